What follows belongs to an exercise in optimizing a design on an open flow for a short achievable clock period and few clock cycles; a production flow would make more cautious choices.
Only simulation tests tie the RTL to the original design; equivalence was not proved.
Runs are listed by start time; runs that overlapped did not see each other's results, and the first one shown may already differ from the original design.
Some runs may be left out. An edit can pass the tests and still lose a function that they never use.
The flow treats the clock pin as an ideal source, which a real chip does not have.
No activity file was given, so power comes from the tool's default toggle rates.

==> design.v <==
package msi_ordering_pkg;
  localparam int NUM_VECTORS = 32;
  localparam int VEC_W       = 5;
  localparam int DATA_W      = 32;
  localparam int AXI_ADDR_W  = 36;
  localparam int AXI_ID_W    = 4;
  typedef logic [VEC_W-1:0]      vec_t;
  typedef logic [DATA_W-1:0]     msi_data_t;
  typedef logic [DATA_W/8-1:0]   byte_en_t;
  typedef logic [AXI_ADDR_W-1:0] axi_addr_t;
  typedef logic [7:0]            pend_cnt_t;
  typedef struct packed {
    vec_t      vec;
    msi_data_t data;
    byte_en_t  byte_en;
  } msi_req_t;
  typedef struct packed {
    vec_t      vec;
    msi_data_t data;
  } gic_msg_t;
  typedef struct packed {
    logic [AXI_ID_W-1:0] id;
    axi_addr_t           addr;
    logic [7:0]          len;
    logic [2:0]          prot;
  } aw_beat_t;
  typedef struct packed {
    logic [AXI_ID_W-1:0] id;
    logic [1:0]          resp;
  } b_beat_t;
endpackage
`timescale 1ns/1ps
module sync_fifo #(
  parameter int DEPTH = 16
 ,parameter int WIDTH = 8
) (
  input  logic             clk
 ,input  logic             rst
 ,input  logic             push
 ,input  logic             pop
 ,input  logic [WIDTH-1:0] wr_data
 ,output logic [WIDTH-1:0] head
 ,output logic [WIDTH-1:0] second
 ,output logic [$clog2(DEPTH+1)-1:0] count
 ,output logic [$clog2(DEPTH+1)-1:0] count_next
 ,output logic             nonempty
 ,output logic             one
 ,output logic             full
);
  localparam int CNT_W = $clog2(DEPTH + 1);
  logic [WIDTH-1:0] mem [DEPTH];
  assign head   = mem[0];
  assign second = mem[1];
  always_comb begin
    count_next = count;
    if (push & ~pop) begin
      count_next = count + CNT_W'(1);
    end else if (pop & ~push) begin
      count_next = count - CNT_W'(1);
    end
  end
  always_ff @(posedge clk) begin
    if (rst) begin
      count    <= '0;
      nonempty <= 1'b0;
      one      <= 1'b0;
      full     <= 1'b0;
    end else begin
      count    <= count_next;
      nonempty <= (count_next != '0);
      one      <= (count_next == CNT_W'(1));
      full     <= (count_next == CNT_W'(DEPTH));
    end
  end
  always_ff @(posedge clk) begin
    for (int i = 0; i < DEPTH; i++) begin
      if (push & (pop ? (count == CNT_W'(i + 1)) : (count == CNT_W'(i)))) begin
        mem[i] <= wr_data;
      end else if (pop & (i < DEPTH - 1) & (count > CNT_W'(i + 1))) begin
        mem[i] <= mem[(i < DEPTH - 1) ? i + 1 : i];
      end
    end
  end
endmodule
`timescale 1ns/1ps
module msi_ordering_bridge (
  input  logic        clk
 ,input  logic        rst
 ,input  logic        msi_valid
 ,input  logic [4:0]  msi_vec
 ,input  logic [31:0] msi_data
 ,input  logic [3:0]  msi_be
 ,output logic        msi_ready
 ,output logic        gic_valid
 ,output logic [4:0]  gic_vec
 ,output logic [31:0] gic_data
 ,input  logic        gic_ready
 ,output logic        flush_valid
 ,output logic [35:0] flush_addr
 ,input  logic        flush_ready
 ,input  logic        in_aw_valid
 ,input  logic [3:0]  in_aw_id
 ,input  logic [35:0] in_aw_addr
 ,input  logic [7:0]  in_aw_len
 ,input  logic [2:0]  in_aw_prot
 ,output logic        in_aw_ready
 ,output logic        out_aw_valid
 ,output logic [3:0]  out_aw_id
 ,output logic [35:0] out_aw_addr
 ,output logic [7:0]  out_aw_len
 ,output logic [2:0]  out_aw_prot
 ,input  logic        out_aw_ready
 ,input  logic        out_b_valid
 ,input  logic [3:0]  out_b_id
 ,input  logic [1:0]  out_b_resp
 ,output logic        out_b_ready
 ,output logic        in_b_valid
 ,output logic [3:0]  in_b_id
 ,output logic [1:0]  in_b_resp
 ,input  logic        in_b_ready
 ,input  logic [35:0] csr_flush_base
);
  localparam int FD    = 2;
  localparam int OD    = 48;
  localparam int TD    = 32;
  localparam int FBMAX = 32;
  localparam int FC_W = $clog2(FD + 1);
  localparam int OC_W = $clog2(OD + 1);
  localparam int TC_W = $clog2(TD + 1);
  localparam int DC_W = $clog2(FBMAX + 1);
  logic        msi_ready_q;
  logic        msi_acc;
  logic [31:0] masked;
  logic [31:0] tbl [32];
  assign msi_ready = msi_ready_q;
  assign msi_acc   = msi_valid & msi_ready_q;
  always_comb begin
    for (int i = 0; i < 4; i++) begin
      masked[8*i +: 8] = msi_be[i] ? msi_data[8*i +: 8] : 8'h00;
    end
  end
  always_ff @(posedge clk) begin
    for (int v = 0; v < 32; v++) begin
      if (rst) begin
        tbl[v] <= '0;
      end else if (msi_acc & (msi_vec == 5'(v))) begin
        tbl[v] <= masked;
      end
    end
  end
  logic [30:0]     fq_head;
  logic [30:0]     fq_second;
  logic [FC_W-1:0] fq_cnt;
  logic [FC_W-1:0] fq_cnt_next;
  logic            fq_nonempty;
  logic            fq_one;
  logic            fq_full;
  logic            flush_pop;
  assign flush_valid = fq_nonempty;
  assign flush_addr  = {fq_head, 5'b0};
  assign flush_pop   = fq_nonempty & flush_ready;
  sync_fifo #(
    .DEPTH (FD)
   ,.WIDTH (31)
  ) flush_fifo_i (
    .clk        (clk)
   ,.rst        (rst)
   ,.push       (msi_acc)
   ,.pop        (flush_pop)
   ,.wr_data    (csr_flush_base[35:5])
   ,.head       (fq_head)
   ,.second     (fq_second)
   ,.count      (fq_cnt)
   ,.count_next (fq_cnt_next)
   ,.nonempty   (fq_nonempty)
   ,.one        (fq_one)
   ,.full       (fq_full)
  );
  logic [4:0]      oq_head;
  logic [4:0]      oq_second;
  logic [OC_W-1:0] oq_cnt;
  logic [OC_W-1:0] oq_cnt_next;
  logic            oq_nonempty;
  logic            oq_one;
  logic            oq_full;
  logic            gic_valid_q;
  logic            gic_pop;
  assign gic_valid = gic_valid_q;
  assign gic_vec   = oq_head;
  assign gic_pop   = gic_valid_q & gic_ready;
  sync_fifo #(
    .DEPTH (OD)
   ,.WIDTH (5)
  ) order_fifo_i (
    .clk        (clk)
   ,.rst        (rst)
   ,.push       (msi_acc)
   ,.pop        (gic_pop)
   ,.wr_data    (msi_vec)
   ,.head       (oq_head)
   ,.second     (oq_second)
   ,.count      (oq_cnt)
   ,.count_next (oq_cnt_next)
   ,.nonempty   (oq_nonempty)
   ,.one        (oq_one)
   ,.full       (oq_full)
  );
  logic            base_match;
  logic            aw_block;
  logic            aw_fire;
  logic            b_fire;
  logic            fbk_fire;
  logic [7:0]      aw_idx;
  logic [7:0]      b_idx;
  assign base_match = in_aw_addr[35:5] == csr_flush_base[35:5];
  assign out_aw_valid = in_aw_valid & ~aw_block;
  assign in_aw_ready  = out_aw_ready & ~aw_block;
  assign out_aw_id    = in_aw_id;
  assign out_aw_len   = in_aw_len;
  assign out_aw_prot  = in_aw_prot;
  assign out_aw_addr  = {in_aw_addr[35:5], in_aw_addr[4:0] & {5{~base_match}}};
  assign in_b_valid  = out_b_valid;
  assign in_b_id     = out_b_id;
  assign in_b_resp   = out_b_resp;
  assign out_b_ready = in_b_ready;
  assign aw_fire  = in_aw_valid & out_aw_ready & ~aw_block;
  assign b_fire   = out_b_valid & in_b_ready;
  logic        aw_fire_q;
  logic [30:0] aw_addr_q;
  logic [30:0] aw_base_q;
  logic [7:0]  aw_tag_q;
  always_ff @(posedge clk) begin
    if (rst) begin
      aw_fire_q <= 1'b0;
    end else begin
      aw_fire_q <= aw_fire;
    end
    aw_addr_q <= in_aw_addr[35:5];
    aw_base_q <= csr_flush_base[35:5];
    aw_tag_q  <= aw_idx;
  end
  assign fbk_fire = aw_fire_q & (aw_addr_q == aw_base_q);
  logic [7:0]      tq_head;
  logic [7:0]      tq_second;
  logic [TC_W-1:0] tq_cnt;
  logic [TC_W-1:0] tq_cnt_next;
  logic            tq_nonempty;
  logic            tq_one;
  logic            tq_full;
  logic            tq_pop;
  logic            fbk_now;
  logic            tq_push;
  assign tq_pop  = b_fire & tq_nonempty & (tq_head == b_idx);
  assign fbk_now = b_fire & ~tq_nonempty & fbk_fire & (aw_tag_q == b_idx);
  assign tq_push = fbk_fire & ~fbk_now;
  sync_fifo #(
    .DEPTH (TD)
   ,.WIDTH (8)
  ) tag_fifo_i (
    .clk        (clk)
   ,.rst        (rst)
   ,.push       (tq_push)
   ,.pop        (tq_pop)
   ,.wr_data    (aw_tag_q)
   ,.head       (tq_head)
   ,.second     (tq_second)
   ,.count      (tq_cnt)
   ,.count_next (tq_cnt_next)
   ,.nonempty   (tq_nonempty)
   ,.one        (tq_one)
   ,.full       (tq_full)
  );
  logic [DC_W-1:0] done_cnt;
  logic [DC_W-1:0] done_next;
  always_comb begin
    done_next = done_cnt;
    if ((tq_pop | fbk_now) & ~gic_pop) begin
      done_next = done_cnt + DC_W'(1);
    end else if (gic_pop & ~(tq_pop | fbk_now)) begin
      done_next = done_cnt - DC_W'(1);
    end
  end
  logic [31:0] gic_data_q;
  logic [4:0]  next_vec;
  logic        next_new;
  logic [31:0] next_data;
  assign gic_data = gic_data_q;
  assign next_vec  = gic_pop ? oq_second : oq_head;
  assign next_new  = gic_pop ? oq_one : ~oq_nonempty;
  assign next_data = (next_new | (msi_acc & (msi_vec == next_vec))) ? masked : tbl[next_vec];
  always_ff @(posedge clk) begin
    if (rst) begin
      msi_ready_q <= 1'b1;
      gic_valid_q <= 1'b0;
      gic_data_q  <= '0;
      aw_block    <= 1'b0;
      aw_idx      <= '0;
      b_idx       <= '0;
      done_cnt    <= '0;
    end else begin
      msi_ready_q <= (fq_cnt_next != FC_W'(FD)) & (oq_cnt_next != OC_W'(OD));
      gic_valid_q <= (oq_cnt_next != '0) & (done_next != '0);
      gic_data_q  <= next_data;
      aw_block    <= (32'(tq_cnt_next) + 32'(done_next) + 32'(aw_fire)) >= FBMAX - 1;
      if (aw_fire) begin
        aw_idx <= aw_idx + 8'd1;
      end
      if (b_fire) begin
        b_idx <= b_idx + 8'd1;
      end
      done_cnt <= done_next;
    end
  end
endmodule
==> run.sh <==
#!/bin/bash
# synth_recipe.tcl (not shown) runs the flow's synth.tcl, then flattens the netlist and writes it again
# the make line also repeats each setting of config.mk as NAME=value (left out here)
make -C /OpenROAD-flow-scripts/flow DESIGN_CONFIG=/design/flow/config.mk WORK_HOME=/design/flow/orfs CLKGATE_MAP_FILE= SYNTH_SCRIPT=/design/flow/synth_recipe.tcl finish
==> config.mk <==
export PLATFORM = sky130hd
export DESIGN_NAME = msi_ordering_bridge
export DESIGN_NICKNAME = msi_ordering_bridge
export VERILOG_FILES = /design/flow/design.v
export SDC_FILE = /design/flow/constraint.sdc
export NUM_CORES = 4
export LEC_CHECK = 0
export CAP_MARGIN = 20
export CORE_MARGIN = 2
export CORE_UTILIZATION = 55
export SETUP_SLACK_MARGIN = 4.0
export SLEW_MARGIN = 20
==> constraint.sdc <==
create_clock -name core_clock -period 7.0 [get_ports {clk}]
set_input_delay 1.4000 -clock core_clock [delete_from_list [all_inputs] [get_ports {clk}]]
set_output_delay 1.4000 -clock core_clock [all_outputs]
set_load 0.01 [all_outputs]
==> metrics.yaml, run 1 <==
status: "complete, no violations"
synth-edff-count: 558
cp_data_required_time_ns: 5.60
multiInputGateArea_mm2: 0.0365
p_switching_mw: 9.21
maxSlewHeadroom_pct: 23.8
antenna_found_initial: 25
yosysTopAreaCell: "dfxtp_1"
cts_made_buffers: 180
slew_violations: 0
pwr-share-seq_pct: 39.0
track_usage_pct: 42.6
drc_errors: 0
netlist_area_mm2: 0.0749
finalPower_mw: 27.9
layout_commonest_cell: "nand2_1"
mostFrequentLayoutCells: "nand2_1, dfxtp_1, a21oi_1, nor2_1, edfxtp_1"
arrival_ns: 2.75
final-setup-viol-count: 0
yosys_warnings: 8
grt_pass1_wl_mm: 434
ys_ff_latch: 1728
critPathKind: "in -> out"
num_vias: 67400
synth_area_leaders: "dfxtp_1, edfxtp_1, mux2_2, nand2_1, a21oi_1"
wl_per_cell_um: 30.6
rows: 135
io_pins: 280
seq_area_frac_synth_pct: 53.6
area_growth_syn_to_layout_pct: 25.2
p_sw_share_pct: 33.0
hold_class: "reg -> reg"
synthCells: 8050
rsz0062_at_grt: "true"
p_per_area_mw_per_mm2: 297
ant_nets: 0
hpwlAfterDp_mm: 166
critPathCaptureType: "primary output"
clkPwrFrac_pct: 34.3
via_per_inst: 6.59
final.setup.tns_ns: 0
portBuffers: 227
cts_tree: "done"
wl_met3_mm: 48.3
drive_gt1_share_pct: 24.1
die-area_mm2: 0.139
die_h_um: 373
htree_levels: 4
p_leak_nw: 33.7
fmaxAchievable_ghz: 0.241
yosysUniqueCellTypes: 88
grt_overflow_total: 0
synth.top_cell.area_share_pct: 31.3
cts_root_buffer: "clkbuf_16"
n_fill_cell: 10200
grt_max_degree: 229
vdd_drop_max_mv: 0.243
cts.clk_slew.worst_paths_ns: 0.06
crit_path_max_fanout: 5
ff_latch_area_mm2: 0.0402
drt_iter0_markers: 11600
hold_viol_final: 0
grt_pass1_vias: 61500
async_flop_share_pct: 0
fin_skew_ns: 0.0457
routabilityCongestion: 0.896
fin_crit_sh_pct: 59.3
start_kind: "primary input"
max_slew.worst_pin.slew_ns: 1.14
dr.pass1.iters: 17
wl_met1_mm: 116
met2_length_mm: 125
syn_area_per_cell_um2: 9.31
intPower_mw: 18.7
drt-total-wl_mm: 313
fin_crit_ns: 4.15
nNetsFinal: 8442
topRoutingLayerUsed: "met5"
combPwrFrac_pct: 26.7
maxCapViolCount: 0
clkLatencyLatePin_ns: 0.84
fp.dieW_um: 373
start_util_pct: 55.4
cts_sinks: 1728
coreArea_mm2: 0.135
synth-main-ff-cell: "dfxtp_1"
cts_buffer_depth: 3
[logic make-up (layout without fill, tap and decap cells)]
kind of cell             after synthesis  after routing  share of synthesized area [%]
adder cells (fa/ha/maj)               24             24                          0.414
other                                  1             20                        0.00501
AO/OA/AOI/OAI                       1796           1797                           14.4
buffers and inverters                764           1119                           4.42
flip-flops                          1728           1728                           53.6
AND/OR/NAND/NOR                     3066           3079                           17.5
XOR/XNOR                             116            116                           1.36
multiplexers                         555            555                           8.29
[registers in the layout, indices dropped and copies added, names as in the netlist, 2 cells and up]
| name | cells |
|---|---|
| aw_base_q | 31 |
| order_fifo_i.count | 6 |
| aw_tag_q | 8 |
| aw_addr_q | 31 |
| tag_fifo_i.count | 6 |
| tbl | 1024 |
| flush_fifo_i.count | 2 |
| aw_idx | 8 |
| flush_fifo_i.mem | 62 |
| tag_fifo_i.mem | 256 |
| order_fifo_i.mem | 240 |
| gic_data_q | 32 |
| b_idx | 8 |
| done_cnt | 6 |
[final timing paths]
| check | slack, ns | endpoint | cells past startpoint | startpoint |
|---|---|---|---|---|
| worst min-delay path | 0.38 | aw_tag_q[7]$_DFF_P_ | 0 | aw_idx[7]$_SDFFE_PP0P_ |
| worst min register to register | 0.38 | aw_tag_q[7]$_DFF_P_ | 0 | aw_idx[7]$_SDFFE_PP0P_ |
| worst max-delay path | 2.85 | out_aw_addr[4] | 8 | csr_flush_base[5] |
| worst max register to register | 3.25 | aw_block$_SDFF_PP0_ | 18 | aw_base_q[13]$_DFF_P_ |
[synth_stat cells, types with 31 or more instances]
cell and number:
nand3_1 131, xor2_1 36, edfxtp_1 558, nor3_1 33, a22oi_1 189, a221oi_1 85, nand2_1 1555, a22o_1 100
buf_2 81, mux2_2 524, a21oi_1 1143, dfxtp_1 1170, and2_1 58, nand2b_1 34, and3_1 31, buf_4 79
clkbuf_1 568, nor2_1 921, xnor2_1 80, nand4_1 136, o21ai_0 85
[stage by stage]
stage	hold slack, ns	setup WS (ns)	instance area (um^2)	util [%]	cells
final	0.378	2.85	93800	69.3	10200
after detailed placement	0.364	1.17	81100	59.9	9476
after CTS	0.377	2.85	91200	67.4	10100
after floorplan	0.349	2.84	78700	-	8054
after global routing	0.384	2.83	93800	69.3	10200
after global placement	0.363	1.17	81000	59.9	9473
[what timing repair did]
item / 4_1_cts / 5_1_grt
hold buffers: 0 / 0
setup buffers: 251 / 115
cloned: 24 / 9
endpoints found under the setup margin: 2247 / 952
pin swaps: 152 / 158
gates resized for setup: 942 / 302
[worst max-delay path: stages]
cell and delay, ns:
buf_2 0.13, xnor2_2 0.18, nand4_1 0.16, nor4_2 0.31, nand4_1 0.16, buf_6 0.16
and2_4 0.13, buf_6 0.11
[power by group through the flow]
stage | Sequential [mW] | Clock [mW] | Combinational (mW)
5_1_grt | 10.9 | 9.98 | 7.30
2_1_floorplan | 11.1 | 0 | 2.81
3_3_place_gp | 11.1 | 0 | 4.83
3_5_place_dp | 11.1 | 0 | 4.86
6_report | 10.9 | 9.57 | 7.46
4_1_cts | 10.9 | 9.57 | 6.07
[routing by layer]
metal,vias up,global-route usage (%)
met1,32300,56.0
met4,26,23.5
met5,-,0.384
met3,1449,16.9
li1,28600,-
met2,4987,59.5
[layout make-up]
class	instances	share of cell area [%]
antenna	15	0.0400
clock buffer	277	5.65
clock inverter	51	0.534
inverter	14	0.0560
multi-input combinational	5576	39.0
sequential	1728	42.9
tap	1781	2.38
timing repair buffer	777	9.53
Testbench counts, summed over its fixed seeds: cycles 9,422.
==> inputs of run 2 (changes only) <==
--- a/design.v
+++ b/design.v
@@ -85,2 +85,46 @@
 `timescale 1ns/1ps
+module wrt_xor2 (input logic a, input logic b, output logic y);
+  assign y = a ^ b;
+endmodule
+module wrt_nor2 (input logic a, input logic b, output logic y);
+  assign y = ~(a | b);
+endmodule
+module wrt_nand2 (input logic a, input logic b, output logic y);
+  assign y = ~(a & b);
+endmodule
+module wrt_o21a (input logic a1, input logic a2, input logic b, output logic y);
+  assign y = (a1 | a2) & b;
+endmodule
+module write_response_tracker (
+  input  logic [30:0] addr_hi
+ ,input  logic [30:0] base_hi
+ ,input  logic [4:0]  addr_lo
+ ,output logic [4:0]  out_addr_lo
+);
+  logic [31:0] ne1;    
+  logic [15:0] eq2;    
+  logic [7:0]  ne4;    
+  logic [3:0]  eq8;    
+  logic [1:0]  ne16;   
+  for (genvar i = 0; i < 31; i++) begin : g_x
+    wrt_xor2 u (.a(addr_hi[i]), .b(base_hi[i]), .y(ne1[i]));
+  end
+  assign ne1[31] = 1'b0;
+  for (genvar i = 0; i < 16; i++) begin : g_e2
+    wrt_nor2 u (.a(ne1[2*i]), .b(ne1[2*i+1]), .y(eq2[i]));
+  end
+  for (genvar i = 0; i < 8; i++) begin : g_n4
+    wrt_nand2 u (.a(eq2[2*i]), .b(eq2[2*i+1]), .y(ne4[i]));
+  end
+  for (genvar i = 0; i < 4; i++) begin : g_e8
+    wrt_nor2 u (.a(ne4[2*i]), .b(ne4[2*i+1]), .y(eq8[i]));
+  end
+  for (genvar i = 0; i < 2; i++) begin : g_n16
+    wrt_nand2 u (.a(eq8[2*i]), .b(eq8[2*i+1]), .y(ne16[i]));
+  end
+  for (genvar i = 0; i < 5; i++) begin : g_out
+    wrt_o21a u (.a1(ne16[0]), .a2(ne16[1]), .b(addr_lo[i]), .y(out_addr_lo[i]));
+  end
+endmodule
+`timescale 1ns/1ps
 module msi_ordering_bridge (
@@ -143,5 +187,3 @@
     for (int v = 0; v < 32; v++) begin
-      if (rst) begin
-        tbl[v] <= '0;
-      end else if (msi_acc & (msi_vec == 5'(v))) begin
+      if (msi_acc & (msi_vec == 5'(v))) begin
         tbl[v] <= masked;
@@ -207,3 +249,2 @@
   );
-  logic            base_match;
   logic            aw_block;
@@ -214,3 +255,9 @@
   logic [7:0]      b_idx;
-  assign base_match = in_aw_addr[35:5] == csr_flush_base[35:5];
+  logic [4:0]      out_aw_addr_lo;
+  write_response_tracker strip_i (
+    .addr_hi     (in_aw_addr[35:5])
+   ,.base_hi     (csr_flush_base[35:5])
+   ,.addr_lo     (in_aw_addr[4:0])
+   ,.out_addr_lo (out_aw_addr_lo)
+  );
   assign out_aw_valid = in_aw_valid & ~aw_block;
@@ -220,3 +267,3 @@
   assign out_aw_prot  = in_aw_prot;
-  assign out_aw_addr  = {in_aw_addr[35:5], in_aw_addr[4:0] & {5{~base_match}}};
+  assign out_aw_addr  = {in_aw_addr[35:5], out_aw_addr_lo};
   assign in_b_valid  = out_b_valid;
@@ -274,2 +321,12 @@
   logic [DC_W-1:0] done_next;
+  logic [DC_W-1:0] fb_cnt;
+  logic [DC_W-1:0] fb_cnt_next;
+  always_comb begin
+    fb_cnt_next = fb_cnt;
+    if (fbk_fire & ~gic_pop) begin
+      fb_cnt_next = fb_cnt + DC_W'(1);
+    end else if (gic_pop & ~fbk_fire) begin
+      fb_cnt_next = fb_cnt - DC_W'(1);
+    end
+  end
   always_comb begin
@@ -299,2 +356,3 @@
       done_cnt    <= '0;
+      fb_cnt      <= '0;
     end else begin
@@ -303,3 +361,4 @@
       gic_data_q  <= next_data;
-      aw_block    <= (32'(tq_cnt_next) + 32'(done_next) + 32'(aw_fire)) >= FBMAX - 1;
+      fb_cnt      <= fb_cnt_next;
+      aw_block    <= fb_cnt_next >= DC_W'(FBMAX - 2);
       if (aw_fire) begin
--- a/config.mk
+++ b/config.mk
@@ -12 +12,2 @@
 export SLEW_MARGIN = 20
+export SYNTH_HIERARCHICAL = 1
==> run 2 against run 1 <==
Still clean on timing, DRC and antenna. Sequential cell count increased by 6. Global-route usage decreased by 9.1 points. Non-clock buffer count decreased by 258. Critical path depth unchanged. Via count decreased by 36%. Power decreased by 5.5%. First-iteration DRC count decreased by 47%. Critical endpoint is now out_aw_addr[0]. Largest cell class unchanged.
==> metrics.yaml, run 2 <==
netlist_area_mm2: 0.0697
grt_pass1_wl_mm: 308
fin_skew_ns: 0.0278
grt_max_degree: 55
track_usage_pct: 33.5
rows: 130
cts_sinks: 1734
layout_commonest_cell: "edfxtp_1"
grt_overflow_total: 0
postLayoutCoreUtil_pct: 67.7
io_pins: 280
hpwlAfterDp_mm: 114
fp.dieW_um: 360
start_util_pct: 55.4
hold_viol_final: 0
cts_made_buffers: 177
final.setup.tns_ns: 0
maxCapViolCount: 0
critPathSlowestCell: "o21a_1"
path_cells: "buf_8 > xor2_1 > nor2_1 > nand2_1 > nor2_1 > nand2_2 > o21a_1 > buf_2"
arrival_ns: 2.48
fin_crit_sh_pct: 55.4
drive_gt1_share_pct: 34.0
crit_path_max_fanout: 5
syn_area_per_cell_um2: 16.2
routabilityCongestion: 0.844
antenna_found_initial: 10
fin_cells: 6512
p_per_area_mw_per_mm2: 310
ctsHoldBuffers: 0
die_h_um: 360
coreArea_mm2: 0.126
vdd_drop_max_mv: 0.298
ant_nets: 0
area_growth_syn_to_layout_pct: 22.2
synthCells: 4292
dr.pass1.iters: 6
start_kind: "primary input"
htree_levels: 4
drt_iter0_markers: 6122
clkLatencyLatePin_ns: 0.83
wl_per_cell_um: 33.9
cts_root_buffer: "clkbuf_16"
nNetsFinal: 4869
cp_data_required_time_ns: 5.60
largest_register_ffs: 1024
placed_area_mm2: 0.0757
portBuffers: 227
grt_pass1_vias: 41400
top_register: "tbl"
cts_buffer_depth: 3
hold_class: "reg -> reg"
critical-path-max-stage-delay_ns: 0.20
status: "complete, no violations"
mostFrequentLayoutCells: "edfxtp_1, mux2_2, mux2_4, buf_4, clkbuf_16"
drc_errors: 0
reg_top3: "tbl (1024), tag_fifo_i.mem (256), order_fifo_i.mem (240)"
postLayoutCellArea_mm2: 0.0851
fmaxAchievable_ghz: 0.258
slew_violations: 0
cts_tree: "done"
via_per_inst: 6.60
cp_common_cell: "nor2_1"
drt-total-wl_mm: 221
yosys_warnings: 14
cts.clk_slew.worst_paths_ns: 0.05
fin_crit_ns: 3.88
final-setup-viol-count: 0
dp_cells: 5956
critPathCaptureType: "primary output"
rsz0062_at_grt: "true"
max_slew.worst_pin.slew_ns: 1.17
maxSlewHeadroom_pct: 22.0
die-area_mm2: 0.130
critPathKind: "in -> out"
p_leak_nw: 29.5
num_vias: 43000
run 2: critical path: cells and delay by family:
kind            cells  cell delay, ns
simple gates        4            0.50
xor+xnor            1            0.14
compound gates      1            0.20
buf+inv             2            0.23
run 2: what timing repair did:
| action | CTS | global route |
|---|---|---|
| gates resized for setup | 861 | 102 |
| setup buffers | 148 | 26 |
| gates cloned | 36 | 14 |
| pin swaps | 104 | 41 |
| setup endpoints to repair | 1896 | 879 |
run 2: metrics by stage:
step	setup slack, ns	power, mW	hold WS, ns
2_1_floorplan	3.45	14.7	0.349
3_3_place_gp	1.31	16.4	0.352
3_5_place_dp	1.27	16.4	0.357
4_1_cts	3.14	26.2	0.367
5_1_grt	3.07	27.1	0.370
6_report	3.12	26.4	0.359
run 2: layout make-up:
| cell class | count | area [um^2] |
|---|---|---|
| Tap cell | 1650 | 2060 |
| Sequential cell | 1734 | 50600 |
| Inverter | 27 | 173 |
| Antenna cell | 2 | 5.00 |
| Multi-Input combinational cell | 2248 | 20900 |
| Clock inverter | 78 | 832 |
| Fill cell | 8501 | 40600 |
| Timing Repair Buffer | 519 | 5580 |
| Timing Repair inverter | 2 | 17.5 |
| Clock buffer | 252 | 4910 |
run 2: where the power goes:
part           switching, mW  leakage, nW  internal [mW]  total, mW
clock network           4.05         2.80           5.33       9.38
registers              0.216         15.7           11.7       11.9
logic                   3.24         11.0           1.86       5.10
run 2: worst paths after layout:
| path | from | endpoint | slack (ns) | depth (start not counted) |
|---|---|---|---|---|
| min | aw_idx[7]$_SDFFE_PP0P_ | aw_tag_q[7]$_DFF_P_ | 0.36 | 0 |
| max reg2reg | aw_addr_q[11]$_DFF_P_ | tag_fifo_i.mem[11][0]$_DFFE_PP_ | 3.83 | 14 |
| min reg2reg | aw_idx[7]$_SDFFE_PP0P_ | aw_tag_q[7]$_DFF_P_ | 0.36 | 0 |
| max | in_aw_addr[26] | out_aw_addr[0] | 3.12 | 8 |
run 2: metal layers:
| metal | global-route usage, % | part of all wire, % |
|---|---|---|
| met1 | 45.4 | 38 |
| met2 | 52.5 | 47 |
| met3 | 6.78 | 10 |
| met4 | 15.5 | 5.2 |
| met5 | 0 | 0.017 |
Testbench counts for the RTL of run 2, summed over its fixed seeds: cycles 9,422.
==> inputs of run 3 (changes only) <==
--- a/design.v
+++ b/design.v
@@ -85,4 +85,4 @@
 `timescale 1ns/1ps
-module wrt_xor2 (input logic a, input logic b, output logic y);
-  assign y = a ^ b;
+module wrt_xnor2 (input logic a, input logic b, output logic y);
+  assign y = ~(a ^ b);
 endmodule
@@ -94,4 +94,4 @@
 endmodule
-module wrt_o21a (input logic a1, input logic a2, input logic b, output logic y);
-  assign y = (a1 | a2) & b;
+module wrt_a21boi (input logic a1, input logic a2, input logic b1_n, output logic y);
+  assign y = ~(a1 & a2) & b1_n;
 endmodule
@@ -103,25 +103,25 @@
 );
-  logic [31:0] ne1;    
-  logic [15:0] eq2;    
-  logic [7:0]  ne4;    
-  logic [3:0]  eq8;    
-  logic [1:0]  ne16;   
+  logic [31:0] eq1;    
+  logic [15:0] ne2;    
+  logic [7:0]  eq4;    
+  logic [3:0]  ne8;    
+  logic [1:0]  eq16;   
   for (genvar i = 0; i < 31; i++) begin : g_x
-    wrt_xor2 u (.a(addr_hi[i]), .b(base_hi[i]), .y(ne1[i]));
+    wrt_xnor2 u (.a(addr_hi[i]), .b(base_hi[i]), .y(eq1[i]));
   end
-  assign ne1[31] = 1'b0;
-  for (genvar i = 0; i < 16; i++) begin : g_e2
-    wrt_nor2 u (.a(ne1[2*i]), .b(ne1[2*i+1]), .y(eq2[i]));
+  assign eq1[31] = 1'b1;
+  for (genvar i = 0; i < 16; i++) begin : g_n2
+    wrt_nand2 u (.a(eq1[2*i]), .b(eq1[2*i+1]), .y(ne2[i]));
   end
-  for (genvar i = 0; i < 8; i++) begin : g_n4
-    wrt_nand2 u (.a(eq2[2*i]), .b(eq2[2*i+1]), .y(ne4[i]));
+  for (genvar i = 0; i < 8; i++) begin : g_e4
+    wrt_nor2 u (.a(ne2[2*i]), .b(ne2[2*i+1]), .y(eq4[i]));
   end
-  for (genvar i = 0; i < 4; i++) begin : g_e8
-    wrt_nor2 u (.a(ne4[2*i]), .b(ne4[2*i+1]), .y(eq8[i]));
+  for (genvar i = 0; i < 4; i++) begin : g_n8
+    wrt_nand2 u (.a(eq4[2*i]), .b(eq4[2*i+1]), .y(ne8[i]));
   end
-  for (genvar i = 0; i < 2; i++) begin : g_n16
-    wrt_nand2 u (.a(eq8[2*i]), .b(eq8[2*i+1]), .y(ne16[i]));
+  for (genvar i = 0; i < 2; i++) begin : g_e16
+    wrt_nor2 u (.a(ne8[2*i]), .b(ne8[2*i+1]), .y(eq16[i]));
   end
   for (genvar i = 0; i < 5; i++) begin : g_out
-    wrt_o21a u (.a1(ne16[0]), .a2(ne16[1]), .b(addr_lo[i]), .y(out_addr_lo[i]));
+    wrt_a21boi u (.a1(eq16[0]), .a2(eq16[1]), .b1_n(addr_lo[i]), .y(out_addr_lo[i]));
   end
==> run 3 against run 2 <==
Clock power down 2%. Sequential cell count unchanged. Largest cell class unchanged. Sequential power about the same. Largest power group unchanged. Sequential share of layout area up 0.13 points. Worst setup slack worse by 0.048 ns. Core utilization down 0.14 points. Synthesized area about the same. Critical endpoint unchanged. Global-route usage down 0.21 points. Highest routed layer unchanged. Clock skew up 0.0066 ns.
==> metrics.yaml, run 3 <==
status: "complete, no violations"
critPathKind: "in -> out"
coreArea_mm2: 0.126
wl_per_cell_um: 33.8
htree_levels: 4
arrival_ns: 2.53
critical-path-max-stage-delay_ns: 0.23
via_per_inst: 6.60
critPathCaptureType: "primary output"
hold_class: "reg -> reg"
fin_skew_ns: 0.0344
cts.clk_slew.worst_paths_ns: 0.06
start_util_pct: 55.4
routabilityCongestion: 0.846
die_h_um: 360
synthCells: 4292
top_register: "tbl"
netlist_area_mm2: 0.0697
worstSetupStartpoint: "csr_flush_base[24]"
drive_gt1_share_pct: 34.4
holdCritStartpoint: "aw_idx[7]$_SDFFE_PP0P_"
num_vias: 42900
syn_area_per_cell_um2: 16.2
cp.depth: 9
fp.dieW_um: 360
final.setup.tns_ns: 0
largest_register_ffs: 1024
hpwlAfterDp_mm: 111
hold_viol_final: 0
fin_cells: 6494
p_leak_nw: 29.5
timing.rr.end: "tag_fifo_i.mem[27][0]$_DFFE_PP_"
fmaxAchievable_ghz: 0.255
p_per_area_mw_per_mm2: 311
path_cells: "buf_2 > xnor2_2 > nand2_1 > nor2_1 > nand2_2 > nor2_4 > buf_6 > a21boi_4 > buf_6"
final-setup-viol-count: 0
grt_overflow_total: 0
reg_top3: "tbl (1024), tag_fifo_i.mem (256), order_fifo_i.mem (240)"
grt_pass1_wl_mm: 306
antenna_found_initial: 10
nNetsFinal: 4856
drt-total-wl_mm: 219
dr.pass1.iters: 6
worst-path-buf-inv: 3
cts_root_buffer: "clkbuf_16"
die-area_mm2: 0.130
clkLatencyLatePin_ns: 0.83
cts_tree: "done"
grt_pass1_vias: 40900
rr_startpoint: "aw_base_q[19]$_DFF_P_"
fin_crit_ns: 3.93
maxSlewHeadroom_pct: 28.9
maxCapViolCount: 0
cp_data_required_time_ns: 5.60
start_kind: "primary input"
rrSetupSlack_ns: 3.91
mostFrequentLayoutCells: "edfxtp_1, mux2_2, mux2_4, buf_4"
cts_buffer_depth: 3
yosys_warnings: 14
rsz0062_at_grt: "true"
ant_nets: 0
cp_common_cell: "buf_6"
crit_path_max_fanout: 5
drt_iter0_markers: 6588
crit_family: "simple AND/OR/NAND/NOR gates"
cts_sinks: 1734
rows: 130
max_slew.worst_pin.slew_ns: 1.07
dp_cells: 5945
rr_worst_depth: 12
track_usage_pct: 33.3
slew_violations: 0
grt_max_degree: 55
portBuffers: 227
cts_made_buffers: 174
io_pins: 280
drc_errors: 0
critPathSlowestCell: "nor2_4"
vdd_drop_max_mv: 0.303
crit_end: "out_aw_addr[0]"
fin_crit_sh_pct: 56.1
area_growth_syn_to_layout_pct: 21.9
layout_commonest_cell: "edfxtp_1"
[run 3: layout make-up]
cell class,count,area [um^2]
flip-flops and latches,1734,50600
multi-input cells,2234,20800
well taps,1650,2060
inverters,27,180
repair inverters,4,32.5
fillers,8521,40800
diodes,3,7.51
clock buffers,243,4850
clock inverters,78,822
repair buffers,521,5580
[run 3: worst min path at each step]
stage	endpoint	depth (start not counted)	slack, ns
floorplan	aw_tag_q[7]$_DFF_P_	0	0.35
global placement	aw_tag_q[7]$_DFF_P_	0	0.36
detailed placement	aw_tag_q[7]$_DFF_P_	0	0.36
CTS	aw_tag_q[7]$_DFF_P_	0	0.36
global route	aw_tag_q[7]$_DFF_P_	0	0.37
finish	aw_tag_q[7]$_DFF_P_	0	0.36
[run 3: what timing repair did]
item	in CTS	in global routing
endpoints found under the setup margin	1880	559
gates cloned	31	4
endpoints found under the hold margin	0	0
gates resized for setup	846	97
pin swaps	120	37
hold buffers	0	0
setup buffers	148	42
[run 3: layer usage]
layer	part of all wire, %	track usage, %	vias up
met5	0.016	0	-
li1	-	-	17800
met3	11	7.87	580
met4	4.9	14.0	6
met1	37	44.9	21700
met2	46	52.2	2766
[run 3: power breakdown]
group	internal, mW	switching [mW]	total [mW]
combinational	1.98	3.31	5.30
sequential	11.7	0.209	11.9
clock	5.24	3.98	9.22
total	18.9	7.50	26.4
[run 3: worst register-to-register path, delay by kind of cell, from the launching register on]
family / cells / cell delay (ns)
AOI/OAI and AO/OA: 1 / 0.23
xor gates and xnor gates: 1 / 0.22
buffers and inverters: 4 / 0.67
DFF: 1 / 0.31
muxes: 1 / 0.29
and+or+nand+nor: 5 / 1.12
[run 3: stage by stage]
step	util [%]	setup slack, ns	hold slack (ns)	cell area (um^2)	total power [mW]
after global routing	67.5	3.03	0.367	84900	27.1
after global placement	60.1	1.19	0.356	75600	16.3
after detailed placement	60.2	1.15	0.359	75600	16.3
after CTS	66.9	3.10	0.358	84100	26.2
after floorplan	-	3.45	0.349	72500	14.7
final	67.6	3.07	0.361	84900	26.4
Testbench counts for the RTL of run 3, summed over its fixed seeds: cycles 9,422.
==> inputs of run 4 (changes only) <==
--- a/design.v
+++ b/design.v
@@ -107,3 +107,2 @@
   logic [3:0]  ne8;    
-  logic [1:0]  eq16;   
   for (genvar i = 0; i < 31; i++) begin : g_x
@@ -121,7 +120,8 @@
   end
-  for (genvar i = 0; i < 2; i++) begin : g_e16
-    wrt_nor2 u (.a(ne8[2*i]), .b(ne8[2*i+1]), .y(eq16[i]));
-  end
-  for (genvar i = 0; i < 5; i++) begin : g_out
-    wrt_a21boi u (.a1(eq16[0]), .a2(eq16[1]), .b1_n(addr_lo[i]), .y(out_addr_lo[i]));
+  for (genvar j = 0; j < 5; j++) begin : g_out
+    logic eq16_a;
+    logic eq16_b;
+    wrt_nor2 u_a (.a(ne8[0]), .b(ne8[1]), .y(eq16_a));
+    wrt_nor2 u_b (.a(ne8[2]), .b(ne8[3]), .y(eq16_b));
+    wrt_a21boi u (.a1(eq16_a), .a2(eq16_b), .b1_n(addr_lo[j]), .y(out_addr_lo[j]));
   end
==> run 4 against run 3 <==
Still clean. Die area hardly changed. Via count rose by 0.92%. Core utilization increased by 0.58 points. Wire length fell by 0.24%. Sequential cell count unchanged. Design area rose by 0.86%. Synthesized area about the same. Largest cell class unchanged. Largest power group unchanged.
==> metrics.yaml, run 4 <==
status: "complete, no violations"
fmaxAchievable_ghz: 0.262
postLayoutCoreUtil_pct: 68.1
syn_area_per_cell_um2: 16.2
ant_nets: 0
cts_made_buffers: 175
largest_register_ffs: 1024
cts_sinks: 1734
hpwlAfterDp_mm: 114
fp.dieW_um: 360
yosys_warnings: 14
cts.clk_slew.worst_paths_ns: 0.06
place_ws_ns: 1.13
rsz0062_at_grt: "true"
arrival_ns: 2.42
holdWs_ns: 0.374
combPwrFrac_pct: 19.5
fin_crit_ns: 3.82
top_register: "tbl"
drc_errors: 0
grt_pass1_wl_mm: 304
drt-total-wl_mm: 219
p_switching_mw: 7.39
final.setup.tns_ns: 0
drive_gt1_share_pct: 35.2
layout_commonest_cell: "edfxtp_1"
cts_buffer_depth: 3
track_usage_pct: 33.0
hold_viol_final: 0
io_pins: 280
intPower_mw: 18.7
fin_skew_ns: 0.0368
drt_iter0_markers: 6284
clkLatencyLatePin_ns: 0.83
dp_cells: 5962
pwr-share-seq_pct: 45.6
p_per_area_mw_per_mm2: 304
placed_area_mm2: 0.0757
grt_overflow_total: 0
cts_tree: "done"
crit_path_max_fanout: 5
slew_violations: 0
dr.pass1.iters: 6
critPathKind: "in -> out"
routabilityCongestion: 0.843
rows: 130
netlist_area_mm2: 0.0697
p_sw_share_pct: 28.3
postLayoutCellArea_mm2: 0.0857
multiInputGateArea_mm2: 0.0213
antenna_found_initial: 6
ff_latch_area_mm2: 0.0506
wl_per_cell_um: 33.4
n_fill_cell: 8491
fin_crit_sh_pct: 54.6
via_per_inst: 6.60
reg_top3: "tbl (1024), tag_fifo_i.mem (256), order_fifo_i.mem (240)"
ctsHoldBuffers: 0
worstSetupStartpoint: "in_aw_addr[13]"
maxSlewHeadroom_pct: 26.2
portBuffers: 227
holdCritStartpoint: "aw_idx[7]$_SDFFE_PP0P_"
area_growth_syn_to_layout_pct: 22.9
coreArea_mm2: 0.126
finalPower_mw: 26.1
grt_max_degree: 55
maxCapViolCount: 0
p_leak_nw: 29.7
critPathCaptureType: "primary output"
htree_levels: 4
mostFrequentLayoutCells: "edfxtp_1, mux2_2, mux2_4, buf_4, clkbuf_16"
synthCells: 4300
die-area_mm2: 0.130
final-setup-viol-count: 0
rr_startpoint: "aw_tag_q[3]$_DFF_P_"
hold_class: "reg -> reg"
grt_pass1_vias: 41000
max_slew.worst_pin.slew_ns: 1.11
fin_cells: 6555
nNetsFinal: 4915
start_kind: "primary input"
start_util_pct: 55.5
num_vias: 43200
vdd_drop_max_mv: 0.317
die_h_um: 360
setup_ws_ns: 3.18
cts_root_buffer: "clkbuf_16"
clkPwrFrac_pct: 34.9
cp_data_required_time_ns: 5.60
run 4: power groups by stage:
stage               combinational [mW]  sequential, mW  clock (mW)
floorplan                         2.58            12.1           0
global placement                  4.20            12.1           0
detailed placement                4.23            12.1           0
CTS                               4.71            11.9        9.17
global route                      5.23            11.9        9.59
finish                            5.08            11.9        9.10
run 4: path summary, 6_finish.rpt:
| path | cells after the start | slack, ns | endpoint |
|---|---|---|---|
| setup / recovery | 8 | 3.18 | out_aw_addr[3] |
| hold / removal | 0 | 0.37 | aw_tag_q[7]$_DFF_P_ |
| setup reg to reg | 15 | 3.78 | tag_fifo_i.mem[19][4]$_DFFE_PP_ |
| hold reg to reg | 0 | 0.37 | aw_tag_q[7]$_DFF_P_ |
run 4: area by class of cell:
| class | count | area share (%) |
|---|---|---|
| antenna | 1 | 0.00292 |
| timing repair inverter | 2 | 0.0292 |
| multi-input combinational | 2257 | 24.9 |
| timing repair buffer | 558 | 7.02 |
| inverter | 27 | 0.178 |
| clock inverter | 82 | 0.727 |
| tap | 1650 | 2.41 |
| clock buffer | 244 | 5.73 |
| sequential | 1734 | 59.1 |
run 4: routing by layer:
layer | global-route usage [%] | routed length (um)
met4 | 13.6 | 9650
met3 | 7.31 | 24900
met5 | 0 | 47
met1 | 45.0 | 82500
met2 | 51.6 | 102000
run 4: worst max-delay path, stage by stage:
cell      delay (ns)
buf_8           0.11
xnor2_4         0.18
nand2_1         0.11
nor2_2          0.17
nand2_4         0.11
nor2_2          0.14
a21boi_2        0.06
buf_2           0.14
run 4: what timing repair did:
action	CTS	global route
setup buffers	166	49
gates cloned	35	14
endpoints found under the setup margin	2068	721
pin swaps	148	62
gates resized for setup	896	149
Testbench counts for the RTL of run 4, summed over its fixed seeds: cycles 9,422.
==> inputs of run 5 (changes only) <==
--- a/design.v
+++ b/design.v
@@ -85,4 +85,4 @@
 `timescale 1ns/1ps
-module wrt_xnor2 (input logic a, input logic b, output logic y);
-  assign y = ~(a ^ b);
+module wrt_xor2 (input logic a, input logic b, output logic y);
+  assign y = a ^ b;
 endmodule
@@ -94,4 +94,14 @@
 endmodule
-module wrt_a21boi (input logic a1, input logic a2, input logic b1_n, output logic y);
-  assign y = ~(a1 & a2) & b1_n;
+module wrt_inv (input logic a, output logic y);
+  assign y = ~a;
+endmodule
+module wrt_a41oi (
+  input  logic a1
+ ,input  logic a2
+ ,input  logic a3
+ ,input  logic a4
+ ,input  logic b1
+ ,output logic y
+);
+  assign y = ~((a1 & a2 & a3 & a4) | b1);
 endmodule
@@ -103,25 +113,23 @@
 );
-  logic [31:0] eq1;    
-  logic [15:0] ne2;    
-  logic [7:0]  eq4;    
-  logic [3:0]  ne8;    
+  logic [31:0] ne1;    
+  logic [15:0] eq2;    
+  logic [7:0]  ne4;    
   for (genvar i = 0; i < 31; i++) begin : g_x
-    wrt_xnor2 u (.a(addr_hi[i]), .b(base_hi[i]), .y(eq1[i]));
-  end
-  assign eq1[31] = 1'b1;
-  for (genvar i = 0; i < 16; i++) begin : g_n2
-    wrt_nand2 u (.a(eq1[2*i]), .b(eq1[2*i+1]), .y(ne2[i]));
+    wrt_xor2 u (.a(addr_hi[i]), .b(base_hi[i]), .y(ne1[i]));
   end
-  for (genvar i = 0; i < 8; i++) begin : g_e4
-    wrt_nor2 u (.a(ne2[2*i]), .b(ne2[2*i+1]), .y(eq4[i]));
+  assign ne1[31] = 1'b0;
+  for (genvar i = 0; i < 16; i++) begin : g_e2
+    wrt_nor2 u (.a(ne1[2*i]), .b(ne1[2*i+1]), .y(eq2[i]));
   end
-  for (genvar i = 0; i < 4; i++) begin : g_n8
-    wrt_nand2 u (.a(eq4[2*i]), .b(eq4[2*i+1]), .y(ne8[i]));
+  for (genvar i = 0; i < 8; i++) begin : g_n4
+    wrt_nand2 u (.a(eq2[2*i]), .b(eq2[2*i+1]), .y(ne4[i]));
   end
   for (genvar j = 0; j < 5; j++) begin : g_out
-    logic eq16_a;
-    logic eq16_b;
-    wrt_nor2 u_a (.a(ne8[0]), .b(ne8[1]), .y(eq16_a));
-    wrt_nor2 u_b (.a(ne8[2]), .b(ne8[3]), .y(eq16_b));
-    wrt_a21boi u (.a1(eq16_a), .a2(eq16_b), .b1_n(addr_lo[j]), .y(out_addr_lo[j]));
+    logic [3:0] eq8;
+    logic       lo_n;
+    for (genvar q = 0; q < 4; q++) begin : g_e8
+      wrt_nor2 u (.a(ne4[2*q]), .b(ne4[2*q+1]), .y(eq8[q]));
+    end
+    wrt_inv u_n (.a(addr_lo[j]), .y(lo_n));
+    wrt_a41oi u (.a1(eq8[0]), .a2(eq8[1]), .a3(eq8[2]), .a4(eq8[3]), .b1(lo_n), .y(out_addr_lo[j]));
   end
==> run 5 against run 4 <==
Die area about the same. Sequential cell count unchanged. Sequential share of layout area up 0.54 points. Critical endpoint is now out_aw_addr[4].
==> metrics.yaml, run 5 <==
mostFrequentLayoutCells: "edfxtp_1, mux2_2, mux2_4, buf_4, clkbuf_16"
setup_ws_ns: 3.11
rows: 130
arrival_ns: 2.49
hpwlAfterDp_mm: 115
area_growth_syn_to_layout_pct: 21.6
n_fill_cell: 8545
fp.dieW_um: 360
via_per_inst: 6.63
cts.clk_slew.worst_paths_ns: 0.06
p_leak_nw: 29.4
rsz0062_at_grt: "true"
drt-total-wl_mm: 223
final-setup-viol-count: 0
antenna_found_initial: 11
layout_commonest_cell: "edfxtp_1"
portBuffers: 227
p_per_area_mw_per_mm2: 308
wl_per_cell_um: 34.0
place_ws_ns: 1.37
critical-path-max-stage-delay_ns: 0.20
cts_tree: "done"
holdCritStartpoint: "aw_idx[7]$_SDFFE_PP0P_"
cts_sinks: 1734
critPathKind: "in -> out"
ff_latch_area_mm2: 0.0506
top_register: "tbl"
worstSetupStartpoint: "csr_flush_base[10]"
hold_class: "reg -> reg"
nNetsFinal: 4911
status: "complete, no violations"
netlist_area_mm2: 0.0698
dr.pass1.iters: 7
coreArea_mm2: 0.126
start_util_pct: 55.5
critPathCaptureType: "primary output"
reg_top3: "tbl (1024), tag_fifo_i.mem (256), order_fifo_i.mem (240)"
fin_cells: 6554
grt_overflow_total: 0
drive_gt1_share_pct: 34.3
slew_violations: 0
fin_crit_sh_pct: 55.5
maxSlewHeadroom_pct: 20.9
htree_levels: 4
cts_root_buffer: "clkbuf_16"
largest_register_ffs: 1024
maxCapViolCount: 0
cts_buffer_depth: 3
grt_pass1_wl_mm: 311
hold_viol_final: 0
fmaxAchievable_ghz: 0.257
grt_max_degree: 55
drc_errors: 0
synthCells: 4311
drt_iter0_markers: 5979
grt_pass1_vias: 41400
num_vias: 43400
clkLatencyLatePin_ns: 0.82
ant_nets: 0
rr_startpoint: "aw_tag_q[3]$_DFF_P_"
cp_data_required_time_ns: 5.60
die_h_um: 360
yosys_warnings: 14
finalPower_mw: 26.2
routabilityCongestion: 0.860
track_usage_pct: 33.8
max_slew.worst_pin.slew_ns: 1.18
syn_area_per_cell_um2: 16.2
multiInputGateArea_mm2: 0.0209
critPathSlowestCell: "buf_2"
cts_made_buffers: 176
rrSetupSlack_ns: 3.80
fin_crit_ns: 3.89
start_kind: "primary input"
worst-path-buf-inv: 2
crit_path_max_fanout: 5
crit_family: "simple AND/OR/NAND/NOR gates"
die-area_mm2: 0.130
path_cells: "buf_8 > xor2_1 > nor2_1 > nand2_2 > nor2_2 > a41oi_2 > buf_2"
vdd_drop_max_mv: 0.291
dp_cells: 5971
postLayoutCoreUtil_pct: 67.5
fin_skew_ns: 0.0295
final.setup.tns_ns: 0
io_pins: 280
[run 5: cell type report]
type	count	share of cell area [%]
repair inverters	2	0.0206
inverters	32	0.178
repair buffers	547	6.70
multi-input cells	2258	24.6
diodes	4	0.0118
flip-flops and latches	1734	59.6
clock buffers	235	5.61
clock inverters	92	0.882
well taps	1650	2.43
[run 5: report_power, final]
| group | total, mW | switching (mW) | internal [mW] |
|---|---|---|---|
| clock | 9.08 | 3.99 | 5.09 |
| combinational | 5.20 | 3.33 | 1.88 |
| sequential | 11.9 | 0.217 | 11.7 |
[run 5: worst reg2reg max path: cells and delay by family, from the launching register on]
family                 cells  cell delay [ns]
buffers and inverters      4             0.51
AO/OA/AOI/OAI              2             0.30
AND/OR/NAND/NOR            7             1.75
flip-flops                 1             0.35
XOR/XNOR                   1             0.13
[run 5: per-layer routing]
layer  routed length [um]  vias up  GRT usage (%)
met3                24900      564           7.96
met5                   72        -              0
met2               104000     2854           53.6
met1                82900    22000           45.0
li1                     -    18000              -
met4                10900       10           14.2
[run 5: repair_timing]
item	CTS	global route
cloned	30	11
hold buffers	0	0
resized for setup	869	86
setup endpoints to repair	2062	535
pin swaps	115	39
setup buffers	165	45
[run 5: final timing paths]
check	end	cells after the start
hold reg to reg	aw_tag_q[7]$_DFF_P_	0
setup reg to reg	tag_fifo_i.nonempty$_SDFF_PP0_	14
hold / removal	aw_tag_q[7]$_DFF_P_	0
setup / recovery	out_aw_addr[4]	7
[run 5: through the flow]
stage	cell area (um^2)	hold WS [ns]
2_1_floorplan	72500	0.349
3_3_place_gp	75600	0.356
3_5_place_dp	75700	0.357
4_1_cts	84000	0.355
5_1_grt	84900	0.369
6_report	84900	0.358
Testbench counts for the RTL of run 5, summed over its fixed seeds: cycles 9,422.
==> inputs of run 6 (changes only) <==
--- a/design.v
+++ b/design.v
@@ -85,4 +85,4 @@
 `timescale 1ns/1ps
-module wrt_xor2 (input logic a, input logic b, output logic y);
-  assign y = a ^ b;
+module wrt_xnor2 (input logic a, input logic b, output logic y);
+  assign y = ~(a ^ b);
 endmodule
@@ -94,14 +94,4 @@
 endmodule
-module wrt_inv (input logic a, output logic y);
-  assign y = ~a;
-endmodule
-module wrt_a41oi (
-  input  logic a1
- ,input  logic a2
- ,input  logic a3
- ,input  logic a4
- ,input  logic b1
- ,output logic y
-);
-  assign y = ~((a1 & a2 & a3 & a4) | b1);
+module wrt_a21boi (input logic a1, input logic a2, input logic b1_n, output logic y);
+  assign y = ~(a1 & a2) & b1_n;
 endmodule
@@ -113,23 +103,25 @@
 );
-  logic [31:0] ne1;    
-  logic [15:0] eq2;    
-  logic [7:0]  ne4;    
+  logic [31:0] eq1;    
+  logic [15:0] ne2;    
+  logic [7:0]  eq4;    
+  logic [3:0]  ne8;    
   for (genvar i = 0; i < 31; i++) begin : g_x
-    wrt_xor2 u (.a(addr_hi[i]), .b(base_hi[i]), .y(ne1[i]));
+    wrt_xnor2 u (.a(addr_hi[i]), .b(base_hi[i]), .y(eq1[i]));
+  end
+  assign eq1[31] = 1'b1;
+  for (genvar i = 0; i < 16; i++) begin : g_n2
+    wrt_nand2 u (.a(eq1[2*i]), .b(eq1[2*i+1]), .y(ne2[i]));
   end
-  assign ne1[31] = 1'b0;
-  for (genvar i = 0; i < 16; i++) begin : g_e2
-    wrt_nor2 u (.a(ne1[2*i]), .b(ne1[2*i+1]), .y(eq2[i]));
+  for (genvar i = 0; i < 8; i++) begin : g_e4
+    wrt_nor2 u (.a(ne2[2*i]), .b(ne2[2*i+1]), .y(eq4[i]));
   end
-  for (genvar i = 0; i < 8; i++) begin : g_n4
-    wrt_nand2 u (.a(eq2[2*i]), .b(eq2[2*i+1]), .y(ne4[i]));
+  for (genvar i = 0; i < 4; i++) begin : g_n8
+    wrt_nand2 u (.a(eq4[2*i]), .b(eq4[2*i+1]), .y(ne8[i]));
   end
   for (genvar j = 0; j < 5; j++) begin : g_out
-    logic [3:0] eq8;
-    logic       lo_n;
-    for (genvar q = 0; q < 4; q++) begin : g_e8
-      wrt_nor2 u (.a(ne4[2*q]), .b(ne4[2*q+1]), .y(eq8[q]));
-    end
-    wrt_inv u_n (.a(addr_lo[j]), .y(lo_n));
-    wrt_a41oi u (.a1(eq8[0]), .a2(eq8[1]), .a3(eq8[2]), .a4(eq8[3]), .b1(lo_n), .y(out_addr_lo[j]));
+    logic eq16_a;
+    logic eq16_b;
+    wrt_nor2 u_a (.a(ne8[0]), .b(ne8[1]), .y(eq16_a));
+    wrt_nor2 u_b (.a(ne8[2]), .b(ne8[3]), .y(eq16_b));
+    wrt_a21boi u (.a1(eq16_a), .a2(eq16_b), .b1_n(addr_lo[j]), .y(out_addr_lo[j]));
   end
--- a/config.mk
+++ b/config.mk
@@ -9,3 +9,3 @@
 export CORE_MARGIN = 2
-export CORE_UTILIZATION = 55
+export CORE_UTILIZATION = 65
 export SETUP_SLACK_MARGIN = 4.0
==> run 6 against run 5 <==
First-iteration DRC count up 24%. Largest cell class unchanged. Synthesized area hardly changed. Sequential power about the same. Maximum frequency up 1.5%. Still clean. Synthesized cell count is 0.26% lower. Via count is 3.2% higher. Core utilization up 12 points. Hold slack better by 0.014 ns.
==> metrics.yaml, run 6 <==
critPathKind: "in -> out"
final.setup.tns_ns: 0
grt_max_degree: 55
via_per_inst: 7.10
critPathCaptureType: "primary output"
start_kind: "primary input"
area_growth_syn_to_layout_pct: 22.3
arrival_ns: 2.43
maxCapViolCount: 0
ant_nets: 0
cp_data_required_time_ns: 5.60
clkLatencyLatePin_ns: 0.80
cts_sinks: 1734
wl_per_cell_um: 35.1
slew_violations: 0
fin_crit_ns: 3.83
rows: 120
rsz0062_at_grt: "true"
io_pins: 280
hold_viol_final: 0
layout_commonest_cell: "edfxtp_1"
drive_gt1_share_pct: 35.7
grt_pass1_wl_mm: 306
syn_area_per_cell_um2: 16.2
fin_skew_ns: 0.0356
num_vias: 44800
vdd_drop_max_mv: 0.249
die_h_um: 332
cts.clk_slew.worst_paths_ns: 0.06
cts_made_buffers: 168
crit_path_max_fanout: 5
largest_register_ffs: 1024
nNetsFinal: 4911
max_slew.worst_pin.slew_ns: 1.28
drc_errors: 0
cts_tree: "done"
hpwlAfterDp_mm: 110
final-setup-viol-count: 0
grt_overflow_total: 0
status: "complete, no violations"
coreArea_mm2: 0.107
dp_cells: 5711
routabilityCongestion: 0.925
fp.dieW_um: 332
finalPower_mw: 26.2
synthCells: 4300
fin_crit_sh_pct: 54.7
netlist_area_mm2: 0.0697
critPathSlowestCell: "a21boi_2"
htree_levels: 4
portBuffers: 227
yosys_warnings: 14
dr.pass1.iters: 10
fin_cells: 6310
cts_root_buffer: "clkbuf_16"
path_cells: "buf_2 > xnor2_2 > nand2_1 > nor2_4 > nand2_4 > nor2_4 > a21boi_2 > buf_2"
maxSlewHeadroom_pct: 15.0
top_register: "tbl"
antenna_found_initial: 10
drt-total-wl_mm: 221
hold_class: "reg -> reg"
p_leak_nw: 29.6
critical-path-max-stage-delay_ns: 0.20
track_usage_pct: 39.1
die-area_mm2: 0.110
reg_top3: "tbl (1024), tag_fifo_i.mem (256), order_fifo_i.mem (240)"
grt_pass1_vias: 42700
drt_iter0_markers: 7407
mostFrequentLayoutCells: "edfxtp_1, mux2_2, mux2_4, buf_4, a22oi_1"
cts_buffer_depth: 3
holdWs_ns: 0.371
fmaxAchievable_ghz: 0.261
start_util_pct: 65.3
p_per_area_mw_per_mm2: 307
[run 6: power by group]
part / leakage (nW) / switching [mW] / total (mW) / internal [mW]
sequential: 15.7 / 0.223 / 11.9 / 11.7
clock: 2.62 / 3.96 / 8.91 / 4.95
combinational: 11.3 / 3.39 / 5.39 / 2.01
[run 6: layout make-up]
cell class | count | area, um^2
Tap cell | 1403 | 1760
Inverter | 27 | 163
Clock buffer | 217 | 4540
Timing Repair inverter | 3 | 26.3
Timing Repair Buffer | 568 | 6080
Antenna cell | 12 | 30.0
Clock inverter | 97 | 852
Sequential cell | 1734 | 50600
Multi-Input combinational cell | 2249 | 21200
Fill cell | 5515 | 21500
[run 6: timing repair]
action                     in CTS  in global routing
hold buffers                    0                  0
setup endpoints to repair    2309               1182
pin swaps                     145                 73
gates resized for setup       874                142
setup buffers                 166                 70
gates cloned                   30                  6
[run 6: per-layer routing]
layer | global-route usage [%] | share of wire, % | wire length [um]
met3 | 13.8 | 15 | 32300
met1 | 50.2 | 34 | 75500
met2 | 58.8 | 44 | 98300
met4 | 21.1 | 6.9 | 15300
met5 | 0 | 0.051 | 112
[run 6: path summary, 6_finish.rpt]
path                                             start                         endpoint  slack, ns  depth (start not counted)
worst max-delay path                csr_flush_base[27]                   out_aw_addr[1]       3.17                          8
worst min-delay path            aw_idx[7]$_SDFFE_PP0P_              aw_tag_q[7]$_DFF_P_       0.37                          0
worst max register to register   aw_addr_q[11]$_DFF_P_  tag_fifo_i.mem[19][2]$_DFFE_PP_       3.91                         12
worst min register to register  aw_idx[7]$_SDFFE_PP0P_              aw_tag_q[7]$_DFF_P_       0.37                          0
[run 6: metrics by stage]
stage,area (um^2),setup WS (ns),utilization [%]
2_1_floorplan,72500,3.45,-
3_3_place_gp,75300,1.31,70.5
3_5_place_dp,75300,1.20,70.6
4_1_cts,83800,3.21,78.5
5_1_grt,85200,3.12,79.8
6_report,85200,3.17,79.9
[run 6: worst max-delay path, delay by kind of cell]
family	cells	cell delay, ns
simple gates	4	0.37
xor+xnor	1	0.13
compound gates	1	0.20
buf+inv	2	0.31
Testbench counts for the RTL of run 6, summed over its fixed seeds: cycles 9,422.
==> inputs of run 7 (changes only) <==
==> flow/run.sh (new file) <==
#!/bin/bash
set -euo pipefail
export PLACE_PINS_ARGS="-min_distance 1 -min_distance_in_tracks"
bash standard.sh > standard_flow.log 2>&1
==> standard.sh (new file) <==
#!/bin/bash
# synth_recipe.tcl (not shown) runs the flow's synth.tcl, then flattens the netlist and writes it again
# the make line also repeats each setting of config.mk as NAME=value (left out here)
make -C /OpenROAD-flow-scripts/flow DESIGN_CONFIG=/design/flow/config.mk WORK_HOME=/design/flow/orfs CLKGATE_MAP_FILE= SYNTH_SCRIPT=/design/flow/synth_recipe.tcl "${@:-finish}"
--- a/config.mk
+++ b/config.mk
@@ -9,3 +9,3 @@
 export CORE_MARGIN = 2
-export CORE_UTILIZATION = 65
+export CORE_UTILIZATION = 55
 export SETUP_SLACK_MARGIN = 4.0
removed: run.sh
==> run 7 against run 6 <==
First-iteration DRC count fell by 25%. Via count fell by 3.3%. Worst setup slack improved by 0.029 ns. Combinational power rose by 1%. Highest routed layer unchanged. Count of clock-buffer cells in the layout rose by 6. Critical path depth did not move. Largest cell class unchanged. Clock power rose by 3.4%. Largest power group unchanged. Cell count rose by 3.6%.
==> metrics.yaml, run 7 <==
reg_top3: "tbl (1024), tag_fifo_i.mem (256), order_fifo_i.mem (240)"
fin_skew_ns: 0.0283
drc_errors: 0
nNetsFinal: 4892
p_per_area_mw_per_mm2: 310
timing.rr.end: "tag_fifo_i.mem[23][2]$_DFFE_PP_"
max_slew.worst_pin.slew_ns: 1.09
fin_cells: 6539
drt_iter0_markers: 5545
start_kind: "primary input"
antenna_found_initial: 8
coreArea_mm2: 0.126
grt_use_met3_pct: 7.67
maxCapViolCount: 0
met1_usage_pct: 44.3
final-setup-viol-count: 0
fin_crit_sh_pct: 54.3
ant_nets: 0
hold_class: "reg -> reg"
htree_levels: 4
p_leak_nw: 29.7
dp_cells: 5954
critPathSlowestCell: "nor2_2"
via_per_inst: 6.63
hpwlAfterDp_mm: 111
routabilityCongestion: 0.829
worstHoldEndpoint: "aw_tag_q[7]$_DFF_P_"
status: "complete, no violations"
grt.met2_usage_pct: 53.2
cts_made_buffers: 174
yosys_warnings: 14
clkLatencyLatePin_ns: 0.79
io_pins: 280
drive_gt1_share_pct: 35.7
grt_pass1_vias: 41300
setup_ws_ns: 3.20
synthCells: 4300
cts.clk_slew.worst_paths_ns: 0.06
cts_buffer_depth: 3
critPathCaptureType: "primary output"
mostFrequentLayoutCells: "edfxtp_1, mux2_2, mux2_4, buf_4, clkbuf_16"
portBuffers: 227
drt-total-wl_mm: 223
path_cells: "buf_2 > xnor2_2 > nand2_1 > nor2_2 > nand2_4 > nor2_4 > a21boi_2 > buf_2"
grt.busiest_layer: "met2"
crit_path_max_fanout: 5
ctsHoldBuffers: 0
num_vias: 43300
rows: 130
final.setup.tns_ns: 0
rrSetupSlack_ns: 3.91
netlist_area_mm2: 0.0697
rr_startpoint: "aw_base_q[29]$_DFF_P_"
critPathKind: "in -> out"
cp_common_cell: "buf_2"
critical-path-max-stage-delay_ns: 0.16
cts_root_buffer: "clkbuf_16"
area_growth_syn_to_layout_pct: 23.0
dr.pass1.iters: 6
place_ws_ns: 1.27
holdWs_ns: 0.356
syn_area_per_cell_um2: 16.2
start_util_pct: 55.5
arrival_ns: 2.40
cts_sinks: 1734
fmaxAchievable_ghz: 0.263
grt_max_degree: 55
grt_overflow_total: 0
cts_tree: "done"
grt_pass1_wl_mm: 308
top_register: "tbl"
maxSlewHeadroom_pct: 27.0
rr_worst_depth: 12
die_h_um: 360
holdCritStartpoint: "aw_idx[7]$_SDFFE_PP0P_"
slew_violations: 0
min_delay_path_depth: 0
largest_register_ffs: 1024
wl_per_cell_um: 34.0
track_usage_pct: 33.6
layout_commonest_cell: "edfxtp_1"
hold_viol_final: 0
die-area_mm2: 0.130
rsz0062_at_grt: "true"
vdd_drop_max_mv: 0.254
cp_data_required_time_ns: 5.60
fin_crit_ns: 3.80
fp.dieW_um: 360
-- run 7: changes by cell type in the layout (fill, tap and decap cells not counted), sizes merged, moves of 2 or more --
cell / previous run / this run
and3: 42 / 48
buf: 447 / 411
bufinv: 9 / 14
clkbuf: 219 / 229
clkdlybuf4s15: 4 / 6
clkinvlp: 10 / 4
diode: 12 / 8
dlygate4sd2: 68 / 66
inv: 33 / 38
nand2: 238 / 235
nor2: 134 / 136
nor2b: 36 / 38
o21ai: 108 / 106
-- run 7: area by class of cell --
cell class                 instances  area [um^2]
timing repair inverter             3         26.3
sequential                      1734        50600
clock buffer                     223         4650
tap                             1650         2060
multi-input combinational       2255        21300
fill                            8459        40000
clock inverter                   102          995
timing repair buffer             537         5950
antenna                            8         20.0
inverter                          27          164
-- run 7: routing by layer --
layer,vias to the layer above,share of wire (%)
met3,670,11
met2,2675,46
met1,22100,37
met4,4,5.7
met5,-,0.013
li1,17900,-
-- run 7: metrics by stage --
stage,power (mW),area (um^2),util [%]
global placement,16.3,75600,60.2
CTS,26.1,84300,67.0
global route,27.2,85700,68.2
floorplan,14.7,72500,-
detailed placement,16.4,75700,60.2
finish,26.5,85700,68.2
-- run 7: power breakdown --
group	switching (mW)	leakage, nW	internal, mW
Sequential	0.211	15.7	11.7
Combinational	3.44	11.3	2.01
Clock	4.00	2.77	5.21
Total	7.65	29.7	18.9
-- run 7: timing repair --
| action | in CTS | in global routing |
|---|---|---|
| endpoints found under the setup margin | 2026 | 787 |
| resized for setup | 877 | 154 |
| setup buffers | 151 | 52 |
| pin swaps | 136 | 75 |
| hold endpoints to repair | 0 | 0 |
| gates cloned | 36 | 11 |
-- run 7: worst max-delay path by stage --
| stage | cells past startpoint | slack, ns | startpoint | to |
|---|---|---|---|---|
| 6_report | 8 | 3.20 | csr_flush_base[8] | out_aw_addr[1] |
| 5_1_grt | 8 | 3.18 | csr_flush_base[8] | out_aw_addr[1] |
| 4_1_cts | 8 | 3.23 | in_aw_addr[30] | out_aw_addr[4] |
| 3_5_place_dp | 10 | 1.27 | gic_ready | gic_data_q[6]$_SDFF_PP0_ |
| 3_3_place_gp | 10 | 1.26 | gic_ready | gic_data_q[14]$_SDFF_PP0_ |
| 2_1_floorplan | 3 | 3.45 | msi_vec[2] | tbl[29][0]$_DFFE_PP_ |
-- run 7: critical path: cells and delay by family --
| kind | cells | cell delay (ns) |
|---|---|---|
| compound gates | 1 | 0.06 |
| simple gates | 4 | 0.53 |
| buf+inv | 2 | 0.27 |
| xor+xnor | 1 | 0.14 |
==> inputs of run 8 (changes only) <==
==> flow/run.sh (replaced) <==
#!/bin/bash
set -euo pipefail
export PLACE_PINS_ARGS="-min_distance 1 -min_distance_in_tracks"
R=orfs/results/${FLOW_PLATFORM}/msi_ordering_bridge/base
bash standard.sh cts > standard_to_cts.log 2>&1
cp "$R/4_cts.odb" "$R/4_cts_standard.odb"
ODB_IN="$R/4_cts_standard.odb" ODB_OUT="$R/4_cts.odb" \
  openroad -no_init -exit flow/resize_ports.tcl > resize_ports.log 2>&1
bash standard.sh > standard_finish.log 2>&1
==> flow/resize_ports.tcl (new file) <==
# Upsize the port buffers on the flushback comparator path (address and base inputs, the
# five stripped address outputs), then legalize the placement again.
read_db $::env(ODB_IN)
set blk [ord::get_db_block]
set db [ord::get_db]
set buf8 [$db findMaster sky130_fd_sc_hd__buf_8]
set buf4 [$db findMaster sky130_fd_sc_hd__buf_4]
set n 0
foreach bt [$blk getBTerms] {
  set name [$bt getName]
  set target ""
  if {[regexp {^(in_aw_addr|csr_flush_base)\[([0-9]+)\]$} $name -> base idx] && $idx >= 5} { set target $buf8 }
  if {[regexp {^out_aw_addr\[([0-9]+)\]$} $name -> idx] && $idx < 5} { set target $buf4 }
  if {$target eq ""} { continue }
  set net [$bt getNet]
  foreach it [$net getITerms] {
    set inst [$it getInst]
    set m [[$inst getMaster] getName]
    # only port buffers, and only upsized
    if {[regexp {^sky130_fd_sc_hd__(buf|clkbuf|clkdlybuf4s[0-9]+)_([0-9]+)$} $m -> kind size]} {
      regexp {_([0-9]+)$} [$target getName] -> tsize
      if {$kind ne "buf" || $size < $tsize} {
        puts "resize [$inst getName] ($name) $m -> [$target getName]"
        $inst swapMaster $target
        incr n
      }
    }
  }
}
puts "resized $n port buffers"
detailed_placement
check_placement -verbose
write_db $::env(ODB_OUT)
==> run 8 against run 7 <==
Critical path depth unchanged. Count of clock-buffer cells in the layout unchanged. Hold slack about the same. Via count down 0.18%. Core utilization is 0.16 points higher. Wire length increased by 0.11%. Critical endpoint is now out_aw_addr[4]. Clock skew shrank 0.0013 ns. Highest routed layer unchanged. Clock power is essentially flat.
==> metrics.yaml, run 8 <==
synthCells: 4300
drt_iter0_markers: 5766
via_per_inst: 6.62
start_kind: "primary input"
reg_top3: "tbl (1024), tag_fifo_i.mem (256), order_fifo_i.mem (240)"
pwr-share-seq_pct: 44.7
die-area_mm2: 0.130
grt_pass1_vias: 41300
drt-total-wl_mm: 223
fin_crit_ns: 3.77
rr_startpoint: "aw_addr_q[22]$_DFF_P_"
drc_errors: 0
rows: 130
portBuffers: 227
cts_made_buffers: 174
maxSlewHeadroom_pct: 29.1
rr_worst_depth: 13
area_growth_syn_to_layout_pct: 23.3
maxCapViolCount: 0
hpwlAfterDp_mm: 111
layout_commonest_cell: "edfxtp_1"
path_cells: "buf_8 > xnor2_2 > nand2_1 > nor2_4 > nand2_4 > nor2_4 > a21boi_2 > buf_4"
cp_data_required_time_ns: 5.60
cp_common_cell: "nor2_4"
placed_area_mm2: 0.0757
holdCritStartpoint: "aw_idx[7]$_SDFFE_PP0P_"
min_delay_path_depth: 0
combPwrFrac_pct: 20.5
final.setup.tns_ns: 0
timing.rr.end: "tag_fifo_i.mem[23][2]$_DFFE_PP_"
cts_root_buffer: "clkbuf_16"
final-setup-viol-count: 0
max_slew.worst_pin.slew_ns: 1.06
p_switching_mw: 7.65
start_util_pct: 55.5
critPathKind: "in -> out"
nNetsFinal: 4892
syn_area_per_cell_um2: 16.2
yosys_warnings: 14
vdd_drop_max_mv: 0.255
slew_violations: 0
netlist_area_mm2: 0.0697
grt_pass1_wl_mm: 309
p_sw_share_pct: 28.8
hold_viol_final: 0
fp.dieW_um: 360
fin_skew_ns: 0.0271
postLayoutCellArea_mm2: 0.0859
fmaxAchievable_ghz: 0.265
mostFrequentLayoutCells: "edfxtp_1, mux2_2, mux2_4, buf_4, clkbuf_16"
critPathSlowestCell: "nor2_4"
top_register: "tbl"
setup_ws_ns: 3.23
coreArea_mm2: 0.126
grt_overflow_total: 0
arrival_ns: 2.37
die_h_um: 360
track_usage_pct: 33.6
critPathCaptureType: "primary output"
wl_per_cell_um: 34.1
place_ws_ns: 1.27
io_pins: 280
cts_sinks: 1734
hold_class: "reg -> reg"
fin_crit_sh_pct: 53.9
cts.clk_slew.worst_paths_ns: 0.06
rrSetupSlack_ns: 3.90
cts_buffer_depth: 3
ctsHoldBuffers: 0
critical-path-max-stage-delay_ns: 0.16
htree_levels: 4
rsz0062_at_grt: "true"
drive_gt1_share_pct: 35.5
p_leak_nw: 29.8
dr.pass1.iters: 7
finalPower_mw: 26.6
clkLatencyLatePin_ns: 0.80
p_per_area_mw_per_mm2: 309
intPower_mw: 18.9
antenna_found_initial: 6
postLayoutCoreUtil_pct: 68.4
clkPwrFrac_pct: 34.7
worstHoldEndpoint: "aw_tag_q[7]$_DFF_P_"
status: "complete, no violations"
largest_register_ffs: 1024
cts_tree: "done"
num_vias: 43300
grt_max_degree: 55
ant_nets: 0
crit_path_max_fanout: 5
routabilityCongestion: 0.829
-- run 8: power groups by stage --
stage               sequential (mW)  clock (mW)  combinational (mW)
finish                         11.9        9.22                5.46
global route                   11.9        9.72                5.60
CTS                            11.9        9.31                4.92
detailed placement             12.1           0                4.23
global placement               12.1           0                4.22
floorplan                      12.1           0                2.58
-- run 8: routing by layer --
layer,global-route usage (%),part of all wire (%)
met5,0,0.018
met4,15.6,5.6
met3,7.69,11
met2,53.2,46
met1,44.3,37
-- run 8: what timing repair did --
action,CTS,global route
gates resized for setup,877,133
pin swaps,136,53
endpoints found under the setup margin,2026,787
setup buffers,151,52
hold endpoints to repair,0,0
cloned,36,11
-- run 8: worst max path at each step --
stage | start | end | slack, ns | cells past startpoint
after floorplan | msi_vec[2] | tbl[29][0]$_DFFE_PP_ | 3.45 | 3
after global placement | gic_ready | gic_data_q[14]$_SDFF_PP0_ | 1.26 | 10
after detailed placement | gic_ready | gic_data_q[6]$_SDFF_PP0_ | 1.27 | 10
after CTS | in_aw_addr[30] | out_aw_addr[4] | 3.23 | 8
after global routing | in_aw_addr[9] | out_aw_addr[0] | 3.18 | 8
final | in_aw_addr[18] | out_aw_addr[4] | 3.23 | 8
-- run 8: through the flow --
step	hold slack, ns	std cells
2_1_floorplan	0.349	4304
3_3_place_gp	0.354	5952
3_5_place_dp	0.357	5954
4_1_cts	0.356	6466
5_1_grt	0.366	6531
6_report	0.356	6535
-- run 8: final cells by class --
type	instances	area (um^2)
repair inverters	3	26.3
clock inverters	102	995
diodes	4	10.0
flip-flops and latches	1734	50600
inverters	27	164
clock buffers	223	4650
multi-input cells	2255	21200
well taps	1650	2060
fillers	8432	39800
repair buffers	537	6220
-- run 8: worst max-delay path: cells and delay by family --
kind,cells,cell delay (ns)
compound gates,1,0.06
xor+xnor,1,0.14
buf+inv,2,0.24
simple gates,4,0.52
==> inputs of run 9 (changes only) <==
--- a/flow/resize_ports.tcl
+++ b/flow/resize_ports.tcl
@@ -1,3 +1,4 @@
 # Upsize the port buffers on the flushback comparator path (address and base inputs, the
-# five stripped address outputs), then legalize the placement again.
+# five stripped address outputs), give the comparator's per-output nor gates drive 2 so they
+# load the shared nand stage less, then legalize the placement again.
 read_db $::env(ODB_IN)
@@ -30,2 +31,14 @@
 puts "resized $n port buffers"
+set nor2 [$db findMaster sky130_fd_sc_hd__nor2_2]
+set k 0
+foreach net [$blk getNets] {
+  if {![string match "strip_i.g_out*eq16_*" [$net getName]]} { continue }
+  foreach it [$net getITerms] {
+    if {[$it isOutputSignal] && [string match "sky130_fd_sc_hd__nor2_*" [[[$it getInst] getMaster] getName]]} {
+      [$it getInst] swapMaster $nor2
+      incr k
+    }
+  }
+}
+puts "resized $k comparator nor gates"
 detailed_placement
==> run 9 against run 8 <==
Maximum frequency is 0.15% lower. Worst setup slack worse by 0.0058 ns. Via count is 0.44% higher. Register-to-register slack barely moved. Power is essentially flat. Hold slack barely moved. Core utilization hardly changed. Largest cell class unchanged.
==> metrics.yaml, run 9 <==
start_kind: "primary input"
rsz0062_at_grt: "true"
critPathCaptureType: "primary output"
hold_viol_final: 0
final-setup-viol-count: 0
n_fill_cell: 8423
topRoutingLayerUsed: "met5"
fin_crit_ns: 3.78
grt_pass1_vias: 41300
top_register: "tbl"
start_util_pct: 55.5
cp_data_required_time_ns: 5.60
largest_register_ffs: 1024
drc_errors: 0
fin_crit_sh_pct: 54.0
min_delay_path_depth: 0
status: "complete, no violations"
max_slew.worst_pin.slew_ns: 1.06
grt_max_degree: 55
hpwlAfterDp_mm: 111
ctsHoldBuffers: 0
p_switching_mw: 7.65
cts_root_buffer: "clkbuf_16"
finalPower_mw: 26.6
clkPwrFrac_pct: 34.7
crit_path_max_fanout: 5
grt_overflow_total: 0
hold_class: "reg -> reg"
nNetsFinal: 4892
die-area_mm2: 0.130
dr.pass1.iters: 6
portBuffers: 227
pwr-share-seq_pct: 44.7
reg_top3: "tbl (1024), tag_fifo_i.mem (256), order_fifo_i.mem (240)"
syn_area_per_cell_um2: 16.2
arrival_ns: 2.38
slew_violations: 0
wl_per_cell_um: 34.1
yosys_warnings: 14
met2_length_mm: 103
layout_commonest_cell: "edfxtp_1"
intPower_mw: 18.9
cts.clk_slew.worst_paths_ns: 0.06
coreArea_mm2: 0.126
area_growth_syn_to_layout_pct: 23.3
critPathSlowestCell: "xnor2_2"
cts_tree: "done"
cts_made_buffers: 174
p_sw_share_pct: 28.8
drive_gt1_share_pct: 35.5
critical-path-max-stage-delay_ns: 0.16
mostFrequentLayoutCells: "edfxtp_1, mux2_2, mux2_4, buf_4, clkbuf_16"
fp.dieW_um: 360
maxCapViolCount: 0
final.setup.tns_ns: 0
ant_nets: 0
wl_met1_mm: 82.4
cts_sinks: 1734
htree_levels: 4
num_vias: 43400
track_usage_pct: 33.6
combPwrFrac_pct: 20.6
cts_buffer_depth: 3
rrSetupSlack_ns: 3.89
rr_worst_depth: 13
drt-total-wl_mm: 223
wl_met3_mm: 24.2
postLayoutCoreUtil_pct: 68.4
crit_family: "simple AND/OR/NAND/NOR gates"
p_leak_nw: 29.8
fin_skew_ns: 0.0289
via_per_inst: 6.64
die_h_um: 360
path_cells: "buf_8 > xnor2_2 > nand2_1 > nor2_2 > nand2_4 > nor2_4 > a21boi_2 > buf_4"
routabilityCongestion: 0.829
grt_pass1_wl_mm: 309
rows: 130
clkLatencyLatePin_ns: 0.79
p_per_area_mw_per_mm2: 309
synthCells: 4300
fmaxAchievable_ghz: 0.265
netlist_area_mm2: 0.0697
critPathKind: "in -> out"
vdd_drop_max_mv: 0.252
cp.depth: 8
drt_iter0_markers: 5633
antenna_found_initial: 6
maxSlewHeadroom_pct: 28.9
worst-path-buf-inv: 2
io_pins: 280
run 9: worst paths after layout:
kind,startpoint,to
max,in_aw_addr[8],out_aw_addr[4]
min,aw_idx[7]$_SDFFE_PP0P_,aw_tag_q[7]$_DFF_P_
max reg2reg,aw_base_q[5]$_DFF_P_,tag_fifo_i.mem[23][2]$_DFFE_PP_
min reg2reg,aw_idx[7]$_SDFFE_PP0P_,aw_tag_q[7]$_DFF_P_
run 9: final cells by class:
type	count	area [um^2]	area share, %
Sequential cell	1734	50600	58.9
Tap cell	1650	2060	2.40
Timing Repair inverter	3	26.3	0.0306
Multi-Input combinational cell	2255	21200	24.7
Clock inverter	102	995	1.16
Clock buffer	223	4650	5.41
Timing Repair Buffer	537	6220	7.24
Inverter	27	164	0.191
Antenna cell	8	20.0	0.0233
run 9: per-stage QoR:
stage | area, um^2 | worst slack [ns] | cells | hold slack (ns)
floorplan | 72500 | 3.45 | 4304 | 0.349
global placement | 75600 | 1.26 | 5952 | 0.354
detailed placement | 75700 | 1.27 | 5954 | 0.357
CTS | 84300 | 3.23 | 6466 | 0.356
global route | 85900 | 3.17 | 6531 | 0.366
finish | 85900 | 3.22 | 6539 | 0.356
run 9: routing by layer:
metal  vias to the layer above  track usage [%]
li1                      17900                -
met1                     22200             44.3
met3                       689             7.69
met4                         4             15.6
met2                      2648             53.3
met5                         -                0
run 9: power groups by stage:
stage	clock network (mW)	logic [mW]	registers, mW
after floorplan	0	2.58	12.1
after global placement	0	4.22	12.1
after detailed placement	0	4.23	12.1
after CTS	9.31	4.92	11.9
after global routing	9.72	5.60	11.9
final	9.22	5.46	11.9
run 9: what timing repair did:
| action | in CTS | in global routing |
|---|---|---|
| setup buffers | 151 | 52 |
| cloned | 36 | 11 |
| setup endpoints to repair | 2026 | 787 |
| pin swaps | 136 | 51 |
| resized for setup | 877 | 134 |

re-timing with driven ports:
How much do the figures lean on ideal ports? The routed layouts below were timed once more, with nothing changed but the port constraints.
Step 1, drivers: a clkbuf_16 drives clk and a buf_2 each remaining input, both assumed.
Step 2 times the ports against the registers' clock, not the clock port: input delays grow and output delays shrink by t, the midpoint of the rising clock arrivals with the driver on.
Slacks: ideal / step 1 / step 2; pairs: ideal / step 1.
run | t, ns | setup WS [ns] | worst hold slack (ns)
run 1 | 0.895 | 2.849 / 2.791 / 2.352 | 0.378 / 0.378 / 0.378
run 2 | 0.894 | 3.123 / 3.079 / 2.976 | 0.359 / 0.359 / 0.359
run 3 | 0.887 | 3.075 / 3.021 / 3.021 | 0.361 / 0.361 / 0.361
run 4 | 0.889 | 3.177 / 3.137 / 3.013 | 0.374 / 0.374 / 0.374
run 5 | 0.882 | 3.115 / 3.071 / 2.921 | 0.358 / 0.358 / 0.358
run 6 | 0.863 | 3.172 / 3.125 / 2.934 | 0.371 / 0.371 / 0.371
run 7 | 0.858 | 3.200 / 3.172 / 3.069 | 0.356 / 0.356 / 0.356
run 8 | 0.862 | 3.226 / 3.179 / 3.055 | 0.356 / 0.356 / 0.356
run 9 | 0.861 | 3.220 / 3.180 / 3.031 | 0.356 / 0.356 / 0.356
After both steps every run listed still meets setup and hold. The setup slack of run 1, which loses most, moves by -0.058 ns with the drivers and by -0.497 ns with both steps.
